What follows belongs to an exercise in optimizing a design on an open flow for small area and a short achievable clock period; a production flow would make more cautious choices.
Where RTL was checked, it was by simulation tests only, not by an equivalence proof against the original.
Runs are listed by start time; runs that overlapped did not see each other's results, and the first one shown may already differ from the original design.
Some runs may be left out. An edit can pass the tests and still lose a function that they never use.
Only the layout flow was run in run 6; the RTL was not checked for function there.

==> design.v <==
package ep_fifo_pkg;
  localparam int DATA_W = 32;
  localparam int BE_W = DATA_W / 8;
  localparam int EP_ID_W = 2;
  localparam int NUM_EP = 1 << EP_ID_W;
  localparam int RAM_AW = 8;
  typedef struct packed {
    logic [EP_ID_W-1:0] ep;
    logic [BE_W-1:0]    be;
    logic [DATA_W-1:0]  data;
  } ep_wr_t;
  typedef struct packed {
    logic               vld;
    logic               wr;
    logic [RAM_AW-1:0]  adr;
    logic [BE_W-1:0]    be;
    logic [DATA_W-1:0]  data;
    logic [EP_ID_W-1:0] ep;
  } ram_req_t;
  typedef struct packed {
    logic [EP_ID_W-1:0] ep;
    logic [BE_W-1:0]    be;
    logic [DATA_W-1:0]  data;
  } ep_rd_rsp_t;
endpackage
`timescale 1ns/1ns
module ep_ptr_ctl #(
  parameter int EP_AW = 4,
  parameter logic [ep_fifo_pkg::RAM_AW-1:0] EP_BASE = '0
) (
  input  logic                           fifoClk,
  input  logic                           fifoRstn,
  input  logic                           wr_sel,
  input  logic                           rd_sel,
  input  logic [ep_fifo_pkg::BE_W-1:0]   wr_be,
  output logic [ep_fifo_pkg::RAM_AW-1:0] wr_adr,
  output logic [ep_fifo_pkg::RAM_AW-1:0] rd_adr,
  output logic                           wr_acc,
  output logic                           rd_acc,
  output logic                           empty,
  output logic                           full,
  output logic                           almost_full,
  output logic                           almost_empty,
  output logic [ep_fifo_pkg::BE_W-1:0]   rsp_be
);
  localparam int PAD_W = ep_fifo_pkg::RAM_AW - EP_AW;
  logic [EP_AW:0] wr_ptr;
  logic [EP_AW:0] rd_ptr;
  logic [EP_AW:0] wr_ptr_nxt;
  logic [EP_AW:0] rd_ptr_nxt;
  logic [ep_fifo_pkg::BE_W-1:0] last_be;
  logic low_eq;
  logic last_entry;
  assign wr_ptr_nxt = wr_ptr + 1'b1;
  assign rd_ptr_nxt = rd_ptr + 1'b1;
  assign low_eq = (wr_ptr[EP_AW-1:0] == rd_ptr[EP_AW-1:0]);
  assign empty = low_eq & (wr_ptr[EP_AW] == rd_ptr[EP_AW]);
  assign full  = low_eq & (wr_ptr[EP_AW] != rd_ptr[EP_AW]);
  assign almost_full = (wr_ptr_nxt[EP_AW-1:0] == rd_ptr[EP_AW-1:0]) &
                       (wr_ptr_nxt[EP_AW] != rd_ptr[EP_AW]);
  assign almost_empty = (rd_ptr_nxt == wr_ptr);
  assign wr_acc = wr_sel & ~full;
  assign rd_acc = rd_sel & ~empty;
  assign wr_adr = {ep_fifo_pkg::RAM_AW{wr_sel}} &
                  (EP_BASE + {{PAD_W{1'b0}}, wr_ptr[EP_AW-1:0]});
  assign rd_adr = {ep_fifo_pkg::RAM_AW{rd_sel}} &
                  (EP_BASE + {{PAD_W{1'b0}}, rd_ptr[EP_AW-1:0]});
  assign last_entry = almost_empty & ~wr_acc;
  assign rsp_be = {ep_fifo_pkg::BE_W{rd_sel}} &
                  (last_entry ? last_be : {ep_fifo_pkg::BE_W{1'b1}});
  always_ff @(posedge fifoClk or negedge fifoRstn) begin
    if (!fifoRstn) begin
      wr_ptr <= '0;
      rd_ptr <= '0;
    end else begin
      if (wr_acc) begin
        wr_ptr <= wr_ptr_nxt;
      end
      if (rd_acc) begin
        rd_ptr <= rd_ptr_nxt;
      end
    end
  end
  always_ff @(posedge fifoClk or negedge fifoRstn) begin
    if (!fifoRstn) begin
      last_be <= '0;
    end else if (wr_acc) begin
      last_be <= wr_be;
    end
  end
endmodule
`timescale 1ns/1ns
module ep_ram_arb (
  input  logic                          fifoClk,
  input  logic                          fifoRstn,
  input  ep_fifo_pkg::ram_req_t         rd_req,
  input  logic [ep_fifo_pkg::DATA_W-1:0] ram_rdata,
  output logic                          rd_valid,
  output ep_fifo_pkg::ep_rd_rsp_t       rd_rsp
);
  logic                              rsp_pend;
  logic [ep_fifo_pkg::EP_ID_W-1:0]   rsp_ep;
  logic [ep_fifo_pkg::BE_W-1:0]      rsp_be;
  always_ff @(posedge fifoClk or negedge fifoRstn) begin
    if (!fifoRstn) begin
      rsp_pend <= 1'b0;
      rd_valid <= 1'b0;
    end else begin
      rsp_pend <= rd_req.vld;
      rd_valid <= rsp_pend;
    end
  end
  always_ff @(posedge fifoClk) begin
    if (rd_req.vld) begin
      rsp_ep <= rd_req.ep;
      rsp_be <= rd_req.be;
    end
    if (rsp_pend) begin
      rd_rsp.ep   <= rsp_ep;
      rd_rsp.be   <= rsp_be;
      rd_rsp.data <= ram_rdata;
    end
  end
endmodule
`timescale 1ns/1ns
module ep_buf_ram #(
  parameter int EP_AW = 4
) (
  input  logic                           fifoClk,
  input  ep_fifo_pkg::ram_req_t          wr_req,
  input  ep_fifo_pkg::ram_req_t          rd_req,
  output logic [ep_fifo_pkg::DATA_W-1:0] ram_rdata
);
  localparam int MEM_AW = EP_AW + ep_fifo_pkg::EP_ID_W;
  localparam int DEPTH  = 1 << MEM_AW;
  logic [ep_fifo_pkg::DATA_W-1:0] mem [DEPTH];
  logic [MEM_AW-1:0] wr_adr;
  logic [MEM_AW-1:0] rd_adr;
  assign wr_adr = wr_req.adr[MEM_AW-1:0];
  assign rd_adr = rd_req.adr[MEM_AW-1:0];
  always_ff @(posedge fifoClk) begin
    if (wr_req.vld) begin
      for (int b = 0; b < ep_fifo_pkg::BE_W; b++) begin
        if (wr_req.be[b]) begin
          mem[wr_adr][8*b +: 8] <= wr_req.data[8*b +: 8];
        end
      end
    end
  end
  always_ff @(posedge fifoClk) begin
    if (rd_req.vld) begin
      ram_rdata <= mem[rd_adr];
    end
  end
endmodule
`timescale 1ns/1ns
module ep_fifo_top #(
  parameter int EP_AW = 4
) (
  input  logic                             fifoClk,
  input  logic                             fifoRstn,
  input  logic                             wr_stb,
  input  logic [ep_fifo_pkg::EP_ID_W-1:0]  wr_ep,
  input  logic [ep_fifo_pkg::BE_W-1:0]     wr_be,
  input  logic [ep_fifo_pkg::DATA_W-1:0]   wr_data,
  input  logic                             rd_stb,
  input  logic [ep_fifo_pkg::EP_ID_W-1:0]  rd_ep,
  output logic                             rd_valid,
  output logic [ep_fifo_pkg::EP_ID_W-1:0]  rd_rsp_ep,
  output logic [ep_fifo_pkg::BE_W-1:0]     rd_rsp_be,
  output logic [ep_fifo_pkg::DATA_W-1:0]   rd_rsp_data,
  output logic [ep_fifo_pkg::NUM_EP-1:0]   ep_empty,
  output logic [ep_fifo_pkg::NUM_EP-1:0]   ep_full,
  output logic [ep_fifo_pkg::NUM_EP-1:0]   ep_almost_full,
  output logic [ep_fifo_pkg::NUM_EP-1:0]   ep_almost_empty
);
  localparam int NUM_EP = ep_fifo_pkg::NUM_EP;
  ep_fifo_pkg::ep_wr_t     wr_req;
  ep_fifo_pkg::ep_rd_rsp_t rd_rsp;
  assign wr_req.ep    = wr_ep;
  assign wr_req.be    = wr_be;
  assign wr_req.data  = wr_data;
  assign rd_rsp_ep   = rd_rsp.ep;
  assign rd_rsp_be   = rd_rsp.be;
  assign rd_rsp_data = rd_rsp.data;
  logic [NUM_EP-1:0] wr_sel;
  logic [NUM_EP-1:0] rd_sel;
  logic [NUM_EP-1:0]               wr_acc_ep;
  logic [NUM_EP-1:0]               rd_acc_ep;
  logic [ep_fifo_pkg::RAM_AW-1:0]  wr_adr_ep [NUM_EP];
  logic [ep_fifo_pkg::RAM_AW-1:0]  rd_adr_ep [NUM_EP];
  logic [ep_fifo_pkg::BE_W-1:0]    rsp_be_ep [NUM_EP];
  logic [ep_fifo_pkg::RAM_AW-1:0] wr_adr;
  logic [ep_fifo_pkg::RAM_AW-1:0] rd_adr;
  logic [ep_fifo_pkg::BE_W-1:0]   rsp_be;
  logic                           wr_acc;
  logic                           rd_acc;
  ep_fifo_pkg::ram_req_t wr_ram;
  ep_fifo_pkg::ram_req_t rd_ram;
  logic [ep_fifo_pkg::DATA_W-1:0] ram_rdata;
  for (genvar i = 0; i < NUM_EP; i++) begin : g_ep
    assign wr_sel[i] = wr_stb & (wr_req.ep == i);
    assign rd_sel[i] = rd_stb & (rd_ep == i);
    ep_ptr_ctl #(
      .EP_AW   (EP_AW),
      .EP_BASE (ep_fifo_pkg::RAM_AW'(i << EP_AW))
    ) u_ep_ptr_ctl (
      .fifoClk      (fifoClk),
      .fifoRstn     (fifoRstn),
      .wr_sel       (wr_sel[i]),
      .rd_sel       (rd_sel[i]),
      .wr_be        (wr_req.be),
      .wr_adr       (wr_adr_ep[i]),
      .rd_adr       (rd_adr_ep[i]),
      .wr_acc       (wr_acc_ep[i]),
      .rd_acc       (rd_acc_ep[i]),
      .empty        (ep_empty[i]),
      .full         (ep_full[i]),
      .almost_full  (ep_almost_full[i]),
      .almost_empty (ep_almost_empty[i]),
      .rsp_be       (rsp_be_ep[i])
    );
  end
  always_comb begin
    wr_adr = '0;
    rd_adr = '0;
    rsp_be = '0;
    for (int i = 0; i < NUM_EP; i++) begin
      wr_adr = wr_adr | wr_adr_ep[i];
      rd_adr = rd_adr | rd_adr_ep[i];
      rsp_be = rsp_be | rsp_be_ep[i];
    end
  end
  assign wr_acc = |wr_acc_ep;
  assign rd_acc = |rd_acc_ep;
  assign wr_ram.vld  = wr_acc;
  assign wr_ram.wr   = 1'b1;
  assign wr_ram.adr  = wr_adr;
  assign wr_ram.be   = wr_req.be;
  assign wr_ram.data = wr_req.data;
  assign wr_ram.ep   = wr_req.ep;
  assign rd_ram.vld  = rd_acc;
  assign rd_ram.wr   = 1'b0;
  assign rd_ram.adr  = rd_adr;
  assign rd_ram.be   = rsp_be;
  assign rd_ram.data = '0;
  assign rd_ram.ep   = rd_ep;
  ep_ram_arb u_ep_ram_arb (
    .fifoClk   (fifoClk),
    .fifoRstn  (fifoRstn),
    .rd_req    (rd_ram),
    .ram_rdata (ram_rdata),
    .rd_valid  (rd_valid),
    .rd_rsp    (rd_rsp)
  );
  ep_buf_ram #(
    .EP_AW (EP_AW)
  ) u_ep_buf_ram (
    .fifoClk   (fifoClk),
    .wr_req    (wr_ram),
    .rd_req    (rd_ram),
    .ram_rdata (ram_rdata)
  );
endmodule
==> run.sh <==
#!/bin/bash
# synth_recipe.tcl (not shown) runs the flow's synth.tcl, then flattens the netlist and writes it again
# the make line also repeats each setting of config.mk as NAME=value (left out here)
make -C /OpenROAD-flow-scripts/flow DESIGN_CONFIG=/design/flow/config.mk WORK_HOME=/design/flow/orfs CLKGATE_MAP_FILE= SYNTH_SCRIPT=/design/flow/synth_recipe.tcl finish
==> config.mk <==
export PLATFORM = sky130hd
export DESIGN_NAME = ep_fifo_top
export DESIGN_NICKNAME = ep_fifo_top
export VERILOG_FILES = /design/flow/design.v
export SDC_FILE = /design/flow/constraint.sdc
export NUM_CORES = 4
export LEC_CHECK = 0
export CAP_MARGIN = 20
export CORE_MARGIN = 2
export CORE_UTILIZATION = 40
export PLACE_DENSITY = 0.6
export SLEW_MARGIN = 20
==> constraint.sdc <==
create_clock -name core_clock -period 5.0 [get_ports {fifoClk}]
set_input_delay 1.0000 -clock core_clock [delete_from_list [all_inputs] [get_ports {fifoClk}]]
set_output_delay 1.0000 -clock core_clock [all_outputs]
set_load 0.01 [all_outputs]
==> results.yml, run 1 <==
yosys:
  ys_seq_elements: 2182
  yosysSeqAreaShare_pct: 73.81
  synth_flop_cell: "edfxtp_1"
  synth_cells: 6373
  synth_cell_types: 84
  async_flop_share_pct: 2.658
  postSynthNetCount: 6425
  yosys_warnings: 10
  netlist_area_um2: 88380
  syn-mean-instance-area_um2: 13.87
  synth_edf_count: 2124
run:
  maxCapViolations: 0
setup_path:
  startpoint_type: "flip-flop"
  end_kind: "output port"
  crit_type: "flip-flop to output port"
  worstPathRequired_ns: 4.00
  cp_max_fo: 6
  cp.arrival_ns: 3.52
grt:
  overflow: 0
  grt.total_usage_pct: 23.45
  grt_pass1_vias: 54570
  grt_pass1_wl_um: 386900
  antenna_found_initial: 8
  grt_max_degree: 79
route:
  drtIter0Drc: 7232
  vias_per_cell: 5.736
  firstDrtPassIters: 8
  routed_wl_um: 267700
  wire_per_inst_um: 27.06
  drc: 0
  drtAntennaViolNets: 0
  via_count: 56740
final_layout:
  fillers: 19100
  register_area_um2: 65240
  area_growth_pct: 15.77
  multi_input_area_um2: 20850
  drive_gt1_share_pct: 14.49
  fin_nets: 6800
clocking:
  ctsResizeCount: 0
  cts_tree: "done"
  clock_path_buffers: 3
  cts_inserted_buffers: 216
  path_clk_slew_ns: 0.07
  clkSinkCount: 2182
  hold_buffers: 0
  post_cts_buffers: 0
  cts_root_buf: "clkbuf_16"
  clk_latency_ns: 0.86
  htreeDepth: 4
timing:
  rsz0062_at_grt: "false"
  finClkSkew_ns: 0.02610
  slew_violations: 0
  fmax_ghz: 0.2213
  hold_viol: 0
  hold_slack_ns: 0.3118
  fin_crit_ns: 4.519
  setup_slack_ns: 0.4808
  worstMarginPinSlew_ns: 1.065
  final.setup.tns_ns: 0
  fin_crit_sh_pct: 90.38
  slew_headroom_pct: 28.75
  setup_violations: 0
floorplan:
  core_area_um2: 219700
  die-width_um: 474.1
  std_cell_rows: 172
  die-area_um2: 224700
  initial_utilization_pct: 40.22
  io_pins: 99
  die_h_um: 474.1
hold_path:
  hp-class: "input pin to asynchronous set/reset pin"
run_status:
  outcome: "no timing/DRC/antenna violations"
placement:
  pre_cts_ws_ns: -0.06616
  gp_congestion: 0.8584
  dpl.hpwl_um: 163400
  port_buffers: 98
==> cell families (layout without fill, tap and decap cells) <==
| group | Yosys count | after routing | synth area share [%] |
|---|---|---|---|
| AO/OA/AOI/OAI | 530 | 530 | 4.560 |
| XOR/XNOR | 84 | 84 | 0.8494 |
| flip-flops | 2182 | 2182 | 73.81 |
| other | 0 | 4 | 0 |
| multiplexers | 306 | 306 | 3.878 |
| buffers and inverters | 483 | 1039 | 2.987 |
| adder cells (fa/ha/maj) | 8 | 8 | 0.1133 |
| AND/OR/NAND/NOR | 2780 | 2780 | 13.80 |
==> sequential cells by signal, summed over array words and instances (netlist names) <==
signal                     flops
g_ep.u_ep_ptr_ctl.last_be     16
g_ep.u_ep_ptr_ctl.wr_ptr      20
u_ep_buf_ram.ram_rdata        32
u_ep_ram_arb.rsp_pend          1
u_ep_buf_ram.mem            2048
u_ep_ram_arb.rd_rsp           38
u_ep_ram_arb.rsp_be            4
u_ep_ram_arb.rsp_ep            2
g_ep.u_ep_ptr_ctl.rd_ptr      20
u_ep_ram_arb.rd_valid          1
==> per-stage QoR <==
stage / area, um2 / utilization [%] / std cells
after floorplan: 88380 / - / 6373
after global placement: 95310 / 43.38 / 9485
after detailed placement: 95460 / 43.45 / 9488
after CTS: 102300 / 46.54 / 9887
after global routing: 102300 / 46.56 / 9888
final: 102300 / 46.57 / 9891
==> worst max-delay path, stage by stage, from the launching register on <==
cell and delay [ns]:
dfrtp_1 0.49, ha_1 0.29, xor2_1 0.17, nor3_1 0.16, a31oi_1 0.07, nor4_1 0.79
clkdlybuf4s50_1 0.69
==> cells in the final DEF, fill, tap and decap left out, types with 9 or more instances in the layout <==
cell	instances
clkinv_2	40
a32oi_1	82
a31oi_1	91
mux4_2	26
a32o_1	22
mux2i_1	254
a221o_1	9
nand3_1	657
xor2_1	36
nand2_1	1589
nor3_1	205
nand4_1	54
mux2_2	24
a311o_1	9
a221oi_1	13
buf_12	69
nor4_1	15
o311ai_0	11
o2111ai_1	13
a211oi_1	10
clkbuf_1	46
clkdlybuf4s50_1	65
clkinv_1	60
a311oi_1	82
xnor2_1	46
edfxtp_1	2124
o22ai_1	12
and3_1	88
clkbuf_16	221
buf_2	34
dfrtp_1	57
nor3_2	36
buf_4	468
nor2_1	62
bufinv_16	16
o21ai_0	39
a21oi_1	68
==> routing by layer <==
layer | wire length (um) | share of wire [%] | global-route usage (%) | vias to the layer above
met1 | 108000 | 40 | 32.14 | 28770
met2 | 125800 | 47 | 37.72 | 2846
li1 | - | - | - | 24620
met3 | 23190 | 8.7 | 3.605 | 496
met5 | 31 | 0.012 | 0 | -
met4 | 10670 | 4.0 | 8.908 | 4
==> cells in the mapped netlist (all sizes together), types with 5 or more instances <==
| library cell | count | area share, % |
|---|---|---|
| a211o | 5 | 0.050 |
| a211oi | 10 | 0.085 |
| a21oi | 68 | 0.39 |
| a221o | 9 | 0.10 |
| a221oi | 13 | 0.13 |
| a311o | 9 | 0.10 |
| a311oi | 82 | 0.81 |
| a31o | 6 | 0.059 |
| a31oi | 91 | 0.64 |
| a32o | 22 | 0.25 |
| a32oi | 82 | 0.81 |
| and2 | 10 | 0.071 |
| and3 | 88 | 0.62 |
| buf | 341 | 2.4 |
| clkbuf | 138 | 0.59 |
| dfrtp | 58 | 1.6 |
| edfxtp | 2124 | 72 |
| ha | 8 | 0.11 |
| mux2 | 25 | 0.32 |
| mux2i | 255 | 2.9 |
| mux4 | 26 | 0.66 |
| nand2 | 1597 | 6.9 |
| nand2b | 8 | 0.057 |
| nand3 | 662 | 3.7 |
| nand4 | 55 | 0.40 |
| nor2 | 74 | 0.33 |
| nor3 | 241 | 1.4 |
| nor4 | 15 | 0.11 |
| o2111ai | 13 | 0.13 |
| o21ai | 42 | 0.24 |
| o221ai | 8 | 0.079 |
| o22ai | 14 | 0.11 |
| o311ai | 11 | 0.11 |
| o31ai | 5 | 0.042 |
| o41ai | 5 | 0.050 |
| or3 | 11 | 0.078 |
| xnor2 | 47 | 0.47 |
| xor2 | 37 | 0.38 |
==> path summary, 6_finish.rpt <==
kind | start | to | slack, ns | cells past startpoint
hold reg to reg | u_ep_ram_arb.rsp_be[2] | u_ep_ram_arb.rd_rsp[34] | 0.42 | 0
min in group core_clock | u_ep_ram_arb.rsp_be[2] | u_ep_ram_arb.rd_rsp[34] | 0.42 | 0
hold / removal | fifoRstn | u_ep_ram_arb.rsp_pend | 0.31 | 2
max in group asynchronous | fifoRstn | u_ep_ram_arb.rsp_pend | 4.13 | 2
setup reg to reg | g_ep[1].u_ep_ptr_ctl.rd_ptr[2] | u_ep_buf_ram.mem[43][6] | 1.10 | 10
setup / recovery | g_ep[3].u_ep_ptr_ctl.rd_ptr[0] | ep_almost_empty[3] | 0.48 | 6
==> cell type report <==
type | count | area share, %
flip-flops and latches | 2182 | 63.76
clock inverters | 132 | 1.065
clock buffers | 267 | 5.574
repair buffers | 636 | 5.586
inverters | 4 | 0.01467
diodes | 4 | 0.009783
multi-input cells | 3708 | 20.38
well taps | 2958 | 3.617
Testbench counts, summed over its fixed seeds: lat cycles 43,614, reads 21,807.
Power of run 1 is not shown: the default activity estimate is doubtful for this run.
==> run 2, diff against run 1 <==
==> design.v (replaced) <==
package ep_fifo_pkg;
  localparam int DATA_W = 32;
  localparam int BE_W = DATA_W / 8;
  localparam int EP_ID_W = 2;
  localparam int NUM_EP = 1 << EP_ID_W;
  localparam int RAM_AW = 8;
  typedef struct packed {
    logic [EP_ID_W-1:0] ep;
    logic [BE_W-1:0]    be;
    logic [DATA_W-1:0]  data;
  } ep_wr_t;
  typedef struct packed {
    logic               vld;
    logic               wr;
    logic [RAM_AW-1:0]  adr;
    logic [BE_W-1:0]    be;
    logic [DATA_W-1:0]  data;
    logic [EP_ID_W-1:0] ep;
  } ram_req_t;
  typedef struct packed {
    logic [EP_ID_W-1:0] ep;
    logic [BE_W-1:0]    be;
    logic [DATA_W-1:0]  data;
  } ep_rd_rsp_t;
endpackage
`timescale 1ns/1ns
module ep_fifo_top (
  input  logic                             fifoClk,
  input  logic                             fifoRstn,
  input  logic                             wr_stb,
  input  logic [ep_fifo_pkg::EP_ID_W-1:0]  wr_ep,
  input  logic [ep_fifo_pkg::BE_W-1:0]     wr_be,
  input  logic [ep_fifo_pkg::DATA_W-1:0]   wr_data,
  input  logic                             rd_stb,
  input  logic [ep_fifo_pkg::EP_ID_W-1:0]  rd_ep,
  output logic                             rd_valid,
  output logic [ep_fifo_pkg::EP_ID_W-1:0]  rd_rsp_ep,
  output logic [ep_fifo_pkg::BE_W-1:0]     rd_rsp_be,
  output logic [ep_fifo_pkg::DATA_W-1:0]   rd_rsp_data,
  output logic [ep_fifo_pkg::NUM_EP-1:0]   ep_empty,
  output logic [ep_fifo_pkg::NUM_EP-1:0]   ep_full,
  output logic [ep_fifo_pkg::NUM_EP-1:0]   ep_almost_full,
  output logic [ep_fifo_pkg::NUM_EP-1:0]   ep_almost_empty
);
  localparam int NUM_EP = ep_fifo_pkg::NUM_EP;
  localparam int DATA_W = ep_fifo_pkg::DATA_W;
  localparam int BE_W   = ep_fifo_pkg::BE_W;
  localparam int DEPTH  = 16;
  logic [3:0]        wr_ptr  [NUM_EP];
  logic [3:0]        rd_ptr  [NUM_EP];
  logic [4:0]        cnt     [NUM_EP];
  logic [BE_W-1:0]   last_be [NUM_EP];
  logic [NUM_EP-1:0] wr_sel, rd_sel, wr_acc, rd_acc;
  logic [4:0]        cnt_nxt [NUM_EP];
  logic [DATA_W-1:0] mem [NUM_EP][DEPTH];
  logic [DATA_W-1:0] head [NUM_EP];
  for (genvar e = 0; e < NUM_EP; e++) begin : g_ep
    assign wr_sel[e] = wr_stb & (wr_ep == e);
    assign rd_sel[e] = rd_stb & (rd_ep == e);
    assign wr_acc[e] = wr_sel[e] & ~ep_full[e];
    assign rd_acc[e] = rd_sel[e] & ~ep_empty[e];
    always_comb begin
      cnt_nxt[e] = cnt[e];
      if (wr_acc[e] & ~rd_acc[e]) cnt_nxt[e] = cnt[e] + 5'd1;
      if (rd_acc[e] & ~wr_acc[e]) cnt_nxt[e] = cnt[e] - 5'd1;
    end
    always_ff @(posedge fifoClk or negedge fifoRstn) begin
      if (!fifoRstn) begin
        wr_ptr[e]          <= '0;
        rd_ptr[e]          <= '0;
        cnt[e]             <= '0;
        ep_empty[e]        <= 1'b1;
        ep_full[e]         <= 1'b0;
        ep_almost_full[e]  <= 1'b0;
        ep_almost_empty[e] <= 1'b0;
      end else begin
        if (wr_acc[e]) wr_ptr[e] <= wr_ptr[e] + 4'd1;
        if (rd_acc[e]) rd_ptr[e] <= rd_ptr[e] + 4'd1;
        cnt[e]             <= cnt_nxt[e];
        ep_empty[e]        <= (cnt_nxt[e] == 5'd0);
        ep_full[e]         <= (cnt_nxt[e] == 5'd16);
        ep_almost_full[e]  <= (cnt_nxt[e] == 5'd15);
        ep_almost_empty[e] <= (cnt_nxt[e] == 5'd1);
      end
    end
    always_ff @(posedge fifoClk) begin
      if (wr_acc[e]) last_be[e] <= wr_be;
    end
    for (genvar s = 0; s < DEPTH; s++) begin : g_slot
      for (genvar b = 0; b < BE_W; b++) begin : g_lane
        always_ff @(posedge fifoClk) begin
          if (wr_acc[e] && wr_ptr[e] == s && wr_be[b])
            mem[e][s][8*b +: 8] <= wr_data[8*b +: 8];
        end
      end
    end
    always_comb begin
      head[e] = '0;
      for (int s = 0; s < DEPTH; s++)
        head[e] = head[e] | ({DATA_W{rd_ptr[e] == s}} & mem[e][s]);
    end
  end
  logic [DATA_W-1:0] rsp_data_nxt;
  logic [BE_W-1:0]   rsp_be_nxt;
  always_comb begin
    rsp_data_nxt = '0;
    for (int e = 0; e < NUM_EP; e++)
      rsp_data_nxt = rsp_data_nxt | ({DATA_W{rd_ep == e}} & head[e]);
  end
  assign rsp_be_nxt = (ep_almost_empty[rd_ep] & ~(wr_stb & (wr_ep == rd_ep)))
                      ? last_be[rd_ep] : {BE_W{1'b1}};
  always_ff @(posedge fifoClk or negedge fifoRstn) begin
    if (!fifoRstn) rd_valid <= 1'b0;
    else           rd_valid <= |rd_acc;
  end
  always_ff @(posedge fifoClk) begin
    rd_rsp_ep   <= rd_ep;
    rd_rsp_be   <= rsp_be_nxt;
    rd_rsp_data <= rsp_data_nxt;
  end
endmodule
==> run 2 against run 1 <==
  * Cell area is 5.6% lower
  * Hold slack worse by 0.087 ns
  * Sequential share of layout area is 3.0 points higher
  * Clock skew is 0.0045 ns higher
  * Critical path type is now flip-flop to flip-flop
==> results.yml, run 2 <==
clocking:
  path_clk_slew_ns: 0.06
  hold_buffers: 0
  cts_tree: "done"
  post_cts_buffers: 0
  clock_path_buffers: 3
  clk_latency_ns: 0.87
  htreeDepth: 4
  clkSinkCount: 2171
  cts_inserted_buffers: 213
  cts_root_buf: "clkbuf_16"
  ctsResizeCount: 0
grt:
  grt.total_usage_pct: 25.68
  overflow: 0
  grt_pass1_vias: 50320
  grt_max_degree: 78
  grt_pass1_wl_um: 395400
  antenna_found_initial: 23
route:
  wire_per_inst_um: 34.28
  firstDrtPassIters: 6
  routed_wl_um: 285400
  via_count: 52870
  drtAntennaViolNets: 0
  drtIter0Drc: 9041
  drc: 0
  vias_per_cell: 6.352
setup_path:
  rrSetupSlack_ns: 1.20
  crit_type: "flip-flop to flip-flop"
  cp.arrival_ns: 4.60
  crit_slowest_cell: "a211oi_1"
  crit_path_end: "rd_rsp_data[0]"
  cpPeakStageDelay_ns: 0.80
  path_cells: "inv_1 -> ha_2 -> buf_4 -> a222oi_1 -> o221ai_1 -> a221oi_1 -> buf_4 -> a211oi_1 -> a31o_2"
  r2r_start: "rd_ptr[0][1]"
  end_kind: "flip-flop"
  cp_max_fo: 27
  cp_common_cell: "buf_4"
  worstPathRequired_ns: 5.80
  startpoint_type: "flip-flop"
  ff2ff_path_depth: 9
  reg2reg_to: "rd_rsp_data[0]"
  startpoint: "rd_ptr[0][1]"
hold_path:
  hp-class: "input pin to asynchronous set/reset pin"
placement:
  gp_congestion: 0.9074
  port_buffers: 98
  dpl.hpwl_um: 180800
timing:
  slew_headroom_pct: 22.17
  hold_slack_ns: 0.2251
  worstMarginPinSlew_ns: 1.167
  setup_violations: 0
  slew_violations: 0
  hold_viol: 0
  fin_crit_ns: 3.799
  finClkSkew_ns: 0.03059
  final.setup.tns_ns: 0
  fin_crit_sh_pct: 75.97
  rsz0062_at_grt: "false"
  fmax_ghz: 0.2633
final_layout:
  final_cell_mix: "edfxtp_1 (2064), a22oi_1 (265), nand2_1 (221)"
  fin_nets: 5396
  area_growth_pct: 13.50
  drive_gt1_share_pct: 14.12
  final_core_util_pct: 45.62
  fillers: 18090
  mostFrequentLayoutCell: "edfxtp_1"
  regMostFlops: "mem"
  largest_reg_flops: 2048
  reg_top3: "mem x2048, rd_rsp_data x32, cnt x20"
yosys:
  yosysMostFrequentCell: "edfxtp_1"
  synth_area_leaders: "edfxtp_1 (73%), a22oi_1 (2.3%), a221oi_1 (2.0%)"
  syn-mean-instance-area_um2: 16.40
  yosys-top-cells-count: "edfxtp_1 (2064), a22oi_1 (265), nand2_1 (221)"
  synth_area_leader_cell: "edfxtp_1"
  async_flop_share_pct: 3.178
  yosysSeqAreaShare_pct: 75.79
  synth_cells: 5188
  ys_seq_elements: 2171
  netlist_area_um2: 85070
  synth_flop_cell: "edfxtp_1"
  postSynthNetCount: 5272
  yosys_warnings: 8
  synth_edf_count: 2064
  synth_top_area_share_pct: 72.86
  synth_cell_types: 99
run_status:
  outcome: "no timing/DRC/antenna violations"
floorplan:
  io_pins: 99
  die_h_um: 465.2
  initial_utilization_pct: 40.19
  die-width_um: 465.2
  core_area_um2: 211700
  die-area_um2: 216400
  std_cell_rows: 169
run:
  maxCapViolations: 0
[run 2: cell count changes after synthesis, moves of 66 or more]
cell and change:
mux2i_1 -167, nand3_1 -596, and2_1 +204, nor3_1 -192, a22oi_1 +264, a21oi_1 +126, mux2_2 +120, buf_4 -66
a222oi_1 +97, a221oi_1 +179, nand2_1 -1371, a22o_1 +104, o21ai_0 +92
[run 2: worst min path at each step]
stage,end,slack [ns]
after floorplan,cnt[1][4],0.48
after global placement,cnt[3][4],0.50
after detailed placement,cnt[3][4],0.51
after CTS,cnt[3][4],0.22
after global routing,ep_almost_empty[3],0.26
final,ep_almost_empty[3],0.23
[run 2: cell type report]
class	instances	area, um2	area share (%)
inverter	57	226.5	0.2346
clock buffer	287	5814	6.022
sequential	2171	64500	66.80
timing repair buffer	305	2519	2.609
multi-input combinational	2564	18850	19.52
clock inverter	111	1090	1.129
tap	2821	3530	3.656
antenna	8	20.02	0.02073
[run 2: kinds of logic after synthesis]
logic type               share of synthesized area, %
flip-flops                                      75.79
AO/OA/AOI/OAI                                   11.94
AND/OR/NAND/NOR                                 5.411
buffers and inverters                           2.278
multiplexers                                    3.526
XOR/XNOR                                       0.4589
adder cells (fa/ha/maj)                        0.6001
[run 2: metrics by stage]
step	setup WS [ns]	instance area [um2]	instances
6_report	1.201	96550	8324
5_1_grt	1.177	96530	8316
4_1_cts	1.044	96480	8315
3_5_place_dp	0.9516	89580	7917
3_3_place_gp	0.8594	89530	7912
2_1_floorplan	2.093	85070	5188
[run 2: worst max-delay path, delay by kind of cell (launching register included)]
| kind | cells | cell delay (ns) |
|---|---|---|
| AO/OA/AOI/OAI | 5 | 1.71 |
| buffers and inverters | 3 | 0.81 |
| adder cells (fa/ha/maj) | 1 | 0.72 |
| flip-flops | 1 | 0.46 |
[run 2: routing by layer]
layer | wire [um] | track usage, % | share of wire, %
met5 | 105 | 0 | 0.037
met4 | 14650 | 12.15 | 5.1
met1 | 108500 | 34.72 | 38
met3 | 31120 | 5.164 | 11
met2 | 131000 | 39.90 | 46
Testbench counts for the RTL of run 2, summed over its fixed seeds: lat cycles 21,807, reads 21,807.
Power of run 2 is not shown: the default activity estimate is doubtful for this run.
==> run 3, diff against run 2 <==
--- a/config.mk
+++ b/config.mk
@@ -6,7 +6,9 @@
 export NUM_CORES = 4
 export LEC_CHECK = 0
+export ABC_CLOCK_PERIOD_IN_PS = 2400
 export CAP_MARGIN = 20
 export CORE_MARGIN = 2
 export CORE_UTILIZATION = 40
 export PLACE_DENSITY = 0.6
+export SETUP_SLACK_MARGIN = 2.6
 export SLEW_MARGIN = 20
==> run 3 against run 2 <==
  * Synthesized cell count unchanged
  * Still clean on timing, DRC and antenna
  * Utilization rose by 3.4 points
  * Maximum frequency up 28%
  * Sequential share of layout area fell by 4.5 points
==> results.yml, run 3 <==
run_status:
  outcome: "no timing/DRC/antenna violations"
timing:
  setup_slack_ns: 2.037
  rsz0062_at_grt: "true"
  slew_headroom_pct: 16.15
  slew_violations: 0
  final.setup.tns_ns: 0
  fin_crit_ns: 2.963
  fmax_ghz: 0.3375
  worstMarginPinSlew_ns: 1.258
  hold_viol: 0
  fin_crit_sh_pct: 59.26
  finClkSkew_ns: 0.03263
  setup_violations: 0
placement:
  pre_cts_ws_ns: 1.145
  gp_congestion: 0.9091
  port_buffers: 98
  dpl.hpwl_um: 185500
grt:
  grt_max_degree: 68
  antenna_found_initial: 23
  overflow: 0
  grt_pass1_wl_um: 428900
  grt_pass1_vias: 52980
  grt.total_usage_pct: 28.12
final_layout:
  regMostFlops: "mem"
  final_cell_mix: "edfxtp_1 (2064), buf_4 (299), a22oi_1 (241)"
  largest_reg_flops: 2048
  fin_nets: 5686
  reg_top3: "mem x2048, rd_rsp_data x32, cnt x20"
  area_growth_pct: 21.89
  mostFrequentLayoutCell: "edfxtp_1"
  drive_gt1_share_pct: 29.21
route:
  drc: 0
  routed_wl_um: 313500
  drtAntennaViolNets: 0
  via_count: 55640
  firstDrtPassIters: 8
  drtIter0Drc: 9917
  vias_per_cell: 6.464
  wire_per_inst_um: 36.43
clocking:
  cts_tree: "done"
  path_clk_slew_ns: 0.06
  hold_buffers: 0
  htreeDepth: 4
  clk_latency_ns: 0.87
  cts_inserted_buffers: 213
  clkSinkCount: 2171
  cts_root_buf: "clkbuf_16"
  clock_path_buffers: 3
setup_path:
  startpoint_type: "flip-flop"
  ff2ff_path_depth: 9
  critPathTopFamily: "compound AO/OA/AOI/OAI gates"
  rrSetupSlack_ns: 2.04
  r2r_start: "rd_ptr[3][0]"
  cp_num_buf_inv: 2
  cp.depth: 9
  worstPathRequired_ns: 5.75
  cp_max_fo: 5
  cpPeakStageDelay_ns: 0.82
  crit_type: "flip-flop to flip-flop"
  crit_slowest_cell: "a222oi_1"
  crit_path_end: "rd_rsp_data[11]"
  reg2reg_to: "rd_rsp_data[11]"
  cp_common_cell: "a222oi_1"
  startpoint: "rd_ptr[3][0]"
  cp.arrival_ns: 3.72
  path_cells: "inv_4 -> ha_4 -> a222oi_1 -> mux2_4 -> nand4_1 -> a222oi_1 -> a311oi_2 -> buf_6 -> a31o_4"
  end_kind: "flip-flop"
yosys:
  synthSimpleGateAreaFrac_pct: 5.411
  synth_edf_count: 2064
  muxShareOfSynthArea_pct: 3.526
  synth_top_area_share_pct: 72.86
  synth-compound-area-share_pct: 11.94
  yosys_warnings: 8
  synth_comb_area_leader: "compound AO/OA/AOI/OAI gates"
  synth_cells: 5188
  async_flop_share_pct: 3.178
  netlist_area_um2: 85070
  yosysSeqAreaShare_pct: 75.79
  synthAdderAreaFrac_pct: 0.6001
  syn-mean-instance-area_um2: 16.40
  yosys-top-cells-count: "edfxtp_1 (2064), a22oi_1 (265), nand2_1 (221)"
  synth-xor-area-share_pct: 0.4589
  synth_area_leaders: "edfxtp_1 (73%), a22oi_1 (2.3%), a221oi_1 (2.0%)"
  synth_flop_cell: "edfxtp_1"
  synth_area_leader_cell: "edfxtp_1"
  postSynthNetCount: 5272
  yosysMostFrequentCell: "edfxtp_1"
  synth_cell_types: 99
  ys_seq_elements: 2171
run:
  maxCapViolations: 0
floorplan:
  die-area_um2: 216400
  die_h_um: 465.2
  io_pins: 99
  core_area_um2: 211700
  std_cell_rows: 169
  initial_utilization_pct: 40.19
  die-width_um: 465.2
hold_path:
  hp-class: "input pin to asynchronous set/reset pin"
-- run 3: cell types whose count changed in the layout (fill, tap and decap cells not counted), sizes merged --
cell / delta
buf: +318
clkdlybuf4s50: -59
bufbuf: +18
clkinvlp: +7
clkbuf: -6
dlygate4sd2: +3
inv: -3
bufinv: +2
clkinv: +2
clkdlybuf4s15: +1
diode: -1
dlymetal6s2s: +1
-- run 3: kinds of logic (layout without fill, tap and decap cells) --
kind of cell	count (synthesis)	count (layout)
fa+ha+maj	41	41
other cells	0	7
xor+xnor	42	42
flops	2171	2171
simple gates	880	880
mux	254	254
buf+inv	453	1044
compound gates	1347	1347
-- run 3: area by class of cell --
| class | instances | area (um2) |
|---|---|---|
| timing repair buffer | 595 | 6710 |
| fill | 17230 | 108000 |
| antenna | 7 | 17.52 |
| tap | 2821 | 3530 |
| sequential | 2171 | 64600 |
| multi-input combinational | 2564 | 21680 |
| inverter | 57 | 260.3 |
| clock inverter | 119 | 1171 |
| clock buffer | 273 | 5720 |
-- run 3: worst min-delay path by stage --
stage / endpoint / slack [ns] / cells after the start / start
finish: cnt[3][4] / 0.29 / 1 / fifoRstn
global route: ep_full[3] / 0.33 / 1 / fifoRstn
CTS: ep_full[3] / 0.28 / 1 / fifoRstn
detailed placement: cnt[3][4] / 0.51 / 1 / cnt[3][4]
global placement: cnt[3][4] / 0.50 / 1 / cnt[3][4]
floorplan: cnt[1][4] / 0.47 / 1 / cnt[1][4]
-- run 3: what timing repair did --
action | 4_1_cts | 5_1_grt
cloned | 26 | 7
pin swaps | 169 | 102
setup endpoints to repair | 2141 | 319
gates resized for setup | 903 | 173
setup buffers | 199 | 49
-- run 3: routing by layer --
layer  vias up  track usage [%]  share of wire (%)
li1      22000                -                  -
met1     28430            36.87                 36
met2      4333            43.43                 45
met3       863            7.171                 12
met4        14            14.18                6.2
met5         -                0              0.028
-- run 3: stage by stage --
stage / instances / instance area (um2) / utilization, % / hold WS, ns
2_1_floorplan: 5188 / 85470 / - / 0.4713
4_1_cts: 8544 / 102400 / 48.36 / 0.2806
6_report: 8607 / 103700 / 48.99 / 0.2895
3_5_place_dp: 7927 / 90040 / 42.54 / 0.5089
3_3_place_gp: 7924 / 89990 / 42.52 / 0.5046
5_1_grt: 8604 / 103700 / 48.98 / 0.3290
Power of run 3 is not shown: the default activity estimate is doubtful for this run.
==> run 4, diff against run 3 <==
--- a/design.v
+++ b/design.v
@@ -48,5 +48,5 @@
   localparam int DEPTH  = 16;
   logic [3:0]        wr_ptr  [NUM_EP];
-  logic [3:0]        rd_ptr  [NUM_EP];
+  logic [DEPTH-1:0]  rd_oh   [NUM_EP];    
   logic [4:0]        cnt     [NUM_EP];
   logic [BE_W-1:0]   last_be [NUM_EP];
@@ -68,5 +68,5 @@
       if (!fifoRstn) begin
         wr_ptr[e]          <= '0;
-        rd_ptr[e]          <= '0;
+        rd_oh[e]           <= DEPTH'(1);
         cnt[e]             <= '0;
         ep_empty[e]        <= 1'b1;
@@ -76,5 +76,5 @@
       end else begin
         if (wr_acc[e]) wr_ptr[e] <= wr_ptr[e] + 4'd1;
-        if (rd_acc[e]) rd_ptr[e] <= rd_ptr[e] + 4'd1;
+        if (rd_acc[e]) rd_oh[e] <= {rd_oh[e][DEPTH-2:0], rd_oh[e][DEPTH-1]};
         cnt[e]             <= cnt_nxt[e];
         ep_empty[e]        <= (cnt_nxt[e] == 5'd0);
@@ -98,5 +98,5 @@
       head[e] = '0;
       for (int s = 0; s < DEPTH; s++)
-        head[e] = head[e] | ({DATA_W{rd_ptr[e] == s}} & mem[e][s]);
+        head[e] = head[e] | ({DATA_W{rd_oh[e][s]}} & mem[e][s]);
     end
   end
--- a/config.mk
+++ b/config.mk
@@ -9,6 +9,8 @@
 export CAP_MARGIN = 20
 export CORE_MARGIN = 2
-export CORE_UTILIZATION = 40
-export PLACE_DENSITY = 0.6
+export CORE_UTILIZATION = 55
+export CTS_CLUSTER_DIAMETER = 60
+export CTS_CLUSTER_SIZE = 24
+export PLACE_DENSITY = 0.7
 export SETUP_SLACK_MARGIN = 2.6
 export SLEW_MARGIN = 20
==> run 4 against run 3 <==
  * Still clean
  * Cell area is 8.4% lower
  * Final cell count is 22% lower
  * Maximum frequency is 14% higher
  * Register-to-register slack better by 0.36 ns
  * Flip-flop and latch count is 48 higher
  * Sequential share of layout area is 7.0 points higher
  * Hold slack worse by 0.023 ns
  * Setup slack better by 0.36 ns
  * Synthesized area is 3.9% lower
  * Utilization is 15 points higher
  * Via count is 12% lower
  * Critical path type unchanged
  * Highest routed layer unchanged
==> results.yml, run 4 <==
run_status:
  outcome: "no timing/DRC/antenna violations"
floorplan:
  initial_utilization_pct: 55.36
  die-width_um: 389.5
  die-area_um2: 151700
  core_area_um2: 147700
  std_cell_rows: 141
  die_h_um: 389.5
  io_pins: 99
route:
  routed_wl_um: 263000
  wire_per_inst_um: 38.96
  drtAntennaViolNets: 0
  vias_per_cell: 7.265
  via_count: 49060
  drtIter0Drc: 8513
  drc: 0
  firstDrtPassIters: 7
timing:
  fin_crit_sh_pct: 52.02
  hold_viol: 0
  fmax_ghz: 0.3844
  rsz0062_at_grt: "true"
  worstMarginPinSlew_ns: 1.097
  fin_crit_ns: 2.601
  final.setup.tns_ns: 0
  finClkSkew_ns: 0.04349
  slew_headroom_pct: 26.89
  setup_violations: 0
  slew_violations: 0
yosys:
  netlist_area_um2: 81740
  yosys_warnings: 8
  syn-mean-instance-area_um2: 18.40
  synth_cells: 4442
  async_flop_share_pct: 5.273
  synth_area_leader_cell: "edfxtp_1"
  synth_area_leaders: "edfxtp_1 (76%), a221oi_1 (5.5%), a22o_1 (5.5%)"
  synth_edf_count: 2064
  synth_flop_cell: "edfxtp_1"
  yosysSeqAreaShare_pct: 80.35
  ys_seq_elements: 2219
  synth_cell_types: 63
  yosys-top-cells-count: "edfxtp_1 (2064), a221oi_1 (512), a22o_1 (512)"
  synth_top_area_share_pct: 75.82
  yosysMostFrequentCell: "edfxtp_1"
  postSynthNetCount: 4510
clocking:
  clk_latency_ns: 0.83
  cts_root_buf: "clkbuf_16"
  cts_inserted_buffers: 135
  clock_path_buffers: 3
  clkSinkCount: 2219
  htreeDepth: 4
  path_clk_slew_ns: 0.09
  cts_tree: "done"
final_layout:
  final_cell_mix: "edfxtp_1 (2064), a22o_1 (488), a221oi_1 (311)"
  area_growth_pct: 16.24
  multi_input_area_um2: 17300
  regMostFlops: "mem"
  fillers: 9702
  largest_reg_flops: 2048
  fin_nets: 4768
  register_area_um2: 65820
  mostFrequentLayoutCell: "edfxtp_1"
  reg_top3: "mem x2048, rd_oh x64, rd_rsp_data x32"
  drive_gt1_share_pct: 26.88
setup_path:
  cp.arrival_ns: 3.29
  cp_max_fo: 8
  reg2reg_to: "rd_rsp_data[3]"
  startpoint_type: "flip-flop"
  ff2ff_path_depth: 6
  startpoint: "rd_oh[1][14]"
  crit_path_end: "rd_rsp_data[3]"
  r2r_start: "rd_oh[1][14]"
  end_kind: "flip-flop"
  crit_type: "flip-flop to flip-flop"
  worstPathRequired_ns: 5.68
  rrSetupSlack_ns: 2.40
grt:
  grt_pass1_vias: 46280
  antenna_found_initial: 33
  overflow: 0
  grt_max_degree: 91
  grt.total_usage_pct: 33.86
  grt_pass1_wl_um: 357700
placement:
  gp_congestion: 0.9580
  port_buffers: 98
  dpl.hpwl_um: 156500
hold_path:
  hp-class: "input pin to asynchronous set/reset pin"
run:
  maxCapViolations: 0
## run 4: through the flow
| stage | utilization [%] | hold slack (ns) | cells | worst slack [ns] | instance area (um2) |
|---|---|---|---|---|---|
| after floorplan | - | 0.4942 | 4442 | 2.241 | 82540 |
| after global placement | 57.84 | 0.4818 | 6267 | 0.9376 | 85410 |
| after detailed placement | 57.85 | 0.4850 | 6268 | 0.8467 | 85420 |
| after CTS | 63.46 | 0.3234 | 6684 | 2.461 | 93710 |
| after global routing | 64.32 | 0.3371 | 6736 | 2.423 | 94970 |
| final | 64.35 | 0.2664 | 6752 | 2.399 | 95010 |
## run 4: worst min path at each step
stage                     start                 to  cells past startpoint
floorplan             cnt[2][4]          cnt[2][4]                      1
global placement    rd_oh[3][4]        rd_oh[3][5]                      2
detailed placement  rd_oh[3][4]        rd_oh[3][5]                      2
CTS                    fifoRstn        rd_oh[0][1]                      1
global route           fifoRstn         ep_full[1]                      1
finish                 fifoRstn  ep_almost_full[1]                      1
## run 4: cells by family after synthesis
logic type	Yosys count	synth area share, %
AOI/OAI and AO/OA	1058	11.27
DFF	2219	80.35
xor gates and xnor gates	32	0.3980
muxes	37	1.019
buffers and inverters	370	1.766
adders and majority gates	24	0.3674
and+or+nand+nor	702	4.828
## run 4: cell type report
class	instances	share of cell area (%)
Antenna cell	16	0.04214
Clock buffer	153	3.815
Clock inverter	90	1.027
Inverter	28	0.1291
Multi-Input combinational cell	1857	18.21
Sequential cell	2219	69.27
Tap cell	1930	2.542
Timing Repair Buffer	459	4.966
## run 4: repair_timing
action / 4_1_cts / 5_1_grt
gates cloned: 12 / 9
setup buffers: 161 / 43
hold buffers: 0 / 0
pin swaps: 94 / 75
resized for setup: 619 / 128
setup endpoints to repair: 2026 / 415
## run 4: critical path, cell delays in order, from the launching register on
cell and delay [ns]:
dfrtp_4 0.60, buf_4 0.22, buf_4 0.18, a22o_1 0.24
a221oi_2 0.27, nand4_1 0.34, mux4_2 0.61
## run 4: metal layers
metal / vias up / global-route usage [%] / routed length, um
met4: 20 / 17.56 / 15890
met2: 4298 / 51.44 / 120500
met1: 24780 / 45.58 / 90720
met3: 777 / 8.708 / 35850
li1: 19180 / - / -
met5: - / 0 / 118
Testbench counts for the RTL of run 4, summed over its fixed seeds: lat cycles 21,807, reads 21,807.
Power of run 4 is not shown: the default activity estimate is doubtful for this run.
==> run 5, diff against run 4 <==
--- a/config.mk
+++ b/config.mk
@@ -9,8 +9,6 @@
 export CAP_MARGIN = 20
 export CORE_MARGIN = 2
-export CORE_UTILIZATION = 55
-export CTS_CLUSTER_DIAMETER = 60
-export CTS_CLUSTER_SIZE = 24
-export PLACE_DENSITY = 0.7
+export CORE_UTILIZATION = 40
+export PLACE_DENSITY = 0.6
 export SETUP_SLACK_MARGIN = 2.6
 export SLEW_MARGIN = 20
==> run 5 against run 4 <==
  * Die area rose by 37%
  * Sequential share of layout area decreased by 0.82 points
  * Utilization shrank 17 points
  * Global-route usage shrank 10 points
  * Clock skew decreased by 0.012 ns
  * Synthesized cell count unchanged
  * Final cell count is 11% higher
  * Wire length fell by 4.1%
  * Count of clock-buffer cells in the layout grew 109
  * Setup slack lost 0.036 ns
  * Register-to-register slack worse by 0.04 ns
  * Hold slack got worse by 0.060 ns
  * Critical endpoint is now rd_rsp_data[5]
  * Largest cell class unchanged
  * Highest routed layer unchanged
==> results.yml, run 5 <==
floorplan:
  die_h_um: 456.1
  die-width_um: 456.1
  io_pins: 99
  core_area_um2: 202700
  die-area_um2: 208000
  initial_utilization_pct: 40.32
  std_cell_rows: 165
setup_path:
  cp_max_fo: 7
  crit_slowest_cell: "mux4_2"
  cpPeakStageDelay_ns: 0.64
  end_kind: "flip-flop"
  cp.arrival_ns: 3.31
  path_cells: "buf_12 -> buf_12 -> a22o_1 -> a221oi_4 -> nand4_1 -> mux4_2"
  startpoint_type: "flip-flop"
  crit_type: "flip-flop to flip-flop"
  cp_common_cell: "buf_12"
  startpoint: "rd_oh[0][1]"
  worstPathRequired_ns: 5.68
  rrSetupSlack_ns: 2.36
  r2r_start: "rd_oh[0][1]"
yosys:
  synth_area_leader_cell: "edfxtp_1"
  synth_cell_types: 63
  synth_top_area_share_pct: 75.82
  syn-mean-instance-area_um2: 18.40
  synth_flop_cell: "edfxtp_1"
  synth_cells: 4442
  yosys_warnings: 8
  yosysSeqAreaShare_pct: 80.35
  yosys-top-cells-count: "edfxtp_1 (2064), a221oi_1 (512), a22o_1 (512)"
  yosysMostFrequentCell: "edfxtp_1"
  synth_edf_count: 2064
  async_flop_share_pct: 5.273
  synth_area_leaders: "edfxtp_1 (76%), a221oi_1 (5.5%), a22o_1 (5.5%)"
  ys_seq_elements: 2219
  postSynthNetCount: 4510
  netlist_area_um2: 81740
clocking:
  path_clk_slew_ns: 0.07
  htreeDepth: 4
  hold_buffers: 0
  clkSinkCount: 2219
  clock_path_buffers: 3
  cts_root_buf: "clkbuf_16"
  cts_tree: "done"
  clk_latency_ns: 0.85
  cts_inserted_buffers: 208
route:
  vias_per_cell: 6.249
  via_count: 46960
  drc: 0
  firstDrtPassIters: 6
  routed_wl_um: 252300
  wire_per_inst_um: 33.58
  drtAntennaViolNets: 0
  drtIter0Drc: 6685
final_layout:
  area_growth_pct: 17.59
  final_cell_mix: "edfxtp_1 (2064), a22o_1 (499), a221oi_1 (352)"
  mostFrequentLayoutCell: "edfxtp_1"
  largest_reg_flops: 2048
  register_area_um2: 65790
  multi_input_area_um2: 16920
  reg_top3: "mem x2048, rd_oh x64, rd_rsp_data x32"
  fillers: 16630
  regMostFlops: "mem"
  fin_nets: 4709
  drive_gt1_share_pct: 24.82
timing:
  final.setup.tns_ns: 0
  finClkSkew_ns: 0.03113
  slew_headroom_pct: 23.60
  rsz0062_at_grt: "true"
  hold_viol: 0
  setup_violations: 0
  slew_violations: 0
  fin_crit_sh_pct: 52.74
  worstMarginPinSlew_ns: 1.146
  fmax_ghz: 0.3792
  fin_crit_ns: 2.637
grt:
  grt_pass1_wl_um: 351000
  use_met2_pct: 35.85
  grt_pass1_vias: 45350
  overflow: 0
  grt_busiest_layer: "met2"
  grt_max_degree: 75
  grt.total_usage_pct: 23.51
  grt_util_met3_pct: 6.816
  met1_usage_pct: 32.60
  antenna_found_initial: 15
placement:
  dpl.hpwl_um: 154300
  port_buffers: 98
  gp_congestion: 0.9058
hold_path:
  hp-class: "input pin to asynchronous set/reset pin"
run_status:
  outcome: "no timing/DRC/antenna violations"
run:
  maxCapViolations: 0
==> run 5: cell types whose count changed in the layout (fill, tap and decap cells not counted), sizes merged, moves of 7 or more <==
cell / previous run / this run
clkbuf: 162 / 264
inv: 67 / 35
buf: 420 / 322
clkinv: 41 / 92
bufbuf: 7 / 0
clkdlybuf4s15: 22 / 2
bufinv: 6 / 25
==> run 5: cells by family (layout without fill, tap and decap cells) <==
family / after synthesis / in the layout / synth area share, %
other: 0 / 19 / 0
XOR/XNOR: 32 / 32 / 0.3980
AO/OA/AOI/OAI: 1058 / 1058 / 11.27
buffers and inverters: 370 / 750 / 1.766
AND/OR/NAND/NOR: 702 / 703 / 4.828
adder cells (fa/ha/maj): 24 / 24 / 0.3674
flip-flops: 2219 / 2219 / 80.35
multiplexers: 37 / 37 / 1.019
==> run 5: repair_timing <==
action	4_1_cts	5_1_grt
pin swaps	66	62
resized for setup	524	127
gates cloned	4	3
setup endpoints to repair	1674	173
setup buffers	66	21
==> run 5: final cells by class <==
cell class              count  area share, %
well taps                2672          3.478
diodes                     19        0.04946
flip-flops and latches   2219          68.45
clock buffers             262          5.774
inverters                  28         0.1380
repair inverters            1       0.005207
repair buffers            329          3.091
clock inverters           130          1.408
multi-input cells        1854          17.61
==> run 5: worst max-delay path, delay by kind of cell (launching register included) <==
| kind | cells | cell delay, ns |
|---|---|---|
| multiplexers | 1 | 0.64 |
| buffers and inverters | 2 | 0.32 |
| AO/OA/AOI/OAI | 2 | 0.58 |
| AND/OR/NAND/NOR | 1 | 0.38 |
| flip-flops | 1 | 0.55 |
==> run 5: path summary, 6_finish.rpt <==
| kind | to | cells past startpoint |
|---|---|---|
| max | rd_rsp_data[5] | 6 |
| min | cnt[3][3] | 1 |
| max reg2reg | rd_rsp_data[5] | 6 |
| min reg2reg | rd_oh[2][14] | 2 |
| max in group asynchronous | rd_oh[0][1] | 2 |
| min in group core_clock | rd_oh[2][14] | 2 |
==> run 5: layer usage <==
layer | share of wire [%] | wire length (um)
met5 | 0.019 | 48
met4 | 3.4 | 8564
met3 | 12 | 29090
met2 | 46 | 115700
met1 | 39 | 98900
==> run 5: metrics by stage <==
step	hold WS, ns	cells	util, %	instance area [um2]	setup WS [ns]
2_1_floorplan	0.4942	4442	-	82540	2.241
3_3_place_gp	0.4579	7009	42.57	86300	0.8741
3_5_place_dp	0.4643	7009	42.57	86300	0.7948
4_1_cts	0.2016	7471	46.89	95060	2.451
5_1_grt	0.2292	7508	47.41	96110	2.390
6_report	0.2062	7514	47.41	96120	2.363
Power of run 5 is not shown: the default activity estimate is doubtful for this run.
==> run 6, diff against run 5 <==
--- a/design.v
+++ b/design.v
@@ -52,4 +52,5 @@
   logic [BE_W-1:0]   last_be [NUM_EP];
   logic [NUM_EP-1:0] wr_sel, rd_sel, wr_acc, rd_acc;
+  logic [NUM_EP-1:0] not_empty;
   logic [4:0]        cnt_nxt [NUM_EP];
   logic [DATA_W-1:0] mem [NUM_EP][DEPTH];
@@ -59,5 +60,6 @@
     assign rd_sel[e] = rd_stb & (rd_ep == e);
     assign wr_acc[e] = wr_sel[e] & ~ep_full[e];
-    assign rd_acc[e] = rd_sel[e] & ~ep_empty[e];
+    assign rd_acc[e] = rd_sel[e] & not_empty[e];
+    assign ep_empty[e] = ~not_empty[e];
     always_comb begin
       cnt_nxt[e] = cnt[e];
@@ -70,5 +72,5 @@
         rd_oh[e]           <= DEPTH'(1);
         cnt[e]             <= '0;
-        ep_empty[e]        <= 1'b1;
+        not_empty[e]       <= 1'b0;
         ep_full[e]         <= 1'b0;
         ep_almost_full[e]  <= 1'b0;
@@ -78,5 +80,5 @@
         if (rd_acc[e]) rd_oh[e] <= {rd_oh[e][DEPTH-2:0], rd_oh[e][DEPTH-1]};
         cnt[e]             <= cnt_nxt[e];
-        ep_empty[e]        <= (cnt_nxt[e] == 5'd0);
+        not_empty[e]       <= (cnt_nxt[e] != 5'd0);
         ep_full[e]         <= (cnt_nxt[e] == 5'd16);
         ep_almost_full[e]  <= (cnt_nxt[e] == 5'd15);
@@ -88,9 +90,7 @@
     end
     for (genvar s = 0; s < DEPTH; s++) begin : g_slot
-      for (genvar b = 0; b < BE_W; b++) begin : g_lane
-        always_ff @(posedge fifoClk) begin
-          if (wr_acc[e] && wr_ptr[e] == s && wr_be[b])
-            mem[e][s][8*b +: 8] <= wr_data[8*b +: 8];
-        end
+      always_ff @(posedge fifoClk) begin
+        if (wr_acc[e] && wr_ptr[e] == s)
+          mem[e][s] <= wr_data;
       end
     end
--- a/config.mk
+++ b/config.mk
@@ -9,6 +9,8 @@
 export CAP_MARGIN = 20
 export CORE_MARGIN = 2
-export CORE_UTILIZATION = 40
-export PLACE_DENSITY = 0.6
-export SETUP_SLACK_MARGIN = 2.6
+export CORE_UTILIZATION = 55
+export CTS_CLUSTER_DIAMETER = 60
+export CTS_CLUSTER_SIZE = 24
+export PLACE_DENSITY = 0.7
+export SETUP_SLACK_MARGIN = 2.5
 export SLEW_MARGIN = 20
==> run 6 against run 5 <==
  * Wire length is 5.6% lower
  * Sequential share of layout area up 2.4 points
  * Register-to-register slack worse by 0.06 ns
  * Synthesized area decreased by 2.0%
  * Via count down 1.9%
  * Die area is 29% lower
  * Flip-flop and latch count unchanged
  * Largest cell class unchanged
==> results.yml, run 6 <==
grt:
  grt_pass1_vias: 43080
  grt_pass1_wl_um: 329600
  antenna_found_initial: 27
  overflow: 0
  grt.total_usage_pct: 31.74
  grt_max_degree: 88
setup_path:
  path_cells: "buf_4 -> a221oi_1 -> nand4_1 -> mux4_2"
  ff2ff_path_depth: 4
  r2r_start: "rd_oh[0][8]"
  cp.arrival_ns: 3.37
  cp_num_buf_inv: 1
  cpPeakStageDelay_ns: 0.75
  startpoint_type: "flip-flop"
  critPathTopFamily: "multiplexers"
  crit_path_end: "rd_rsp_data[28]"
  rrSetupSlack_ns: 2.30
  end_kind: "flip-flop"
  crit_slowest_cell: "mux4_2"
  worstPathRequired_ns: 5.66
  cp_max_fo: 32
  reg2reg_to: "rd_rsp_data[28]"
  cp.depth: 4
  startpoint: "rd_oh[0][8]"
  crit_type: "flip-flop to flip-flop"
yosys:
  yosysMostFrequentCell: "edfxtp_1"
  async_flop_share_pct: 5.273
  yosys-top-cells-count: "edfxtp_1 (2064), a221oi_1 (512), a22o_1 (512)"
  synth_flop_cell: "edfxtp_1"
  synth_cells: 4202
  netlist_area_um2: 80090
  yosysSeqAreaShare_pct: 82.00
  synth_cell_types: 49
  synth_top_area_share_pct: 77.39
  yosys_warnings: 8
  ys_seq_elements: 2219
  postSynthNetCount: 4270
  synth_edf_count: 2064
  synth_area_leaders: "edfxtp_1 (77%), a221oi_1 (5.6%), a22o_1 (5.6%)"
  synth_area_leader_cell: "edfxtp_1"
  syn-mean-instance-area_um2: 19.06
route:
  via_count: 46050
  drtIter0Drc: 7381
  routed_wl_um: 238200
  vias_per_cell: 7.021
  firstDrtPassIters: 8
  drc: 0
  drtAntennaViolNets: 0
  wire_per_inst_um: 36.32
hold_path:
  hp-class: "input pin to asynchronous set/reset pin"
placement:
  gp_congestion: 0.8550
  dpl.hpwl_um: 129500
  port_buffers: 98
  place_inst: 6110
timing:
  fin_crit_sh_pct: 54.02
  slew_violations: 0
  hold_viol: 0
  rsz0062_at_grt: "true"
  setup_violations: 0
  final.setup.tns_ns: 0
  worstMarginPinSlew_ns: 1.116
  fin_crit_ns: 2.701
  slew_headroom_pct: 25.61
  finClkSkew_ns: 0.03700
  fmax_ghz: 0.3702
floorplan:
  die-width_um: 385.6
  io_pins: 99
  initial_utilization_pct: 55.22
  die-area_um2: 148700
  std_cell_rows: 140
  core_area_um2: 145000
  die_h_um: 385.6
clocking:
  clkSinkCount: 2219
  clk_latency_ns: 0.82
  cts_inserted_buffers: 132
  cts_tree: "done"
  clock_path_buffers: 3
  path_clk_slew_ns: 0.08
  htreeDepth: 4
  cts_root_buf: "clkbuf_16"
final_layout:
  final_cell_mix: "edfxtp_1 (2064), a22o_1 (510), a221oi_1 (351)"
  fin_nets: 4600
  largest_reg_flops: 2048
  reg_top3: "mem x2048, rd_oh x64, rd_rsp_data x32"
  stdcell_count: 6559
  drive_gt1_share_pct: 21.89
  mostFrequentLayoutCell: "edfxtp_1"
  regMostFlops: "mem"
  area_growth_pct: 16.02
run:
  maxCapViolations: 0
run_status:
  outcome: "no timing/DRC/antenna violations"
## run 6: cell types whose count changed after synthesis, moves of 4 or more
cell	change
and3_1	-183
and2_1	-60
clkbuf_1	-43
inv_1	+22
nor4_1	+14
nand3_1	+8
nor3_1	+8
nor2_1	+7
dfrtp_1	+4
dfstp_2	-4
nand4b_1	+4
## run 6: cells by family (layout without fill, tap and decap cells)
kind of cell	Yosys count	in the layout	synth area share, %
xor gates and xnor gates	30	30	0.3281
DFF	2219	2219	82.00
and+or+nand+nor	487	494	3.118
buffers and inverters	347	771	1.654
other	0	9	0
AOI/OAI and AO/OA	1058	1058	11.48
adders and majority gates	24	24	0.3750
muxes	37	37	1.040
## run 6: final cells by class
type                       count  area [um2]
antenna                        9       22.52
clock buffer                 150        3498
clock inverter                85       994.7
fill                        9585       52120
inverter                      50       207.7
multi-input combinational   1643       14990
sequential                  2219       65830
tap                         1917        2399
timing repair buffer         486        4971
## run 6: repair_timing
| item | 4_1_cts | 5_1_grt |
|---|---|---|
| hold buffers | 0 | 0 |
| cloned | 15 | 6 |
| endpoints found under the setup margin | 1557 | 335 |
| pin swaps | 76 | 85 |
| setup buffers | 137 | 47 |
| resized for setup | 450 | 128 |
## run 6: worst min-delay path by stage
stage / from / to / slack (ns) / cells after the start
finish: fifoRstn / wr_ptr[2][2] / 0.23 / 1
global route: fifoRstn / wr_ptr[2][2] / 0.31 / 1
CTS: fifoRstn / wr_ptr[2][3] / 0.25 / 1
detailed placement: rd_oh[0][8] / rd_oh[0][9] / 0.48 / 2
global placement: rd_oh[0][8] / rd_oh[0][9] / 0.48 / 2
floorplan: cnt[1][4] / cnt[1][4] / 0.49 / 1
## run 6: per-stage QoR
stage,hold WS (ns),setup slack (ns),instance area [um2],util (%)
6_report,0.2310,2.299,92920,64.06
2_1_floorplan,0.4861,1.787,80740,-
5_1_grt,0.3085,2.334,92890,64.05
3_3_place_gp,0.4775,0.9166,84270,58.10
3_5_place_dp,0.4781,0.8561,84270,58.10
4_1_cts,0.2549,2.378,91740,63.25
## run 6: metal layers
metal	part of all wire [%]	wire [um]	vias up	track usage, %
met3	13	30350	500	7.753
met4	4.1	9855	26	11.37
met2	47	111200	3397	49.02
met1	36	86600	23700	44.52
met5	0.072	172	-	0
li1	-	-	18430	-
Power of run 6 is not shown: the default activity estimate is doubtful for this run.
==> run 7, diff against run 6 <==
--- a/design.v
+++ b/design.v
@@ -90,7 +90,9 @@
     end
     for (genvar s = 0; s < DEPTH; s++) begin : g_slot
-      always_ff @(posedge fifoClk) begin
-        if (wr_acc[e] && wr_ptr[e] == s)
-          mem[e][s] <= wr_data;
+      for (genvar b = 0; b < BE_W; b++) begin : g_lane
+        always_ff @(posedge fifoClk) begin
+          if (wr_acc[e] && wr_ptr[e] == s && wr_be[b])
+            mem[e][s][8*b +: 8] <= wr_data[8*b +: 8];
+        end
       end
     end
==> run 7 against run 6 <==
  * Count of clock-buffer cells in the layout grew 3
  * Die area rose by 1.8%
  * Clock skew decreased by 0.0091 ns
  * Critical path type unchanged
  * Highest routed layer unchanged
==> results.yml, run 7 <==
clocking:
  clkSinkCount: 2219
  clock_path_buffers: 3
  hold_buffers: 0
  path_clk_slew_ns: 0.09
  cts_root_buf: "clkbuf_16"
  clk_latency_ns: 0.78
  cts_tree: "done"
  cts_inserted_buffers: 121
  htreeDepth: 3
timing:
  fin_crit_sh_pct: 54.17
  slew_headroom_pct: 27.57
  setup_violations: 0
  rsz0062_at_grt: "true"
  fin_crit_ns: 2.708
  hold_viol: 0
  fmax_ghz: 0.3692
  final.setup.tns_ns: 0
  worstMarginPinSlew_ns: 1.086
  slew_violations: 0
  hold_slack_ns: 0.3450
  finClkSkew_ns: 0.02789
final_layout:
  fin_nets: 4579
  area_growth_pct: 11.55
  mostFrequentLayoutCell: "edfxtp_1"
  regMostFlops: "mem"
  reg_top3: "mem x2048, rd_oh x64, rd_rsp_data x32"
  final_cell_mix: "edfxtp_1 (2064), a22o_1 (510), a221oi_1 (417)"
  fillers: 10210
  drive_gt1_share_pct: 18.97
  largest_reg_flops: 2048
setup_path:
  cp_max_fo: 10
  ff2ff_path_depth: 5
  cp.arrival_ns: 3.35
  end_kind: "flip-flop"
  crit_type: "flip-flop to flip-flop"
  r2r_start: "rd_oh[1][3]"
  worstPathRequired_ns: 5.64
  startpoint: "rd_oh[1][3]"
  startpoint_type: "flip-flop"
grt:
  grt_pass1_vias: 44410
  grt_max_degree: 118
  grt_pass1_wl_um: 335500
  grt.total_usage_pct: 31.17
  antenna_found_initial: 22
  overflow: 0
hold_path:
  hp-class: "input pin to asynchronous set/reset pin"
yosys:
  yosysMostFrequentCell: "edfxtp_1"
  async_flop_share_pct: 5.273
  yosys_warnings: 8
  synth_cells: 4410
  yosysSeqAreaShare_pct: 80.52
  syn-mean-instance-area_um2: 18.50
  synth_area_leaders: "edfxtp_1 (76%), a221oi_1 (5.5%), a22o_1 (5.5%)"
  synth_area_leader_cell: "edfxtp_1"
  ys_seq_elements: 2219
  synth_flop_cell: "edfxtp_1"
  synth_top_area_share_pct: 75.99
  netlist_area_um2: 81570
  postSynthNetCount: 4478
  synth_edf_count: 2064
  yosys-top-cells-count: "edfxtp_1 (2064), a221oi_1 (512), a22o_1 (512)"
  synth_cell_types: 53
floorplan:
  initial_utilization_pct: 55.30
  core_area_um2: 147500
  std_cell_rows: 141
  die-width_um: 389.1
  io_pins: 99
  die-area_um2: 151400
  die_h_um: 389.1
run:
  maxCapViolations: 0
route:
  wire_per_inst_um: 36.73
  drtAntennaViolNets: 0
  drc: 0
  via_count: 46940
  firstDrtPassIters: 8
  routed_wl_um: 240300
  vias_per_cell: 7.174
  drtIter0Drc: 7645
placement:
  gp_congestion: 0.9353
  port_buffers: 98
  dpl.hpwl_um: 149600
run_status:
  outcome: "no timing/DRC/antenna violations"
## run 7: cell count changes in the layout (fill, tap and decap cells not counted), moves of 23 or more
cell	delta
and3_2	+56
and3_4	+30
buf_4	-58
and2_2	+57
a221oi_2	-64
nand2_1	-42
dfrtp_1	+28
buf_12	-41
and3_1	+97
buf_6	-37
dfrtp_4	-23
a221oi_1	+66
## run 7: layout make-up
type,instances,area [um2],area share (%)
Multi-Input combinational cell,1820,15740,17.30
Clock buffer,153,3347,3.678
Inverter,32,140.1,0.1540
Antenna cell,4,10.01,0.01100
Tap cell,1930,2415,2.654
Timing Repair Buffer,317,2769,3.043
Clock inverter,67,808.3,0.8883
Sequential cell,2219,65760,72.27
## run 7: logic make-up (layout without fill, tap and decap cells)
| family | Yosys count | count (layout) | share of synthesized area [%] |
|---|---|---|---|
| AOI/OAI and AO/OA | 1056 | 1056 | 11.25 |
| other | 0 | 4 | 0 |
| adders and majority gates | 26 | 26 | 0.3927 |
| DFF | 2219 | 2219 | 80.52 |
| muxes | 53 | 53 | 1.243 |
| and+or+nand+nor | 653 | 654 | 4.522 |
| xor gates and xnor gates | 31 | 31 | 0.3329 |
| buffers and inverters | 372 | 569 | 1.740 |
## run 7: stage by stage
stage | cells | util (%) | instance area (um2) | setup WS [ns]
6_report | 6542 | 61.69 | 90990 | 2.292
5_1_grt | 6538 | 61.69 | 90980 | 2.302
4_1_cts | 6505 | 61.19 | 90250 | 2.318
3_5_place_dp | 6235 | 57.63 | 85000 | 1.056
3_3_place_gp | 6235 | 57.63 | 85000 | 1.174
2_1_floorplan | 4410 | - | 82070 | 2.264
## run 7: path summary, 6_finish.rpt
kind	end	slack [ns]
setup / recovery	rd_rsp_data[19]	2.29
hold / removal	ep_full[1]	0.35
setup reg to reg	rd_rsp_data[19]	2.29
hold reg to reg	rd_oh[2][12]	0.51
max in group asynchronous	rd_oh[0][1]	3.85
min in group core_clock	rd_rsp_ep[1]	0.49
## run 7: timing repair
action / CTS / global route
gates resized for setup: 247 / 105
setup buffers: 49 / 32
hold endpoints to repair: 0 / 0
setup endpoints to repair: 1615 / 249
gates cloned: 1 / 1
pin swaps: 47 / 31
## run 7: worst max-delay path, cell delays in order (launching register included)
cell and delay (ns):
dfrtp_4 0.58, buf_12 0.18, a22o_1 0.24, a221oi_2 0.25, nand4_1 0.62, mux4_2 0.69
## run 7: routing by layer
metal	part of all wire, %	global-route usage [%]	wire [um]	up-vias
met4	4.3	10.91	10450	22
met3	13	8.120	32390	583
met5	0.055	0	133	-
met1	36	43.47	86580	23940
met2	46	48.08	110700	3701
li1	-	-	-	18690
Testbench counts for the RTL of run 7, summed over its fixed seeds: lat cycles 21,807, reads 21,807.
Power of run 7 is not shown: the default activity estimate is doubtful for this run.
==> run 8, diff against run 7 <==
--- a/config.mk
+++ b/config.mk
@@ -9,8 +9,8 @@
 export CAP_MARGIN = 20
 export CORE_MARGIN = 2
-export CORE_UTILIZATION = 55
+export CORE_UTILIZATION = 65
 export CTS_CLUSTER_DIAMETER = 60
-export CTS_CLUSTER_SIZE = 24
-export PLACE_DENSITY = 0.7
+export CTS_CLUSTER_SIZE = 30
+export PLACE_DENSITY = 0.75
 export SETUP_SLACK_MARGIN = 2.5
 export SLEW_MARGIN = 20
==> run 8 against run 7 <==
  * Still clean on timing, DRC and antenna
  * Wire length about the same
  * Maximum frequency decreased by 1.4%
  * Critical endpoint is now rd_rsp_data[4]
  * Final cell count decreased by 4.2%
  * Largest cell class unchanged
  * Count of clock-buffer cells in the layout decreased by 9
  * Non-clock buffer count decreased by 9
==> results.yml, run 8 <==
run_status:
  outcome: "no timing/DRC/antenna violations"
floorplan:
  die-width_um: 358.2
  core_area_um2: 124100
  io_pins: 99
  die_h_um: 358.2
  std_cell_rows: 129
  die-area_um2: 128300
  initial_utilization_pct: 65.72
clocking:
  cts_root_buf: "clkbuf_16"
  clock_path_buffers: 3
  htreeDepth: 4
  cts_inserted_buffers: 132
  cts_tree: "done"
  path_clk_slew_ns: 0.09
  clkSinkCount: 2219
  clk_latency_ns: 0.82
route:
  wire_per_inst_um: 38.37
  vias_per_cell: 7.673
  drc: 0
  via_count: 48090
  drtAntennaViolNets: 0
  firstDrtPassIters: 9
  drtIter0Drc: 8930
  routed_wl_um: 240500
yosys:
  yosys_warnings: 8
  ys_seq_elements: 2219
  synth_edf_count: 2064
  synth_area_leader_cell: "edfxtp_1"
  syn-mean-instance-area_um2: 18.50
  synth_top_area_share_pct: 75.99
  synth_flop_cell: "edfxtp_1"
  async_flop_share_pct: 5.273
  yosysMostFrequentCell: "edfxtp_1"
  postSynthNetCount: 4478
  synth_cells: 4410
  yosys-top-cells-count: "edfxtp_1 (2064), a221oi_1 (512), a22o_1 (512)"
  netlist_area_um2: 81570
  synth_cell_types: 53
  yosysSeqAreaShare_pct: 80.52
  synth_area_leaders: "edfxtp_1 (76%), a221oi_1 (5.5%), a22o_1 (5.5%)"
setup_path:
  crit_type: "flip-flop to flip-flop"
  crit_slowest_cell: "mux4_2"
  cpPeakStageDelay_ns: 0.74
  reg2reg_to: "rd_rsp_data[4]"
  ff2ff_path_depth: 5
  startpoint: "rd_oh[1][4]"
  worstPathRequired_ns: 5.64
  rrSetupSlack_ns: 2.25
  path_cells: "buf_6 -> a22o_1 -> a221oi_2 -> nand4_1 -> mux4_2"
  critPathTopFamily: "multiplexers"
  cp.arrival_ns: 3.39
  cp.depth: 5
  cp_num_buf_inv: 1
  startpoint_type: "flip-flop"
  crit_path_end: "rd_rsp_data[4]"
  cp_max_fo: 6
  r2r_start: "rd_oh[1][4]"
  end_kind: "flip-flop"
final_layout:
  reg_top3: "mem x2048, rd_oh x64, rd_rsp_data x32"
  largest_reg_flops: 2048
  regMostFlops: "mem"
  area_growth_pct: 11.76
  drive_gt1_share_pct: 20.16
  stdcell_count: 6268
  fin_nets: 4581
  final_cell_mix: "edfxtp_1 (2064), a22o_1 (510), a221oi_1 (411)"
  mostFrequentLayoutCell: "edfxtp_1"
timing:
  fin_crit_sh_pct: 54.91
  slew_headroom_pct: 16.49
  fmax_ghz: 0.3642
  fin_crit_ns: 2.746
  hold_viol: 0
  slew_violations: 0
  final.setup.tns_ns: 0
  setup_violations: 0
  worstMarginPinSlew_ns: 1.253
  rsz0062_at_grt: "true"
  finClkSkew_ns: 0.04552
grt:
  grt_pass1_wl_um: 333500
  grt.total_usage_pct: 37.10
  grt_pass1_vias: 44960
  antenna_found_initial: 25
  overflow: 0
  grt_max_degree: 88
placement:
  dpl.hpwl_um: 146000
  place_inst: 5936
  gp_congestion: 0.9524
  port_buffers: 98
hold_path:
  hp-class: "input pin to asynchronous set/reset pin"
run:
  maxCapViolations: 0
-- run 8: worst reg2reg max path, stage by stage (launching register included) --
cell      delay [ns]
dfrtp_4         0.58
buf_6           0.18
a22o_1          0.23
a221oi_2        0.27
nand4_1         0.59
mux4_2          0.74
-- run 8: worst min-delay path by stage --
| stage | endpoint | cells past startpoint | start |
|---|---|---|---|
| after floorplan | cnt[1][4] | 1 | cnt[1][4] |
| after global placement | rd_oh[0][3] | 2 | rd_oh[0][3] |
| after detailed placement | rd_oh[0][14] | 2 | rd_oh[0][13] |
| after CTS | rd_oh[1][1] | 1 | fifoRstn |
| after global routing | wr_ptr[1][1] | 1 | fifoRstn |
| final | wr_ptr[1][1] | 1 | fifoRstn |
-- run 8: what timing repair did --
item / 4_1_cts / 5_1_grt
endpoints found under the setup margin: 1624 / 323
setup buffers: 52 / 24
pin swaps: 43 / 41
cloned: 1 / 2
resized for setup: 243 / 140
hold buffers: 0 / 0
-- run 8: cell type report --
type                            instances  area, um2
Antenna cell                            7      17.52
Tap cell                             1637       2048
Clock inverter                        101       1247
Clock buffer                          144       3433
Fill cell                            6951      32970
Timing Repair Buffer                  308       2696
Inverter                               32      127.6
Sequential cell                      2219      65760
Multi-Input combinational cell       1820      15820
-- run 8: per-layer routing --
layer	vias up	share of wire, %	global-route usage (%)
li1	18720	-	-
met1	23830	34	52.15
met2	4687	45	55.93
met3	830	15	10.28
met4	26	5.3	15.06
met5	-	0.081	0
-- run 8: cell families after synthesis --
logic type | after synthesis | synth area share [%]
XOR/XNOR | 31 | 0.3329
AND/OR/NAND/NOR | 653 | 4.522
AO/OA/AOI/OAI | 1056 | 11.25
flip-flops | 2219 | 80.52
buffers and inverters | 372 | 1.740
adder cells (fa/ha/maj) | 26 | 0.3927
multiplexers | 53 | 1.243
-- run 8: stage by stage --
stage / area [um2] / utilization (%) / worst slack [ns] / hold slack (ns)
floorplan: 82070 / - / 2.264 / 0.4861
global placement: 84580 / 68.14 / 1.037 / 0.4594
detailed placement: 84580 / 68.15 / 0.9701 / 0.4817
CTS: 90280 / 72.74 / 2.476 / 0.2852
global route: 91140 / 73.43 / 2.340 / 0.3255
finish: 91150 / 73.44 / 2.254 / 0.2498
Power of run 8 is not shown: the default activity estimate is doubtful for this run.
==> run 9, diff against run 8 <==
--- a/config.mk
+++ b/config.mk
@@ -9,8 +9,8 @@
 export CAP_MARGIN = 20
 export CORE_MARGIN = 2
-export CORE_UTILIZATION = 65
+export CORE_UTILIZATION = 55
 export CTS_CLUSTER_DIAMETER = 60
-export CTS_CLUSTER_SIZE = 30
-export PLACE_DENSITY = 0.75
-export SETUP_SLACK_MARGIN = 2.5
+export CTS_CLUSTER_SIZE = 24
+export PLACE_DENSITY = 0.7
+export SETUP_SLACK_MARGIN = 2.4
 export SLEW_MARGIN = 20
==> run 9 against run 8 <==
  * Final cell count up 4.2%
  * Maximum frequency up 0.59%
  * Clock skew down 0.016 ns
  * Die area up 18%
  * Critical endpoint is now rd_rsp_data[20]
  * Still clean
==> results.yml, run 9 <==
placement:
  placed_area_um2: 84930
  gp_congestion: 0.9358
  port_buffers: 98
  dpl.hpwl_um: 149900
route:
  via_count: 47100
  drc: 0
  wire_per_inst_um: 36.45
  routed_wl_um: 238000
  firstDrtPassIters: 6
  drtAntennaViolNets: 0
  vias_per_cell: 7.211
  drtIter0Drc: 7942
final_layout:
  area_growth_pct: 10.89
  regMostFlops: "mem"
  drive_gt1_share_pct: 16.16
  largest_reg_flops: 2048
  final_cell_mix: "edfxtp_1 (2064), a22o_1 (510), a221oi_1 (464)"
  reg_top3: "mem x2048, rd_oh x64, rd_rsp_data x32"
  mostFrequentLayoutCell: "edfxtp_1"
  fin_nets: 4564
  final_area_um2: 90450
  fillers: 10230
timing:
  worstMarginPinSlew_ns: 1.193
  slew_violations: 0
  hold_slack_ns: 0.1751
  setup_violations: 0
  hold_viol: 0
  final.setup.tns_ns: 0
  rsz0062_at_grt: "true"
  fmax_ghz: 0.3664
  fin_crit_sh_pct: 54.59
  finClkSkew_ns: 0.02984
  fin_crit_ns: 2.730
  slew_headroom_pct: 20.48
yosys:
  synth_area_leaders: "edfxtp_1 (76%), a221oi_1 (5.5%), a22o_1 (5.5%)"
  postSynthNetCount: 4478
  synth_cell_types: 53
  synth_area_leader_cell: "edfxtp_1"
  async_flop_share_pct: 5.273
  netlist_area_um2: 81570
  synth_cells: 4410
  yosys-top-cells-count: "edfxtp_1 (2064), a221oi_1 (512), a22o_1 (512)"
  yosys_warnings: 8
  synth_flop_cell: "edfxtp_1"
  synth_edf_count: 2064
  ys_seq_elements: 2219
  synth_top_area_share_pct: 75.99
  yosysSeqAreaShare_pct: 80.52
  syn-mean-instance-area_um2: 18.50
  yosysMostFrequentCell: "edfxtp_1"
clocking:
  htreeDepth: 4
  cts_tree: "done"
  path_clk_slew_ns: 0.09
  clk_latency_ns: 0.81
  clock_path_buffers: 3
  hold_buffers: 0
  cts_root_buf: "clkbuf_16"
  clkSinkCount: 2219
  cts_inserted_buffers: 133
setup_path:
  startpoint_type: "flip-flop"
  cp.arrival_ns: 3.37
  cp_max_fo: 6
  worstPathRequired_ns: 5.64
  crit_type: "flip-flop to flip-flop"
  end_kind: "flip-flop"
grt:
  overflow: 0
  grt.total_usage_pct: 31.06
  grt_max_degree: 69
  grt_pass1_vias: 44240
  antenna_found_initial: 22
  grt_pass1_wl_um: 333600
floorplan:
  die_h_um: 389.1
  die-area_um2: 151400
  io_pins: 99
  std_cell_rows: 141
  die-width_um: 389.1
  initial_utilization_pct: 55.30
  core_area_um2: 147500
run_status:
  outcome: "no timing/DRC/antenna violations"
hold_path:
  hp-class: "input pin to asynchronous set/reset pin"
run:
  maxCapViolations: 0
[run 9: cell counts after synthesis]
Identical to the previous run, type by type.
[run 9: worst max-delay path, stage by stage (launching register included)]
cell	delay, ns
dfrtp_4	0.49
buf_4	0.18
a22o_1	0.25
a221oi_1	0.33
nand4_1	0.57
mux4_2	0.74
[run 9: final timing paths]
path                                    from               to  slack [ns]  cells after the start
min in group core_clock             rd_ep[0]     rd_rsp_ep[0]        0.44                      1
worst min-delay path                fifoRstn        cnt[3][4]        0.18                      1
worst min register to register  rd_oh[0][10]     rd_oh[0][10]        0.52                      2
max in group asynchronous           fifoRstn     rd_oh[0][11]        3.54                      2
worst max-delay path             rd_oh[0][1]  rd_rsp_data[20]        2.27                      5
worst max register to register   rd_oh[0][1]  rd_rsp_data[20]        2.27                      5
[run 9: layout make-up]
| cell class | instances | area [um2] | area share [%] |
|---|---|---|---|
| Clock buffer | 159 | 3612 | 3.994 |
| Multi-Input combinational cell | 1819 | 15230 | 16.84 |
| Antenna cell | 9 | 22.52 | 0.02490 |
| Timing Repair Buffer | 291 | 2385 | 2.637 |
| Inverter | 32 | 133.9 | 0.1480 |
| Tap cell | 1930 | 2415 | 2.670 |
| Clock inverter | 72 | 900.9 | 0.9960 |
| Sequential cell | 2219 | 65750 | 72.69 |
[run 9: routing by layer]
layer,up-vias,GRT usage [%],wire length [um]
met5,-,0,101
met3,590,7.538,31090
li1,18660,-,-
met1,23890,43.93,87150
met4,14,11.23,10070
met2,3946,47.53,109600
[run 9: cells by family after synthesis]
logic type      count (synthesis)  share of synthesized area [%]
mux                            53                          1.243
flops                        2219                          80.52
compound gates               1056                          11.25
fa+ha+maj                      26                         0.3927
simple gates                  653                          4.522
xor+xnor                       31                         0.3329
buf+inv                       372                          1.740
[run 9: repair_timing]
item,CTS,global route
pin swaps,26,23
resized for setup,182,53
endpoints found under the setup margin,1312,31
gates cloned,0,0
setup buffers,29,15
[run 9: per-stage QoR]
| stage | utilization [%] | instances | setup WS [ns] |
|---|---|---|---|
| 6_report | 61.33 | 6531 | 2.270 |
| 3_5_place_dp | 57.59 | 6247 | 1.007 |
| 3_3_place_gp | 57.58 | 6247 | 1.087 |
| 5_1_grt | 61.31 | 6522 | 2.270 |
| 2_1_floorplan | - | 4410 | 2.264 |
| 4_1_cts | 61.05 | 6507 | 2.397 |
Power of run 9 is not shown: the default activity estimate is doubtful for this run.
==> run 10, diff against run 9 <==
--- a/config.mk
+++ b/config.mk
@@ -13,4 +13,4 @@
 export CTS_CLUSTER_SIZE = 24
 export PLACE_DENSITY = 0.7
-export SETUP_SLACK_MARGIN = 2.4
+export SETUP_SLACK_MARGIN = 2.2
 export SLEW_MARGIN = 20
==> run 10 against run 9 <==
  * Count of clock-buffer cells in the layout fell by 3
  * Setup slack got worse by 0.11 ns
  * Critical path depth did not move
  * Final cell count fell by 0.70%
  * Wire length fell by 1.9%
  * Global-route usage fell by 0.45 points
  * Critical endpoint is now rd_rsp_data[7]
  * Largest cell class unchanged
  * Highest routed layer unchanged
==> results.yml, run 10 <==
clocking:
  path_clk_slew_ns: 0.09
  clock_path_buffers: 3
  clk_latency_ns: 0.81
  cts_inserted_buffers: 131
  htreeDepth: 4
  cts_tree: "done"
  clkSinkCount: 2219
  cts_root_buf: "clkbuf_16"
yosys:
  yosys-top-cells-count: "edfxtp_1 (2064), a221oi_1 (512), a22o_1 (512)"
  synth_area_leader_cell: "edfxtp_1"
  yosysSeqAreaShare_pct: 80.52
  synth_cells: 4410
  ys_seq_elements: 2219
  synth_area_leaders: "edfxtp_1 (76%), a221oi_1 (5.5%), a22o_1 (5.5%)"
  postSynthNetCount: 4478
  yosysMostFrequentCell: "edfxtp_1"
  synth_cell_types: 53
  synth_edf_count: 2064
  synth_top_area_share_pct: 75.99
  synth_flop_cell: "edfxtp_1"
  yosys_warnings: 8
  netlist_area_um2: 81570
  syn-mean-instance-area_um2: 18.50
  async_flop_share_pct: 5.273
timing:
  fmax_ghz: 0.3519
  slew_headroom_pct: 21.29
  final.setup.tns_ns: 0
  setup_violations: 0
  fin_crit_ns: 2.842
  worstMarginPinSlew_ns: 1.181
  fin_crit_sh_pct: 56.83
  hold_slack_ns: 0.1845
  slew_violations: 0
  rsz0062_at_grt: "true"
  hold_viol: 0
  finClkSkew_ns: 0.04130
setup_path:
  cp.arrival_ns: 3.51
  crit_type: "flip-flop to flip-flop"
  end_kind: "flip-flop"
  worstPathRequired_ns: 5.67
  cp_max_fo: 25
  startpoint_type: "flip-flop"
final_layout:
  final_area_um2: 89550
  regMostFlops: "mem"
  reg_top3: "mem x2048, rd_oh x64, rd_rsp_data x32"
  area_growth_pct: 9.790
  drive_gt1_share_pct: 13.51
  final_cell_mix: "edfxtp_1 (2064), a22o_1 (512), a221oi_1 (492)"
  mostFrequentLayoutCell: "edfxtp_1"
  fin_nets: 4522
  largest_reg_flops: 2048
grt:
  antenna_found_initial: 10
  grt_busiest_layer: "met2"
  grt_pass1_vias: 43840
  met1_usage_pct: 43.88
  use_met2_pct: 47.35
  grt_pass1_wl_um: 329500
  grt_util_met3_pct: 6.712
  grt_max_degree: 69
  grt.total_usage_pct: 30.62
  overflow: 0
route:
  via_count: 46510
  firstDrtPassIters: 6
  wire_per_inst_um: 36.01
  vias_per_cell: 7.172
  drc: 0
  routed_wl_um: 233500
  drtAntennaViolNets: 0
  drtIter0Drc: 8437
floorplan:
  die_h_um: 389.1
  initial_utilization_pct: 55.30
  std_cell_rows: 141
  die-width_um: 389.1
  io_pins: 99
  core_area_um2: 147500
  die-area_um2: 151400
placement:
  dpl.hpwl_um: 147500
  port_buffers: 98
  placed_area_um2: 84760
  gp_congestion: 0.9407
run_status:
  outcome: "no timing/DRC/antenna violations"
hold_path:
  hp-class: "input pin to asynchronous set/reset pin"
run:
  maxCapViolations: 0
run 10: cell count changes in the layout (fill, tap and decap cells not counted), sizes merged, moves of 4 or more:
| cell | delta |
|---|---|
| clkdlybuf4s50 | +43 |
| dlygate4sd2 | -43 |
| buf | -41 |
| clkinv | +6 |
| inv | -6 |
| clkinvlp | +5 |
| diode | -5 |
| clkbuf | -4 |
run 10: kinds of logic after synthesis:
kind of cell	after synthesis	synth area share (%)
muxes	53	1.243
adders and majority gates	26	0.3927
and+or+nand+nor	653	4.522
buffers and inverters	372	1.740
xor gates and xnor gates	31	0.3329
AOI/OAI and AO/OA	1056	11.25
DFF	2219	80.52
run 10: path summary, 6_finish.rpt:
path | startpoint | end | slack, ns | cells past startpoint
setup / recovery | rd_oh[3][4] | rd_rsp_data[7] | 2.16 | 5
hold reg to reg | rd_oh[2][12] | rd_oh[2][13] | 0.48 | 2
max in group asynchronous | fifoRstn | rd_oh[1][13] | 3.61 | 2
setup reg to reg | rd_oh[3][4] | rd_rsp_data[7] | 2.16 | 5
hold / removal | fifoRstn | ep_almost_empty[1] | 0.18 | 1
min in group core_clock | rd_ep[1] | rd_rsp_ep[1] | 0.41 | 1
run 10: final cells by class:
cell class / instances / area [um2]
flip-flops and latches: 2219 / 65720
fillers: 10280 / 57940
multi-input cells: 1819 / 14860
clock buffers: 156 / 3541
well taps: 1930 / 2415
repair buffers: 251 / 2066
clock inverters: 74 / 798.3
inverters: 32 / 133.9
diodes: 4 / 10.01
run 10: worst max-delay path, cell delays in order, from the launching register on:
cell and delay (ns):
dfrtp_1 0.56, buf_4 0.33, a22o_1 0.27, a221oi_1 0.46, nand4_1 0.44, mux4_2 0.61
run 10: through the flow:
stage               instances  utilization (%)  setup WS, ns
detailed placement       6240            57.47        0.8654
global route             6481            60.71         2.134
finish                   6485            60.72         2.158
floorplan                4410                -         2.200
global placement         6240            57.47        0.9627
CTS                      6477            60.53         2.186
run 10: metal layers:
layer  vias to the layer above  part of all wire (%)  routed length, um
li1                      18570                     -                  -
met1                     23570                    37              86220
met2                      3842                    46             108300
met3                       527                    13              30400
met4                         2                   3.7               8654
met5                         -                0.0021                  5
run 10: repair_timing:
item / CTS / global route
gates resized for setup: 60 / 75
hold buffers: 0 / 0
setup buffers: 7 / 4
pin swaps: 9 / 13
setup endpoints to repair: 1091 / 533
Power of run 10 is not shown: the default activity estimate is doubtful for this run.
==> run 11, diff against run 10 <==
--- a/config.mk
+++ b/config.mk
@@ -13,4 +13,4 @@
 export CTS_CLUSTER_SIZE = 24
 export PLACE_DENSITY = 0.7
-export SETUP_SLACK_MARGIN = 2.2
+export SETUP_SLACK_MARGIN = 2.6
 export SLEW_MARGIN = 20
==> run 11 against run 10 <==
  * Maximum frequency is 7.5% higher
  * Hold slack better by 0.12 ns
  * Critical endpoint is now rd_rsp_data[17]
  * Via count is 2.2% higher
  * Wire length is 6.2% higher
  * Global-route usage is 1.2 points higher
  * Utilization is 2.3 points higher
  * Register-to-register slack better by 0.20 ns
  * Critical path depth stayed put
  * Count of clock-buffer cells in the layout is 7 higher
  * Clock skew is 0.0039 ns lower
  * Still clean on timing, DRC and antenna
  * Synthesized area stayed put
==> results.yml, run 11 <==
run_status:
  outcome: "no timing/DRC/antenna violations"
timing:
  fin_crit_ns: 2.643
  fin_crit_sh_pct: 52.86
  worstMarginPinSlew_ns: 1.220
  slew_violations: 0
  slew_headroom_pct: 18.63
  hold_slack_ns: 0.3020
  setup_violations: 0
  fmax_ghz: 0.3784
  finClkSkew_ns: 0.03737
  hold_viol: 0
  final.setup.tns_ns: 0
  rsz0062_at_grt: "true"
yosys:
  synth_cell_types: 53
  synth_top_area_share_pct: 75.99
  yosysSeqAreaShare_pct: 80.52
  yosys_warnings: 8
  async_flop_share_pct: 5.273
  yosys-top-cells-count: "edfxtp_1 (2064), a221oi_1 (512), a22o_1 (512)"
  postSynthNetCount: 4478
  synth_flop_cell: "edfxtp_1"
  synth_area_leaders: "edfxtp_1 (76%), a221oi_1 (5.5%), a22o_1 (5.5%)"
  synth_area_leader_cell: "edfxtp_1"
  yosysMostFrequentCell: "edfxtp_1"
  ys_seq_elements: 2219
  synth_edf_count: 2064
  syn-mean-instance-area_um2: 18.50
  netlist_area_um2: 81570
  synth_cells: 4410
clocking:
  cts_inserted_buffers: 130
  cts_root_buf: "clkbuf_16"
  cts_tree: "done"
  hold_buffers: 0
  clkSinkCount: 2219
  clk_latency_ns: 0.80
  path_clk_slew_ns: 0.09
  clock_path_buffers: 3
  htreeDepth: 4
route:
  wire_per_inst_um: 37.50
  via_count: 47510
  drtAntennaViolNets: 0
  routed_wl_um: 248000
  vias_per_cell: 7.184
  drc: 0
  firstDrtPassIters: 6
  drtIter0Drc: 8761
floorplan:
  die-width_um: 389.1
  initial_utilization_pct: 55.30
  io_pins: 99
  std_cell_rows: 141
  die_h_um: 389.1
  core_area_um2: 147500
  die-area_um2: 151400
final_layout:
  multi_input_area_um2: 16590
  fin_nets: 4648
  final_cell_mix: "edfxtp_1 (2064), a22o_1 (497), a221oi_1 (364)"
  reg_top3: "mem x2048, rd_oh x64, rd_rsp_data x32"
  mostFrequentLayoutCell: "edfxtp_1"
  final_area_um2: 92960
  regMostFlops: "mem"
  drive_gt1_share_pct: 23.11
  largest_reg_flops: 2048
  register_area_um2: 65810
  fillers: 10000
  area_growth_pct: 13.96
setup_path:
  startpoint: "rd_oh[0][4]"
  end_kind: "flip-flop"
  startpoint_type: "flip-flop"
  critPathTopFamily: "multiplexers"
  cp_max_fo: 5
  cpPeakStageDelay_ns: 0.74
  crit_slowest_cell: "mux4_2"
  r2r_start: "rd_oh[0][4]"
  worstPathRequired_ns: 5.61
  cp.arrival_ns: 3.25
  cp_num_buf_inv: 1
  crit_type: "flip-flop to flip-flop"
  path_cells: "buf_6 -> a22o_1 -> a221oi_4 -> nand4_1 -> mux4_2"
placement:
  dpl.hpwl_um: 150400
  gp_congestion: 0.9648
  placed_area_um2: 85090
  port_buffers: 98
grt:
  antenna_found_initial: 29
  overflow: 0
  grt_pass1_wl_um: 340800
  grt.total_usage_pct: 31.84
  grt_max_degree: 84
  grt_pass1_vias: 44760
hold_path:
  hp-class: "input pin to asynchronous set/reset pin"
run:
  maxCapViolations: 0
## run 11: path summary, 6_finish.rpt
| check | to | slack (ns) | cells after the start |
|---|---|---|---|
| max in group asynchronous | not_empty[2] | 3.67 | 2 |
| worst max-delay path | rd_rsp_data[17] | 2.36 | 5 |
| worst max register to register | rd_rsp_data[17] | 2.36 | 5 |
| min in group core_clock | rd_rsp_ep[0] | 0.45 | 1 |
| worst min register to register | rd_oh[0][7] | 0.49 | 2 |
| worst min-delay path | ep_almost_empty[0] | 0.30 | 1 |
## run 11: logic make-up after synthesis
logic type / share of synthesized area, %
buffers and inverters: 1.740
flip-flops: 80.52
AND/OR/NAND/NOR: 4.522
AO/OA/AOI/OAI: 11.25
adder cells (fa/ha/maj): 0.3927
multiplexers: 1.243
XOR/XNOR: 0.3329
## run 11: worst reg2reg max path, delay by kind of cell (launching register included)
family	cells	cell delay, ns
mux	1	0.75
simple gates	1	0.48
flops	1	0.58
compound gates	2	0.49
buf+inv	1	0.18
## run 11: area by class of cell
type | count | area share, %
Multi-Input combinational cell | 1821 | 17.85
Tap cell | 1930 | 2.598
Clock inverter | 66 | 0.8790
Timing Repair Buffer | 376 | 3.820
Antenna cell | 7 | 0.01884
Clock buffer | 163 | 3.893
Inverter | 32 | 0.1481
Sequential cell | 2219 | 70.79
## run 11: stage by stage
step / util [%] / cells / worst slack, ns
5_1_grt: 63.02 / 6608 / 2.366
3_5_place_dp: 57.70 / 6231 / 1.075
2_1_floorplan: - / 4410 / 2.264
3_3_place_gp: 57.69 / 6230 / 1.121
4_1_cts: 62.20 / 6560 / 2.457
6_report: 63.03 / 6614 / 2.357
## run 11: layer usage
| metal | GRT usage, % | vias up | share of wire, % |
|---|---|---|---|
| met4 | 11.63 | 4 | 4.7 |
| met2 | 50.00 | 3867 | 47 |
| met5 | 0 | - | 0.011 |
| met1 | 44.02 | 24200 | 36 |
| met3 | 7.367 | 547 | 13 |
| li1 | - | 18890 | - |
## run 11: timing repair
item	4_1_cts	5_1_grt
endpoints found under the setup margin	1863	533
resized for setup	519	130
setup buffers	95	40
pin swaps	74	68
gates cloned	5	7
Power of run 11 is not shown: the default activity estimate is doubtful for this run.
==> run 12, diff against run 11 <==
--- a/config.mk
+++ b/config.mk
@@ -10,7 +10,8 @@
 export CORE_MARGIN = 2
 export CORE_UTILIZATION = 55
+export CTS_BUF_LIST = sky130_fd_sc_hd__clkbuf_8 sky130_fd_sc_hd__clkbuf_16
 export CTS_CLUSTER_DIAMETER = 60
 export CTS_CLUSTER_SIZE = 24
 export PLACE_DENSITY = 0.7
-export SETUP_SLACK_MARGIN = 2.6
+export SETUP_SLACK_MARGIN = 2.5
 export SLEW_MARGIN = 20
==> run 12 against run 11 <==
  * Still clean on timing, DRC and antenna
  * Via count is 1.4% lower
  * First-iteration DRC count down 11%
  * Cell area fell by 2.1%
  * Critical path type unchanged
==> results.yml, run 12 <==
floorplan:
  die_h_um: 389.1
  core_area_um2: 147500
  die-area_um2: 151400
  initial_utilization_pct: 55.30
  io_pins: 99
  die-width_um: 389.1
  std_cell_rows: 141
grt:
  overflow: 0
  grt.total_usage_pct: 31.16
  antenna_found_initial: 21
  grt_max_degree: 118
  grt_pass1_vias: 44390
  grt_pass1_wl_um: 335400
timing:
  setup_violations: 0
  fin_crit_ns: 2.727
  rsz0062_at_grt: "true"
  slew_violations: 0
  finClkSkew_ns: 0.02577
  hold_viol: 0
  fin_crit_sh_pct: 54.54
  fmax_ghz: 0.3667
  worstMarginPinSlew_ns: 1.083
  final.setup.tns_ns: 0
  slew_headroom_pct: 27.81
final_layout:
  area_growth_pct: 11.56
  drive_gt1_share_pct: 18.88
  mostFrequentLayoutCell: "edfxtp_1"
  stdcell_count: 6541
  largest_reg_flops: 2048
  reg_top3: "mem x2048, rd_oh x64, rd_rsp_data x32"
  fin_nets: 4578
  regMostFlops: "mem"
  final_cell_mix: "edfxtp_1 (2064), a22o_1 (511), a221oi_1 (419)"
setup_path:
  crit_type: "flip-flop to flip-flop"
  cp_max_fo: 7
  startpoint_type: "flip-flop"
  r2r_start: "rd_oh[1][0]"
  startpoint: "rd_oh[1][0]"
  end_kind: "flip-flop"
  ff2ff_path_depth: 6
  crit_path_end: "rd_rsp_data[10]"
  worstPathRequired_ns: 5.63
  cpPeakStageDelay_ns: 0.74
  path_cells: "buf_12 -> buf_8 -> a22o_1 -> a221oi_2 -> nand4_1 -> mux4_2"
  rrSetupSlack_ns: 2.27
  reg2reg_to: "rd_rsp_data[10]"
  cp.arrival_ns: 3.36
  crit_slowest_cell: "mux4_2"
route:
  routed_wl_um: 240200
  drtIter0Drc: 7836
  vias_per_cell: 7.162
  via_count: 46840
  firstDrtPassIters: 6
  wire_per_inst_um: 36.72
  drc: 0
  drtAntennaViolNets: 0
yosys:
  syn-mean-instance-area_um2: 18.50
  synth_area_leader_cell: "edfxtp_1"
  synth_flop_cell: "edfxtp_1"
  postSynthNetCount: 4478
  yosys_warnings: 8
  netlist_area_um2: 81570
  yosys-top-cells-count: "edfxtp_1 (2064), a221oi_1 (512), a22o_1 (512)"
  ys_seq_elements: 2219
  synth_area_leaders: "edfxtp_1 (76%), a221oi_1 (5.5%), a22o_1 (5.5%)"
  yosysSeqAreaShare_pct: 80.52
  yosysMostFrequentCell: "edfxtp_1"
  synth_edf_count: 2064
  synth_cell_types: 53
  synth_cells: 4410
  async_flop_share_pct: 5.273
  synth_top_area_share_pct: 75.99
placement:
  port_buffers: 98
  place_inst: 6235
  gp_congestion: 0.9353
  dpl.hpwl_um: 149600
clocking:
  clock_path_buffers: 3
  cts_inserted_buffers: 121
  htreeDepth: 3
  hold_buffers: 0
  cts_root_buf: "clkbuf_16"
  clkSinkCount: 2219
  path_clk_slew_ns: 0.09
  clk_latency_ns: 0.78
  cts_tree: "done"
hold_path:
  hp-class: "input pin to asynchronous set/reset pin"
run:
  maxCapViolations: 0
run_status:
  outcome: "no timing/DRC/antenna violations"
==> run 12: final cells by class <==
class	count	area (um2)
sequential	2219	65760
clock inverter	87	883.3
antenna	4	10.01
timing repair buffer	316	2786
multi-input combinational	1820	15730
clock buffer	133	3272
fill	10210	56490
inverter	32	140.1
tap	1930	2415
==> run 12: what timing repair did <==
item / 4_1_cts / 5_1_grt
gates cloned: 1 / 1
setup buffers: 49 / 31
pin swaps: 47 / 32
setup endpoints to repair: 1615 / 249
gates resized for setup: 248 / 105
==> run 12: cells by family after synthesis <==
| family | synth area share [%] |
|---|---|
| AO/OA/AOI/OAI | 11.25 |
| XOR/XNOR | 0.3329 |
| adder cells (fa/ha/maj) | 0.3927 |
| buffers and inverters | 1.740 |
| flip-flops | 80.52 |
| multiplexers | 1.243 |
| AND/OR/NAND/NOR | 4.522 |
==> run 12: metal layers <==
metal  share of wire (%)  vias up  GRT usage (%)
met5               0.068        -              0
met2                  46     3703          48.12
li1                    -    18700              -
met1                  36    23840          43.46
met4                 4.4       20          10.86
met3                  14      581          8.078
==> run 12: worst min-delay path by stage <==
stage | startpoint | to | slack (ns) | depth (start not counted)
6_report | fifoRstn | ep_full[1] | 0.35 | 1
5_1_grt | fifoRstn | cnt[2][3] | 0.44 | 1
4_1_cts | fifoRstn | ep_almost_full[3] | 0.43 | 1
3_5_place_dp | rd_oh[2][11] | rd_oh[2][12] | 0.48 | 2
3_3_place_gp | rd_oh[2][9] | rd_oh[2][10] | 0.47 | 2
2_1_floorplan | cnt[1][4] | cnt[1][4] | 0.49 | 1
==> run 12: critical path: cells and delay by family, from the launching register on <==
family | cells | cell delay [ns]
multiplexers | 1 | 0.74
AND/OR/NAND/NOR | 1 | 0.58
flip-flops | 1 | 0.49
AO/OA/AOI/OAI | 2 | 0.47
buffers and inverters | 2 | 0.28
==> run 12: metrics by stage <==
stage / cell area, um2 / hold WS [ns] / utilization, % / setup WS [ns]
3_3_place_gp: 85000 / 0.4741 / 57.63 / 1.174
5_1_grt: 90990 / 0.4399 / 61.69 / 2.302
2_1_floorplan: 82070 / 0.4861 / - / 2.264
3_5_place_dp: 85000 / 0.4813 / 57.63 / 1.056
4_1_cts: 90250 / 0.4267 / 61.19 / 2.318
6_report: 91000 / 0.3498 / 61.70 / 2.273
Power of run 12 is not shown: the default activity estimate is doubtful for this run.
==> run 13, diff against run 12 <==
--- a/config.mk
+++ b/config.mk
@@ -9,9 +9,8 @@
 export CAP_MARGIN = 20
 export CORE_MARGIN = 2
-export CORE_UTILIZATION = 55
-export CTS_BUF_LIST = sky130_fd_sc_hd__clkbuf_8 sky130_fd_sc_hd__clkbuf_16
+export CORE_UTILIZATION = 45
 export CTS_CLUSTER_DIAMETER = 60
 export CTS_CLUSTER_SIZE = 24
-export PLACE_DENSITY = 0.7
+export PLACE_DENSITY = 0.6
 export SETUP_SLACK_MARGIN = 2.5
 export SLEW_MARGIN = 20
==> run 13 against run 12 <==
  * Still clean
  * Clock skew up 0.00052 ns
  * Hold slack got worse by 0.10 ns
  * Count of clock-buffer cells in the layout grew 22
  * Via count is 1.1% lower
  * Sequential share of layout area is 0.38 points lower
  * Non-clock buffer count fell by 43
  * Synthesized area unchanged
  * Final cell count increased by 6.5%
  * Highest routed layer unchanged
==> results.yml, run 13 <==
run_status:
  outcome: "no timing/DRC/antenna violations"
yosys:
  synth_edf_count: 2064
  yosysSeqAreaShare_pct: 80.52
  netlist_area_um2: 81570
  postSynthNetCount: 4478
  ys_seq_elements: 2219
  yosysMostFrequentCell: "edfxtp_1"
  synth_cell_types: 53
  syn-mean-instance-area_um2: 18.50
  yosys-top-cells-count: "edfxtp_1 (2064), a221oi_1 (512), a22o_1 (512)"
  async_flop_share_pct: 5.273
  synth_flop_cell: "edfxtp_1"
  synth_area_leader_cell: "edfxtp_1"
  synth_area_leaders: "edfxtp_1 (76%), a221oi_1 (5.5%), a22o_1 (5.5%)"
  synth_top_area_share_pct: 75.99
  synth_cells: 4410
  yosys_warnings: 8
setup_path:
  startpoint_type: "flip-flop"
  rrSetupSlack_ns: 2.41
  cp_max_fo: 13
  crit_type: "flip-flop to flip-flop"
  end_kind: "flip-flop"
  reg2reg_to: "rd_rsp_data[10]"
  r2r_start: "rd_oh[0][9]"
  cp.arrival_ns: 3.19
  worstPathRequired_ns: 5.60
  crit_path_end: "rd_rsp_data[10]"
  ff2ff_path_depth: 5
  startpoint: "rd_oh[0][9]"
grt:
  antenna_found_initial: 19
  grt_pass1_vias: 43740
  grt.total_usage_pct: 26.02
  overflow: 0
  grt_pass1_wl_um: 342300
  grt_max_degree: 87
clocking:
  clock_path_buffers: 3
  hold_buffers: 0
  cts_root_buf: "clkbuf_16"
  cts_inserted_buffers: 139
  path_clk_slew_ns: 0.08
  clk_latency_ns: 0.80
  clkSinkCount: 2219
  htreeDepth: 4
  cts_tree: "done"
floorplan:
  std_cell_rows: 156
  die-area_um2: 184700
  initial_utilization_pct: 45.23
  io_pins: 99
  die-width_um: 429.7
  core_area_um2: 180400
  die_h_um: 429.7
timing:
  worstMarginPinSlew_ns: 1.121
  final.setup.tns_ns: 0
  slew_violations: 0
  rsz0062_at_grt: "true"
  setup_violations: 0
  fin_crit_ns: 2.592
  fin_crit_sh_pct: 51.84
  slew_headroom_pct: 25.27
  hold_viol: 0
  fmax_ghz: 0.3858
  finClkSkew_ns: 0.02630
final_layout:
  fin_nets: 4552
  fillers: 14520
  final_cell_mix: "edfxtp_1 (2064), a22o_1 (509), a221oi_1 (426)"
  area_growth_pct: 12.11
  largest_reg_flops: 2048
  drive_gt1_share_pct: 18.48
  regMostFlops: "mem"
  mostFrequentLayoutCell: "edfxtp_1"
  reg_top3: "mem x2048, rd_oh x64, rd_rsp_data x32"
placement:
  dpl.hpwl_um: 154500
  port_buffers: 98
  gp_congestion: 0.8986
route:
  dr_wl_met2_um: 114100
  vias_per_cell: 6.650
  drtIter0Drc: 7232
  met1_length_um: 97710
  wire_per_inst_um: 35.22
  via_count: 46330
  wl_met3_um: 26460
  top_layer: "met5"
  firstDrtPassIters: 6
  routed_wl_um: 245400
  drtAntennaViolNets: 0
  drc: 0
hold_path:
  hp-class: "input pin to asynchronous set/reset pin"
run:
  maxCapViolations: 0
-- run 13: worst min path at each step --
stage	start	to	slack, ns	cells after the start
after global routing	fifoRstn	ep_almost_empty[3]	0.31	1
after detailed placement	rd_oh[2][15]	rd_oh[2][0]	0.46	2
after floorplan	cnt[1][4]	cnt[1][4]	0.49	1
after global placement	rd_oh[2][15]	rd_oh[2][0]	0.45	2
after CTS	fifoRstn	rd_oh[3][11]	0.26	1
final	fifoRstn	cnt[3][3]	0.25	1
-- run 13: repair_timing --
item / 4_1_cts / 5_1_grt
resized for setup: 213 / 106
pin swaps: 30 / 39
setup buffers: 23 / 9
endpoints found under the setup margin: 1654 / 469
endpoints found under the hold margin: 0 / 0
-- run 13: logic make-up after synthesis --
group | Yosys count | synth area share (%)
adder cells (fa/ha/maj) | 26 | 0.3927
AO/OA/AOI/OAI | 1056 | 11.25
XOR/XNOR | 31 | 0.3329
AND/OR/NAND/NOR | 653 | 4.522
buffers and inverters | 372 | 1.740
flip-flops | 2219 | 80.52
multiplexers | 53 | 1.243
-- run 13: per-stage QoR --
| stage | std cells | hold slack, ns | util, % | setup slack (ns) | cell area (um2) |
|---|---|---|---|---|---|
| after global routing | 6963 | 0.3123 | 50.70 | 2.382 | 91440 |
| after global placement | 6681 | 0.4510 | 47.46 | 1.242 | 85590 |
| after floorplan | 4410 | 0.4861 | - | 2.264 | 82070 |
| after detailed placement | 6681 | 0.4554 | 47.46 | 1.171 | 85590 |
| final | 6967 | 0.2490 | 50.70 | 2.408 | 91450 |
| after CTS | 6950 | 0.2601 | 50.38 | 2.426 | 90860 |
-- run 13: metal layers --
metal | vias to the layer above | track usage, %
met1 | 24060 | 38.03
li1 | 18690 | -
met3 | 385 | 5.363
met4 | 6 | 7.060
met5 | - | 0
met2 | 3183 | 39.85
-- run 13: cell type report --
| class | instances | area [um2] | share of cell area [%] |
|---|---|---|---|
| Clock buffer | 155 | 3655 | 3.997 |
| Clock inverter | 91 | 979.7 | 1.071 |
| Multi-Input combinational cell | 1819 | 15680 | 17.14 |
| Tap cell | 2370 | 2965 | 3.243 |
| Timing Repair Buffer | 273 | 2278 | 2.492 |
| Antenna cell | 8 | 20.02 | 0.02189 |
| Sequential cell | 2219 | 65730 | 71.88 |
| Inverter | 32 | 138.9 | 0.1519 |
-- run 13: worst max-delay path, cell delays in order, from the launching register on --
cell      delay [ns]
dfrtp_4         0.56
buf_4           0.23
a22o_1          0.23
a221oi_2        0.22
nand4_1         0.41
mux4_2          0.75
Power of run 13 is not shown: the default activity estimate is doubtful for this run.
==> run 14, diff against run 13 <==
--- a/config.mk
+++ b/config.mk
@@ -9,8 +9,8 @@
 export CAP_MARGIN = 20
 export CORE_MARGIN = 2
-export CORE_UTILIZATION = 45
-export CTS_CLUSTER_DIAMETER = 60
-export CTS_CLUSTER_SIZE = 24
-export PLACE_DENSITY = 0.6
+export CORE_UTILIZATION = 55
+export CTS_CLUSTER_DIAMETER = 50
+export CTS_CLUSTER_SIZE = 20
+export PLACE_DENSITY = 0.7
 export SETUP_SLACK_MARGIN = 2.5
 export SLEW_MARGIN = 20
==> run 14 against run 13 <==
  * Still clean
  * Flip-flop and latch count is the same
  * Maximum frequency fell by 1.6%
  * Die area is 18% lower
  * First-iteration DRC count grew 6.6%
  * Synthesized cell count unchanged
  * Synthesized area unchanged
  * Via count grew 2.7%
  * Sequential share of layout area shrank 0.54 points
  * Count of clock-buffer cells in the layout up 41
  * Final cell count down 5.1%
  * Hold slack better by 0.049 ns
==> results.yml, run 14 <==
yosys:
  yosysSeqAreaShare_pct: 80.52
  postSynthNetCount: 4478
  syn-mean-instance-area_um2: 18.50
  synth_area_leaders: "edfxtp_1 (76%), a221oi_1 (5.5%), a22o_1 (5.5%)"
  yosysMostFrequentCell: "edfxtp_1"
  synth_area_leader_cell: "edfxtp_1"
  ys_seq_elements: 2219
  yosys-top-cells-count: "edfxtp_1 (2064), a221oi_1 (512), a22o_1 (512)"
  async_flop_share_pct: 5.273
  synth_edf_count: 2064
  netlist_area_um2: 81570
  synth_top_area_share_pct: 75.99
  synth_cell_types: 53
  synth_flop_cell: "edfxtp_1"
  synth_cells: 4410
  yosys_warnings: 8
final_layout:
  final_cell_mix: "edfxtp_1 (2064), a22o_1 (510), a221oi_1 (415)"
  drive_gt1_share_pct: 20.24
  regMostFlops: "mem"
  area_growth_pct: 13.04
  fillers: 10070
  mostFrequentLayoutCell: "edfxtp_1"
  reg_top3: "mem x2048, rd_oh x64, rd_rsp_data x32"
  largest_reg_flops: 2048
  fin_nets: 4609
grt:
  antenna_found_initial: 23
  grt.total_usage_pct: 31.55
  grt_max_degree: 118
  overflow: 0
  grt_pass1_wl_um: 338600
  grt_pass1_vias: 44840
timing:
  slew_headroom_pct: 29.30
  hold_viol: 0
  finClkSkew_ns: 0.03841
  slew_violations: 0
  setup_slack_ns: 2.366
  fin_crit_sh_pct: 52.67
  final.setup.tns_ns: 0
  setup_violations: 0
  fin_crit_ns: 2.634
  worstMarginPinSlew_ns: 1.061
  fmax_ghz: 0.3797
  rsz0062_at_grt: "true"
clocking:
  path_clk_slew_ns: 0.08
  htreeDepth: 4
  clkSinkCount: 2219
  cts_root_buf: "clkbuf_16"
  clk_latency_ns: 0.83
  clock_path_buffers: 3
  cts_tree: "done"
  cts_inserted_buffers: 161
floorplan:
  die-width_um: 389.1
  die-area_um2: 151400
  std_cell_rows: 141
  die_h_um: 389.1
  io_pins: 99
  core_area_um2: 147500
  initial_utilization_pct: 55.30
setup_path:
  startpoint_type: "flip-flop"
  end_kind: "flip-flop"
  cpPeakStageDelay_ns: 0.70
  worstPathRequired_ns: 5.66
  path_cells: "buf_4 -> a22o_1 -> a221oi_2 -> nand4_1 -> mux4_2"
  cp_max_fo: 18
  crit_type: "flip-flop to flip-flop"
  crit_slowest_cell: "mux4_2"
  cp.arrival_ns: 3.29
  critPathTopFamily: "multiplexers"
  cp_num_buf_inv: 1
route:
  drc: 0
  wire_per_inst_um: 36.63
  vias_per_cell: 7.192
  drtIter0Drc: 7711
  routed_wl_um: 242300
  via_count: 47560
  firstDrtPassIters: 9
  drtAntennaViolNets: 0
hold_path:
  hp-class: "input pin to asynchronous set/reset pin"
placement:
  gp_congestion: 0.9353
  dpl.hpwl_um: 149600
  pre_cts_ws_ns: 1.056
  port_buffers: 98
run:
  maxCapViolations: 0
run_status:
  outcome: "no timing/DRC/antenna violations"
## run 14: cell counts after synthesis
No cell type changed its count.
## run 14: worst paths after layout
check | from | end | slack, ns | cells after the start
worst max-delay path | rd_oh[3][7] | rd_rsp_data[13] | 2.37 | 5
worst min-delay path | fifoRstn | ep_full[1] | 0.30 | 1
worst max register to register | rd_oh[3][7] | rd_rsp_data[13] | 2.37 | 5
worst min register to register | rd_oh[2][6] | rd_oh[2][7] | 0.50 | 2
max in group asynchronous | fifoRstn | rd_oh[0][1] | 3.88 | 1
min in group core_clock | rd_ep[1] | rd_rsp_ep[1] | 0.46 | 1
## run 14: layout make-up
cell class / instances / area, um2 / share of cell area [%]
flip-flops and latches: 2219 / 65780 / 71.34
clock buffers: 196 / 4328 / 4.694
diodes: 8 / 20.02 / 0.02171
multi-input cells: 1820 / 15750 / 17.08
repair buffers: 307 / 2703 / 2.931
well taps: 1930 / 2415 / 2.619
inverters: 32 / 137.6 / 0.1493
clock inverters: 101 / 1075 / 1.166
## run 14: cells by family (layout without fill, tap and decap cells)
group	after synthesis	in the layout	synth area share (%)
adder cells (fa/ha/maj)	26	26	0.3927
multiplexers	53	53	1.243
AO/OA/AOI/OAI	1056	1056	11.25
buffers and inverters	372	636	1.740
XOR/XNOR	31	31	0.3329
flip-flops	2219	2219	80.52
other	0	8	0
AND/OR/NAND/NOR	653	654	4.522
## run 14: routing by layer
| layer | vias to the layer above | part of all wire [%] | global-route usage (%) |
|---|---|---|---|
| li1 | 18800 | - | - |
| met1 | 24100 | 36 | 44.21 |
| met2 | 4008 | 46 | 48.54 |
| met3 | 638 | 14 | 8.142 |
| met4 | 16 | 4.2 | 10.97 |
| met5 | - | 0.058 | 0 |
## run 14: repair_timing
action / in CTS / in global routing
pin swaps: 42 / 30
setup buffers: 47 / 24
setup endpoints to repair: 1553 / 140
gates resized for setup: 301 / 86
hold buffers: 0 / 0
cloned: 1 / 1
## run 14: metrics by stage
| step | instances | hold WS [ns] | cell area, um2 | utilization [%] |
|---|---|---|---|---|
| final | 6613 | 0.2977 | 92200 | 62.51 |
| after global routing | 6608 | 0.4101 | 92190 | 62.51 |
| after CTS | 6580 | 0.3949 | 91510 | 62.05 |
| after detailed placement | 6235 | 0.4813 | 85000 | 57.63 |
| after global placement | 6235 | 0.4741 | 85000 | 57.63 |
| after floorplan | 4410 | 0.4861 | 82070 | - |
Power of run 14 is not shown: the default activity estimate is doubtful for this run.
==> run 15, diff against run 14 <==
--- a/config.mk
+++ b/config.mk
@@ -9,8 +9,8 @@
 export CAP_MARGIN = 20
 export CORE_MARGIN = 2
-export CORE_UTILIZATION = 55
-export CTS_CLUSTER_DIAMETER = 50
-export CTS_CLUSTER_SIZE = 20
-export PLACE_DENSITY = 0.7
+export CORE_UTILIZATION = 40
+export CTS_CLUSTER_DIAMETER = 60
+export CTS_CLUSTER_SIZE = 24
+export PLACE_DENSITY = 0.55
 export SETUP_SLACK_MARGIN = 2.5
 export SLEW_MARGIN = 20
==> run 15 against run 14 <==
  * Critical path type unchanged
  * Wire length is 3.9% higher
  * Highest routed layer unchanged
  * Synthesized area stayed put
  * Setup slack improved by 0.056 ns
  * Still clean on timing, DRC and antenna
==> results.yml, run 15 <==
timing:
  fmax_ghz: 0.3880
  slew_violations: 0
  hold_viol: 0
  worstMarginPinSlew_ns: 1.114
  final.setup.tns_ns: 0
  slew_headroom_pct: 25.72
  fin_crit_sh_pct: 51.55
  fin_crit_ns: 2.578
  rsz0062_at_grt: "true"
  finClkSkew_ns: 0.02858
  setup_violations: 0
setup_path:
  path_cells: "buf_12 -> buf_4 -> a22o_1 -> a221oi_1 -> nand4_1 -> mux4_2"
  startpoint_type: "flip-flop"
  cpPeakStageDelay_ns: 0.58
  crit_slowest_cell: "mux4_2"
  end_kind: "flip-flop"
  cp_max_fo: 8
  crit_type: "flip-flop to flip-flop"
  cp.arrival_ns: 3.24
  critPathTopFamily: "multiplexers"
  cp_num_buf_inv: 2
  worstPathRequired_ns: 5.67
final_layout:
  drive_gt1_share_pct: 21.50
  fillers: 17000
  area_growth_pct: 14.00
  largest_reg_flops: 2048
  mostFrequentLayoutCell: "edfxtp_1"
  reg_top3: "mem x2048, rd_oh x64, rd_rsp_data x32"
  fin_nets: 4605
  stdcell_count: 7319
  final_cell_mix: "edfxtp_1 (2064), a22o_1 (509), a221oi_1 (370)"
  regMostFlops: "mem"
route:
  vias_per_cell: 6.313
  firstDrtPassIters: 6
  drtAntennaViolNets: 0
  wire_per_inst_um: 34.39
  drtIter0Drc: 7080
  routed_wl_um: 251700
  via_count: 46200
  drc: 0
yosys:
  synth_area_leader_cell: "edfxtp_1"
  yosysSeqAreaShare_pct: 80.52
  yosys-top-cells-count: "edfxtp_1 (2064), a221oi_1 (512), a22o_1 (512)"
  netlist_area_um2: 81570
  synth_cells: 4410
  ys_seq_elements: 2219
  synth_area_leaders: "edfxtp_1 (76%), a221oi_1 (5.5%), a22o_1 (5.5%)"
  syn-mean-instance-area_um2: 18.50
  synth_top_area_share_pct: 75.99
  synth_flop_cell: "edfxtp_1"
  yosys_warnings: 8
  async_flop_share_pct: 5.273
  yosysMostFrequentCell: "edfxtp_1"
  postSynthNetCount: 4478
  synth_cell_types: 53
  synth_edf_count: 2064
clocking:
  hold_buffers: 0
  clk_latency_ns: 0.80
  cts_tree: "done"
  htreeDepth: 4
  cts_root_buf: "clkbuf_16"
  cts_inserted_buffers: 141
  clkSinkCount: 2219
  path_clk_slew_ns: 0.09
  clock_path_buffers: 3
floorplan:
  core_area_um2: 202500
  initial_utilization_pct: 40.27
  std_cell_rows: 165
  io_pins: 99
  die-area_um2: 207500
  die_h_um: 455.6
  die-width_um: 455.6
run:
  maxCapViolations: 0
grt:
  grt_max_degree: 87
  grt.total_usage_pct: 23.34
  overflow: 0
  grt_pass1_wl_um: 347900
  grt_pass1_vias: 44060
  antenna_found_initial: 16
placement:
  dpl.hpwl_um: 157900
  port_buffers: 98
  gp_congestion: 0.9106
  place_inst: 6992
hold_path:
  hp-class: "input pin to asynchronous set/reset pin"
run_status:
  outcome: "no timing/DRC/antenna violations"
==> run 15: cell count changes in the layout (fill, tap and decap cells not counted), sizes merged, moves of 4 or more <==
| cell | before | now |
|---|---|---|
| buf | 253 | 273 |
| bufinv | 6 | 13 |
| clkbuf | 200 | 151 |
| clkdlybuf4s15 | 32 | 24 |
| clkinv | 37 | 33 |
| clkinvlp | 16 | 11 |
| dlygate4sd2 | 18 | 23 |
==> run 15: metal layers <==
layer	vias to the layer above	routed length [um]	GRT usage, %
li1	18770	-	-
met5	-	25	0
met2	2774	115700	35.47
met3	356	26150	5.574
met1	24300	103600	33.87
met4	4	6253	5.800
==> run 15: timing repair <==
| action | in CTS | in global routing |
|---|---|---|
| gates resized for setup | 297 | 154 |
| setup buffers | 38 | 34 |
| gates cloned | 2 | 0 |
| pin swaps | 47 | 52 |
| setup endpoints to repair | 1627 | 344 |
==> run 15: kinds of logic (layout without fill, tap and decap cells) <==
family,after synthesis,count (layout),share of synthesized area [%]
compound gates,1056,1056,11.25
mux,53,53,1.243
flops,2219,2219,80.52
xor+xnor,31,31,0.3329
fa+ha+maj,26,26,0.3927
other cells,0,5,0
simple gates,653,655,4.522
buf+inv,372,602,1.740
==> run 15: final cells by class <==
cell class	instances	area, um2	area share, %
flip-flops and latches	2219	65770	70.74
multi-input cells	1821	16110	17.33
diodes	5	12.51	0.01346
well taps	2672	3343	3.596
clock buffers	149	3643	3.918
repair buffers	322	2745	2.952
inverters	32	137.6	0.1480
clock inverters	99	1215	1.307
==> run 15: through the flow <==
stage / hold slack, ns / utilization (%) / instance area, um2 / setup slack [ns]
5_1_grt: 0.3479 / 45.91 / 92980 / 2.373
3_3_place_gp: 0.4596 / 42.47 / 86010 / 1.057
6_report: 0.2910 / 45.91 / 92980 / 2.422
3_5_place_dp: 0.4683 / 42.47 / 86010 / 1.030
2_1_floorplan: 0.4861 / - / 82070 / 2.264
4_1_cts: 0.3253 / 45.38 / 91900 / 2.361
==> run 15: worst register-to-register path: cells and delay by family, from the launching register on <==
kind                   cells  cell delay, ns
AOI/OAI and AO/OA          2            0.57
muxes                      1            0.59
buffers and inverters      2            0.34
DFF                        1            0.53
and+or+nand+nor            1            0.44
==> run 15: final timing paths <==
path / from / endpoint / slack [ns] / cells past startpoint
setup / recovery: rd_oh[0][9] / rd_rsp_data[10] / 2.42 / 6
min in group core_clock: rd_oh[2][12] / rd_oh[2][12] / 0.49 / 2
max in group asynchronous: fifoRstn / rd_oh[0][6] / 3.58 / 2
hold / removal: fifoRstn / ep_full[3] / 0.29 / 1
hold reg to reg: rd_oh[2][12] / rd_oh[2][12] / 0.49 / 2
setup reg to reg: rd_oh[0][9] / rd_rsp_data[10] / 2.42 / 6
Power of run 15 is not shown: the default activity estimate is doubtful for this run.
==> run 16, diff against run 15 <==
--- a/config.mk
+++ b/config.mk
@@ -9,8 +9,8 @@
 export CAP_MARGIN = 20
 export CORE_MARGIN = 2
-export CORE_UTILIZATION = 40
+export CORE_UTILIZATION = 45
 export CTS_CLUSTER_DIAMETER = 60
 export CTS_CLUSTER_SIZE = 24
-export PLACE_DENSITY = 0.55
-export SETUP_SLACK_MARGIN = 2.5
+export PLACE_DENSITY = 0.6
+export SETUP_SLACK_MARGIN = 2.6
 export SLEW_MARGIN = 20
==> run 16 against run 15 <==
  * Utilization up 7.0 points
  * Highest routed layer unchanged
  * Critical path depth down 1
  * Still clean
  * Synthesized area unchanged
  * Wire length up 5.5%
  * Non-clock buffer count up 163
  * Register-to-register slack worse by 0.18 ns
  * Hold slack worse by 0.040 ns
  * Cell area up 2.6%
==> results.yml, run 16 <==
yosys:
  async_flop_share_pct: 5.273
  yosysSeqAreaShare_pct: 80.52
  synth_cell_types: 53
  synth_edf_count: 2064
  yosys_warnings: 8
  ys_seq_elements: 2219
  yosys-top-cells-count: "edfxtp_1 (2064), a221oi_1 (512), a22o_1 (512)"
  netlist_area_um2: 81570
  synth_top_area_share_pct: 75.99
  postSynthNetCount: 4478
  synth_area_leader_cell: "edfxtp_1"
  synth_area_leaders: "edfxtp_1 (76%), a221oi_1 (5.5%), a22o_1 (5.5%)"
  synth_cells: 4410
  synth_flop_cell: "edfxtp_1"
  yosysMostFrequentCell: "edfxtp_1"
  syn-mean-instance-area_um2: 18.50
setup_path:
  reg2reg_to: "rd_rsp_data[27]"
  startpoint_type: "flip-flop"
  end_kind: "flip-flop"
  crit_type: "flip-flop to flip-flop"
  rrSetupSlack_ns: 2.24
  r2r_start: "rd_oh[0][5]"
  cp_max_fo: 7
  cp.arrival_ns: 3.45
  ff2ff_path_depth: 5
  worstPathRequired_ns: 5.69
floorplan:
  die_h_um: 429.7
  initial_utilization_pct: 45.23
  std_cell_rows: 156
  die-area_um2: 184700
  core_area_um2: 180400
  io_pins: 99
  die-width_um: 429.7
placement:
  dpl.hpwl_um: 164700
  gp_congestion: 0.9160
  port_buffers: 98
timing:
  fin_crit_sh_pct: 55.24
  rsz0062_at_grt: "true"
  final.setup.tns_ns: 0
  hold_viol: 0
  worstMarginPinSlew_ns: 1.140
  finClkSkew_ns: 0.04975
  slew_headroom_pct: 24.00
  fin_crit_ns: 2.762
  setup_violations: 0
  slew_violations: 0
  fmax_ghz: 0.3620
route:
  drtIter0Drc: 8199
  drc: 0
  wire_per_inst_um: 36.91
  via_count: 48080
  vias_per_cell: 6.682
  firstDrtPassIters: 6
  drtAntennaViolNets: 0
  routed_wl_um: 265600
final_layout:
  reg_top3: "mem x2048, rd_oh x64, rd_rsp_data x32"
  largest_reg_flops: 2048
  drive_gt1_share_pct: 26.86
  mostFrequentLayoutCell: "edfxtp_1"
  area_growth_pct: 16.90
  regMostFlops: "mem"
  fin_nets: 4765
  fillers: 14140
  final_cell_mix: "edfxtp_1 (2064), a22o_1 (493), a221oi_1 (324)"
clocking:
  path_clk_slew_ns: 0.09
  clkSinkCount: 2219
  cts_tree: "done"
  htreeDepth: 4
  clock_path_buffers: 3
  cts_inserted_buffers: 140
  clk_latency_ns: 0.82
  cts_root_buf: "clkbuf_16"
  hold_buffers: 0
grt:
  grt_pass1_vias: 45740
  grt_util_met3_pct: 5.318
  grt_busiest_layer: "met2"
  grt_max_degree: 88
  grt.total_usage_pct: 28.17
  antenna_found_initial: 33
  met1_usage_pct: 39.19
  overflow: 0
  use_met2_pct: 44.26
  grt_pass1_wl_um: 365600
run:
  maxCapViolations: 0
hold_path:
  hp-class: "input pin to asynchronous set/reset pin"
run_status:
  outcome: "no timing/DRC/antenna violations"
## run 16: area by class of cell
type	count	area (um2)	area share, %
multi-input combinational	1819	16980	17.81
timing repair buffer	485	4507	4.726
sequential	2219	65850	69.05
clock buffer	166	3769	3.952
tap	2370	2965	3.110
antenna	15	37.54	0.03936
clock inverter	90	1112	1.167
inverter	32	138.9	0.1456
## run 16: how the worst max path moves through the flow
stage / startpoint / end
3_3_place_gp: wr_stb / mem[58][5]
4_1_cts: rd_oh[0][4] / rd_rsp_data[23]
2_1_floorplan: wr_ep[1] / mem[4][0]
3_5_place_dp: wr_stb / mem[58][31]
6_report: rd_oh[0][5] / rd_rsp_data[27]
5_1_grt: rd_oh[0][4] / rd_rsp_data[4]
## run 16: worst max-delay path: stages, from the launching register on
cell and delay (ns):
dfrtp_4 0.56, buf_4 0.17, a22o_1 0.23, a221oi_4 0.24, nand4_1 0.68, mux4_2 0.74
## run 16: metrics by stage
| stage | hold WS (ns) | std cells | setup WS (ns) | instance area [um2] | utilization [%] |
|---|---|---|---|---|---|
| after global routing | 0.3217 | 7185 | 2.311 | 95330 | 52.86 |
| final | 0.2514 | 7196 | 2.238 | 95350 | 52.87 |
| after detailed placement | 0.5285 | 6700 | 0.7621 | 85920 | 47.64 |
| after CTS | 0.2829 | 7155 | 2.304 | 94470 | 52.38 |
| after floorplan | 0.4861 | 4410 | 2.264 | 82260 | - |
| after global placement | 0.5131 | 6699 | 0.8025 | 85900 | 47.63 |
## run 16: kinds of logic (layout without fill, tap and decap cells)
logic type                 count (synthesis)  count (layout)  share of synthesized area, %
DFF                                     2219            2219                         80.52
AOI/OAI and AO/OA                       1056            1056                         11.25
and+or+nand+nor                          653             653                         4.522
buffers and inverters                    372             773                         1.740
muxes                                     53              53                         1.243
xor gates and xnor gates                  31              31                        0.3329
adders and majority gates                 26              26                        0.3927
other                                      0              15                             0
## run 16: what timing repair did
| action | CTS | global route |
|---|---|---|
| endpoints found under the setup margin | 1902 | 736 |
| setup buffers | 192 | 25 |
| pin swaps | 104 | 65 |
| gates resized for setup | 674 | 141 |
| gates cloned | 7 | 1 |
## run 16: routing by layer
metal  vias up  routed length [um]
li1      19130                   -
met1     24870               99850
met2      3529              124800
met3       538               29650
met4        16               11200
met5         -                 102
Power of run 16 is not shown: the default activity estimate is doubtful for this run.

==> port drivers added, routing unchanged <==
How much do the figures lean on ideal ports? The routed layouts below were timed once more, with nothing changed but the port constraints.
Step 1 sets driving cells, clkbuf_16 on the clock port and buf_2 on the other inputs (assumed; they add their load-dependent delay and slew).
Step 2 adds t to the input delays and takes it off the output delays; t is the mean of the earliest and latest rising clock arrival at the registers after step 1. Input paths then give back, and output paths get back, about the clock's delay inside the block.
a / b / c = ideal ports / drivers / drivers and shift; a / b = the first two.
run | shift t [ns] | setup WS [ns] | clock arrival spread, ns | slew at the worst register clock pin (ns) | cell pins on the clock port's net
run 1 | 0.942 | 0.481 / 0.388 / -0.197 | 0.034 / 0.034 | 0.07 / 0.07 | 1
run 2 | 0.936 | 1.201 / 1.201 / 0.894 | 0.034 / 0.034 | 0.07 / 0.07 | 1
run 3 | 0.936 | 2.037 / 2.037 / 1.565 | 0.036 / 0.037 | 0.07 / 0.07 | 1
run 4 | 0.885 | 2.399 / 2.399 / 1.745 | 0.046 / 0.046 | 0.10 / 0.10 | 1
run 5 | 0.905 | 2.363 / 2.363 / 1.731 | 0.032 / 0.031 | 0.07 / 0.07 | 1
run 6 | 0.878 | 2.299 / 2.299 / 1.730 | 0.048 / 0.048 | 0.10 / 0.10 | 1
run 7 | 0.839 | 2.292 / 2.292 / 1.712 | 0.037 / 0.037 | 0.10 / 0.10 | 1
run 8 | 0.871 | 2.254 / 2.254 / 1.700 | 0.051 / 0.051 | 0.10 / 0.10 | 1
run 9 | 0.864 | 2.270 / 2.270 / 1.600 | 0.037 / 0.038 | 0.10 / 0.10 | 1
run 10 | 0.877 | 2.158 / 2.155 / 1.402 | 0.047 / 0.047 | 0.10 / 0.10 | 1
run 11 | 0.870 | 2.357 / 2.357 / 1.929 | 0.041 / 0.042 | 0.10 / 0.10 | 1
run 12 | 0.844 | 2.273 / 2.273 / 1.715 | 0.035 / 0.036 | 0.10 / 0.10 | 1
run 13 | 0.864 | 2.408 / 2.408 / 1.683 | 0.030 / 0.030 | 0.09 / 0.09 | 1
run 14 | 0.884 | 2.366 / 2.366 / 1.658 | 0.048 / 0.048 | 0.09 / 0.09 | 1
run 15 | 0.863 | 2.422 / 2.422 / 1.673 | 0.034 / 0.033 | 0.10 / 0.10 | 1
run 16 | 0.876 | 2.238 / 2.238 / 1.727 | 0.060 / 0.060 | 0.10 / 0.10 | 1
Met with ideal ports but missed after step 2: setup timing in run 1. The setup slack of run 10, which loses most, moves by -0.003 ns with the drivers and by -0.756 ns with both steps.
